Background: an optimization exercise with open tools, aiming at small area. Do not read the settings as production practice. RTL that was checked went through simulation tests only; none was proved equivalent to the original. Runs are listed by start time; runs that overlapped did not see each other's results, and the first one shown may already differ from the original design. Not every run is shown, and edits may drop behaviour that the tests do not exercise. For run 2, only the layout was checked, not whether the RTL still works. Power is estimated from default activity; no workload was simulated.

## design/flow/design.v

```verilog
module data_memory #(
  parameter int DATA_W = 32,
  parameter int ADDR_W = 32,
  parameter int DEPTH  = 256
) (
  input  logic              clk,
  input  logic              reset,
  input  logic [ADDR_W-1:0] addr,
  input  logic [DATA_W-1:0] data_in,
  input  logic              write_signal,
  input  logic              read_signal,
  output logic [DATA_W-1:0] data_out
);
  localparam int IDX_W = (DEPTH > 1) ? $clog2(DEPTH) : 1;
  localparam logic [ADDR_W-1:0] DEPTH_A = ADDR_W'(DEPTH);
  logic [DATA_W-1:0] mem [DEPTH];
  logic              in_range;
  logic [IDX_W-1:0]  idx;
  assign in_range = (addr < DEPTH_A);
  assign idx      = addr[IDX_W-1:0];
  always_ff @(posedge clk or posedge reset) begin
    if (reset) begin
      for (int i = 0; i < DEPTH; i++) begin
        mem[i] <= '0;
      end
    end else if (write_signal && in_range) begin
      mem[idx] <= data_in;
    end
  end
  always_comb begin
    data_out = '0;
    if (!reset && read_signal && in_range) begin
      data_out = mem[idx];
    end
  end
endmodule
```

## design/flow/run.sh

```bash
#!/bin/bash
# synth_recipe.tcl (not shown) runs the flow's synth.tcl, then flattens the netlist and writes it again
# the make line also repeats each setting of config.mk as NAME=value (left out here)
make -C /OpenROAD-flow-scripts/flow DESIGN_CONFIG=/design/flow/config.mk WORK_HOME=/design/flow/orfs CLKGATE_MAP_FILE= SYNTH_SCRIPT=/design/flow/synth_recipe.tcl finish
```

## design/flow/config.mk

```make
export PLATFORM = sky130hd
export DESIGN_NAME = data_memory
export DESIGN_NICKNAME = data_memory
export VERILOG_FILES = /design/flow/design.v
export SDC_FILE = /design/flow/constraint.sdc
export NUM_CORES = 8
export LEC_CHECK = 0
export CAP_MARGIN = 20
export CORE_MARGIN = 2
export CORE_UTILIZATION = 30
export PLACE_DENSITY = 0.5
export SLEW_MARGIN = 20
export SYNTH_MEMORY_MAX_BITS = 16384
```

## design/flow/constraint.sdc

```tcl
create_clock -name core_clock -period 14.0 [get_ports {clk}]
set_input_delay 2.8000 -clock core_clock [delete_from_list [all_inputs] [get_ports {clk}]]
set_output_delay 2.8000 -clock core_clock [all_outputs]
set_load 0.01 [all_outputs]
```

==> metrics list, run 1 <==
- Maximum root-to-sink buffer count: 5
* Data required time of the critical path: around 11000 ps
* Number of resized instances in the post-cts repair step: 0
- The later pin in the worst-skew pair is clocked with a latency of 1280 ps.
* Largest Register: mem
* Clock-pin slew of the registers on the worst-case setup and hold paths: 60 ps
* Final period demand of the worst path: 13120 ps
- Buffers placed on the I/O ports in this run total 99.
* Clock tree from TritonCTS: done
* Setup slack after placement: 1380 ps
* Post-synthesis cell type with the largest combined area: sky130_fd_sc_hd__dfrtp_1
- In the final layout, the share of cells above drive strength 1 is 43.1%.
* DP Wirelength: 971000 um
- When the netlist entered floorplanning its net count stood at 26121.
* Global-route wire length before repair: around 2100000 um
- Number of fill cells in the layout: 114938
- Area share of the largest cell type after synthesis: 57.4%
- The worst register-to-register path begins at mem[214][30].
- Critical-path cell with the highest stage delay: sky130_fd_sc_hd__nand4_1
- The finished cells cover between 400000 and 500000 um^2.
* First drt pass iteration count: 9
- Worst clock skew: 0 ps
* Mean instance size in the synthesized netlist: between 10 and 15 um^2
- Critical hold path startpoint: mem[178][7]
- CTS placed an instance of sky130_fd_sc_hd__clkbuf_16 at the clock tree root.
- Crit path cell chain: buf_4 > buf_4 > nand4bb_4 > nor2_4 > buf_4 > a22oi_1 > nand4_1 > nor4_2 > nand4_1 > nor4_2 > a31oi_2 > clkdlybuf4s50_1
* Area of the die: around 1200000 um^2
- The largest single stage delay on the critical path is approximately 1300 ps.
- The initialized floorplan defines 400 standard-cell rows.
- After technology mapping, the gate count stands at between 20000 and 30000.
- Among cell families on the critical path, the largest total delay comes from simple AND/OR/NAND/NOR gates.
- Counting distinct cell types in the post-synthesis netlist gives 72.
- The critical path is of the input pin to primary output type.
- Clock tree synthesis found a total of 8192 sinks.
- Worst max-slew margin expressed relative to the limit: between 10 and 15%
- Dominant cell type by count on the critical path: sky130_fd_sc_hd__buf_4
- After the last flow step, the layout net total stands at 25350.
- Vertical die dimension: roughly 1100 um
* Outcome: no timing/DRC/antenna violations
* Power per unit of standard cell area: between 100 and 150 nW/um^2
- Total standard cell area after synthesis: 357000 um^2
- The final layout contains routed wiring with a total length of 1520000 um.
- The number of buffers and inverters on the critical path is 4.
- The most critical setup path has its startpoint at addr[3].
- Area overhead of the layout relative to synthesis: 14.7%
* Number of antenna violations at the first check in global routing: 177
* Placer congestion estimate: ~0.96
- Dividing the detail-routed via count by the number of cells gives 5.87.
- Global routing consumed, on the met1 layer, ~32% of the routing resources.
* Maximum frequency from static timing analysis: roughly 76 MHz
- Standard cell core area: 1190000 um^2
- Entering global routing, the biggest net connects 176 pins.
* Vias in the first global route: 244905
* Share of synthesized flip-flops with an asynchronous set or reset: 100%
* Sequential share of the synthesized area: 57.4%
* Final Max Slew Viols: 0
* TritonCTS Buffers: 868
- In the final timing run, aggregate negative setup slack is 0 ps.
- I/O pin cnt: 100
- In the synthesized netlist the dominant register cell turns out to be sky130_fd_sc_hd__dfrtp_1.
- The count of nets left with antenna violations once routing finished came out at 0.
- Setup repair after global routing left no endpoint under its margin.
* Largest regs: mem x8192
- Starting density of the core: 30.1%
- The finished layout holds between 40000 and 50000 standard cells, fillers aside.
* Area contributors post-synth: sky130_fd_sc_hd__dfrtp_1, sky130_fd_sc_hd__mux2_2, sky130_fd_sc_hd__a22oi_1
- Along the worst path, the maximum fanout reaches 38.
* Actual transition at the worst max-transition pin: 1340 ps
- Worst r2r path cells: 1
* Leak: 193 nW
* Share of the core filled with cells: 34.5%
- The final hold violation count is 0.
- The die is 1090 um wide.
- Counting tap cells, the placed design contains a total of 40069 instances.
- Of the available clock period, the critical path in the final layout requires about 94%.
* Startpoint kind of the worst setup timing path: input pin
- After detailed placement, the total cell area comes to ~380000 um^2.
* Met2 global-route usage: between 30% and 40%
- Counting instances, the worst hold path has a depth of 1.
- Hold_buf cts: 0
* Via count: approximately 250k
* Total global-route track usage: 24.6%
- Across all setup checks in the final design, the least slack found is a little under 900 ps.
* Endpoint type of the worst setup path: primary output
- Flops & latches, synth: 8192
- Global routing consumed, on the met3 layer, about 6.3% of the routing resources.
* Initial DRC count: 28307
* Number of max-cap violations: 0
- Yosys printed 2 warnings.
- Setup violations remaining at the end of the flow were counted as 0.
- In this run the number of cells on the critical path is 12.
* Max reg flops: between 8000 and 9000
- Most crowded layer after global routing: met2
- STA puts the critical path data arrival time at 10320 ps.
* Detailed-route wire length per cell: 36.2 um
- Counting flops with a built-in enable in the synthesized netlist gives 0.
- IR analysis of the VDD net gives a maximum drop of 118 uV.
* Class of the worst hold path: flip-flop to flip-flop
- For this run, design rule violations remaining after detail routing come to 0.
- Once the clock tree was built, the setup fixing pass inserted 0 buffers.
* Number of H-tree levels: 6
- After global routing the overflow that remains totals 0.
## cell usage in the layout (no fill, tap or decap), drive strengths merged, types with 17 or more instances in the layout
master            n
and4             28
nor4            215
o2111ai          38
nand2           415
clkbuf         1325
nand3           223
diode           234
a21oi           192
a22o            587
a2111oi          20
and3             61
mux2i            21
or4b             21
o211ai           54
buf            1114
dfrtp          8192
or4              45
clkdlybuf4s50    59
a32oi           151
mux2           8192
o22ai           401
a222oi          225
bufinv           47
nor2            301
inv              28
o2bb2ai          30
nor3            304
a221oi          343
o31ai            28
a31oi            45
a32o             17
o21ai            94
a22oi          2557
clkinv          187
o22a             42
nand4           274
## cell type report
class,instances,area [um^2],share of cell area [%]
clock inverter,267,3460,0.846
multi-input combinational,15042,144000,35.2
tap,15678,19600,4.79
timing repair buffer,1173,10500,2.57
sequential,8192,205000,50.1
inverter,5,22.5,0.00550
antenna,234,586,0.143
clock buffer,1325,26100,6.37
## per-layer routing
layer  wire [um]  vias up
met5         426        -
met3      136000     3094
met4      104000       48
li1            -    96848
met2      655000    11805
met1      620000   134333
## where the power goes
part           switching, mW  internal [mW]  leakage [nW]  total [mW]
Clock                   10.3           13.7          14.6        24.0
Sequential      0.0000000926           23.7           115        23.7
Combinational           1.52          0.166          63.9        1.68
Total                   11.8           37.6           193        49.4
## cells in the mapped netlist, types with 273 or more instances
library cell	count
sky130_fd_sc_hd__a221oi_1	343
sky130_fd_sc_hd__a22o_1	587
sky130_fd_sc_hd__a22oi_1	2557
sky130_fd_sc_hd__buf_1	304
sky130_fd_sc_hd__buf_2	785
sky130_fd_sc_hd__clkbuf_1	1689
sky130_fd_sc_hd__dfrtp_1	8192
sky130_fd_sc_hd__mux2_2	8071
sky130_fd_sc_hd__nand2_1	414
sky130_fd_sc_hd__nand4_1	273
sky130_fd_sc_hd__nor2_1	298
sky130_fd_sc_hd__nor3_1	299
sky130_fd_sc_hd__o22ai_1	401
## cell families after synthesis
kind of cell    synth area share (%)
mux                             25.9
flops                           57.4
compound gates                  10.5
buf+inv                         3.29
simple gates                    2.92
xor+xnor                     0.00491
## metrics by stage
stage / power [mW] / hold slack (ps)
finish: 49.4 / 487
global route: 50.8 / 493
CTS: 49.7 / 489
detailed placement: 25.8 / 475
global placement: 25.7 / 467
floorplan: 25.4 / 457
## worst paths after layout
path | endpoint | slack [ps]
min in group asynchronous | mem[176][19] | 2210
worst min-delay path | mem[178][7] | 490
max in group asynchronous | mem[156][25] | 5420
worst min register to register | mem[178][7] | 490
worst max register to register | mem[214][30] | 12850
worst max-delay path | data_out[19] | 880
==> run 2: changes to the inputs <==
==> design/flow/design.v (replaced) <==
module data_memory_hold (
  input  logic we,
  input  logic wen,
  input  logic d,
  input  logic q,
  output logic nxt
);
  assign nxt = (we && d) || (wen && q);
endmodule
module data_memory_word #(
  parameter int DATA_W = 32
) (
  input  logic              clk,
  input  logic              we,
  input  logic              wen,
  input  logic [DATA_W-1:0] din,
  output logic [DATA_W-1:0] q
);
  logic [DATA_W-1:0] nxt;
  for (genvar b = 0; b < DATA_W; b++) begin : g_bit
    data_memory_hold u_hold (
      .we  (we),
      .wen (wen),
      .d   (din[b]),
      .q   (q[b]),
      .nxt (nxt[b])
    );
  end
  always_ff @(posedge clk) begin
    q <= nxt;
  end
endmodule
module data_memory_valid #(
  parameter int DEPTH = 256
) (
  input  logic             clk,
  input  logic             reset,
  input  logic [DEPTH-1:0] we,
  output logic [DEPTH-1:0] valid
);
  always_ff @(posedge clk or posedge reset) begin
    if (reset) valid <= '0;
    else       valid <= valid | we;
  end
endmodule
module data_memory_wdec (
  input  logic lo,
  input  logic lo_n,
  input  logic whi,
  input  logic whi_n,
  input  logic rhi,
  input  logic valid,
  output logic we,
  output logic wen,
  output logic rsel
);
  assign we   = !(lo_n || whi_n);
  assign wen  = !(lo && whi);
  assign rsel = lo && rhi && valid;
endmodule
module data_memory_pdec #(
  parameter int ADDR_W = 32,
  parameter int DEPTH  = 256
) (
  input  logic [ADDR_W-1:0] addr,
  input  logic              reset,
  input  logic              write_signal,
  input  logic              read_signal,
  output logic [15:0]       lo,
  output logic [15:0]       lo_n,
  output logic [15:0]       whi,
  output logic [15:0]       whi_n,
  output logic [15:0]       rhi
);
  localparam logic [ADDR_W-1:0] DEPTH_A = ADDR_W'(DEPTH);
  logic in_range, wr_ok, rd_ok;
  assign in_range = (addr < DEPTH_A);
  assign wr_ok    = write_signal && in_range;
  assign rd_ok    = read_signal && in_range && !reset;
  always_comb begin
    for (int i = 0; i < 16; i++) begin
      lo[i]    = (addr[3:0] == 4'(i));
      lo_n[i]  = !lo[i];
      whi[i]   = wr_ok && (addr[7:4] == 4'(i));
      whi_n[i] = !whi[i];
      rhi[i]   = rd_ok && (addr[7:4] == 4'(i));
    end
  end
endmodule
module data_memory_aoi3 (
  input  logic s0, d0, s1, d1, s2, d2,
  output logic y_n
);
  assign y_n = !((s0 && d0) || (s1 && d1) || (s2 && d2));
endmodule
module data_memory_aoi1 (
  input  logic s0, d0,
  output logic y_n
);
  assign y_n = !(s0 && d0);
endmodule
module data_memory_orn #(
  parameter int N = 86
) (
  input  logic [N-1:0] x_n,
  output logic         y
);
  assign y = !(&x_n);
endmodule
module data_memory_rd #(
  parameter int DEPTH = 256
) (
  input  logic [DEPTH-1:0] rsel,
  input  logic [DEPTH-1:0] d,
  output logic             y
);
  localparam int N3 = DEPTH / 3;
  localparam int R  = DEPTH % 3;
  localparam int NT = N3 + R;
  logic [NT-1:0] t_n;
  for (genvar g = 0; g < N3; g++) begin : g_aoi3
    data_memory_aoi3 u_aoi (
      .s0 (rsel[3*g]),   .d0 (d[3*g]),
      .s1 (rsel[3*g+1]), .d1 (d[3*g+1]),
      .s2 (rsel[3*g+2]), .d2 (d[3*g+2]),
      .y_n (t_n[g])
    );
  end
  for (genvar g = 0; g < R; g++) begin : g_aoi1
    data_memory_aoi1 u_aoi (
      .s0 (rsel[3*N3+g]), .d0 (d[3*N3+g]),
      .y_n (t_n[N3+g])
    );
  end
  data_memory_orn #(.N(NT)) u_or (
    .x_n (t_n),
    .y   (y)
  );
endmodule
module data_memory #(
  parameter int DATA_W = 32,
  parameter int ADDR_W = 32,
  parameter int DEPTH  = 256
) (
  input  logic              clk,
  input  logic              reset,
  input  logic [ADDR_W-1:0] addr,
  input  logic [DATA_W-1:0] data_in,
  input  logic              write_signal,
  input  logic              read_signal,
  output logic [DATA_W-1:0] data_out
);
  logic [15:0]       lo, lo_n, whi, whi_n, rhi;
  logic [DEPTH-1:0]  we, wen, rsel, valid;
  logic [DATA_W-1:0] q [DEPTH];
  data_memory_pdec #(
    .ADDR_W (ADDR_W),
    .DEPTH  (DEPTH)
  ) u_pdec (
    .addr         (addr),
    .reset        (reset),
    .write_signal (write_signal),
    .read_signal  (read_signal),
    .lo           (lo),
    .lo_n         (lo_n),
    .whi          (whi),
    .whi_n        (whi_n),
    .rhi          (rhi)
  );
  for (genvar w = 0; w < DEPTH; w++) begin : g_word
    data_memory_wdec u_wdec (
      .lo    (lo[w % 16]),
      .lo_n  (lo_n[w % 16]),
      .whi   (whi[w / 16]),
      .whi_n (whi_n[w / 16]),
      .rhi   (rhi[w / 16]),
      .valid (valid[w]),
      .we    (we[w]),
      .wen   (wen[w]),
      .rsel  (rsel[w])
    );
    data_memory_word #(.DATA_W(DATA_W)) u_word (
      .clk   (clk),
      .we    (we[w]),
      .wen   (wen[w]),
      .din   (data_in),
      .q     (q[w])
    );
  end
  data_memory_valid #(.DEPTH(DEPTH)) u_valid (
    .clk   (clk),
    .reset (reset),
    .we    (we),
    .valid (valid)
  );
  for (genvar b = 0; b < DATA_W; b++) begin : g_bit
    logic [DEPTH-1:0] col;
    for (genvar w = 0; w < DEPTH; w++) begin : g_col
      assign col[w] = q[w][b];
    end
    data_memory_rd #(.DEPTH(DEPTH)) u_rd (
      .rsel (rsel),
      .d    (col),
      .y    (data_out[b])
    );
  end
endmodule
--- a/design/flow/config.mk
+++ b/design/flow/config.mk
@@ -9,5 +9,6 @@
 export CORE_MARGIN = 2
-export CORE_UTILIZATION = 30
-export PLACE_DENSITY = 0.5
+export CORE_UTILIZATION = 60
+export PLACE_DENSITY = 0.7
 export SLEW_MARGIN = 20
+export SYNTH_HIERARCHICAL = 1
 export SYNTH_MEMORY_MAX_BITS = 16384
==> run 2 against run 1 <==
Now fails the layout checks on negative setup slack. Sequential cell count is 256 higher. Die area is 60% lower. Setup slack worse by 1100 ps. Clock power is 7% lower. Routed wire length is 22% lower. Clock skew stayed put. Fmax is 7.7% lower. Register-to-register slack better by 340 ps. Largest cell class unchanged.
==> metrics list, run 2 <==
- Power per unit of standard cell area: 144 nW/um^2 (was 121 nW/um^2)
- DP Wirelength: 700000 um (was 971000 um)
* Area share of the largest cell type after synthesis: 58.3% (was 57.4%)
* Endpoint type of the worst setup path: primary output (unchanged)
- The fraction of the yosys area taken by sequential cells is 60.6% (was 57.4%).
- Cell Rows: 251 (was 400)
- Buffers inserted during post-CTS setup optimization: 0 (unchanged)
- The insertion delay of the later-clocked pin in the worst-skew pair came to 1200 ps (was 1280 ps).
* Setup slack after placement: 788 ps (was 1380 ps)
- The worst hold-check slack came to 452 ps (was 487 ps).
- Data required time of the critical path: 11200 ps (about the same)
- Via count: 244827 (was 246128)
* Largest regs: g_word.u_word.q x8192, u_valid.valid x256 (was mem x8192)
* Per-cell via count in the routed design: 8.09 (was 5.87)
- DRC Markers: 0 (unchanged)
- Actual transition at the worst max-transition pin: 1390 ps (was 1340 ps)
- The maximum clock rate was 70.4 MHz (was 76.2 MHz).
- The post-placement cell area is 299000 um^2 (was 379000 um^2).
* Net switching power of the design: 10.3 mW (was 11.8 mW)
- Port Buf Inserts: 99 (unchanged)
* Number of nets in the synthesized netlist: 21537 (was 26121)
* Detailed-route wire length per cell: 39.3 um (was 36.2 um)
- The number of storage elements in the synthesis netlist was 8448 (was 8192).
- The worst setup skew after layout was 0 ps (unchanged).
* Area of the die: 474000 um^2 (was 1200000 um^2)
* Total global-route track usage: 47.6% (was 24.6%)
* Max reg flops: 8192 (unchanged)
- The global-route wire length before repair came to 1680000 um (was 2080000 um).
- The worst hold path cell count is 1 (unchanged).
* Share of the clock period used by the worst path: 101% (was 93.7%)
- Number of antenna violations at the first check in global routing: 123 (was 177)
* Post-synthesis cell type with the largest combined area: sky130_fd_sc_hd__dfxtp_1 (was sky130_fd_sc_hd__dfrtp_1)
- Number of max-cap violations: 0 (unchanged)
* Maximum root-to-sink buffer count: 4 (was 5)
- The TritonCTS clock tree is done (unchanged).
- The part of the total power dissipated in combinational logic came to 1.7% (was 3.4%).
- Setup slack of the critical path after layout: -208 ps (was 883 ps)
- Die Wd: 688 um (was 1090 um)
- The clock transition at the registers of the reported paths is 60 ps (about the same).
* Largest Register: g_word.u_word.q (was mem)
- Unrepaired setup endpoints after global routing: no (unchanged).
- Post-synthesis cell count: 21469 (was 26053)
- The number of clock sinks is 8448 (was 8192).
* CP Max Fanout: 20 (was 38)
- Starting density of the core: 60.2% (was 30.1%)
* Worst max-slew margin expressed relative to the limit: 6.79% (was 10.2%)
- The number of cells on the worst reg-to-reg path is 1 (unchanged).
- Overall routed net length: 1190000 um (was 1520000 um)
- The final-stage net count is 23341 (was 25350).
- The type of the worst setup path was input pin to primary output (unchanged).
- Startpoint kind of the worst setup timing path: input pin (unchanged)
* Number of resized instances in the post-cts repair step: 0 (unchanged)
- Mean instance size in the synthesized netlist: 13.1 um^2 (was 13.7 um^2)
- The first-pass detailed-route iteration total is 13 (was 9).
- Clk root buf: sky130_fd_sc_hd__clkbuf_16 (unchanged)
- The maximum level of the CTS H-tree was 6 (unchanged).
- Vias in the first global route: 225980 (was 244905)
* Pint: 36.9 mW (was 37.6 mW)
- Sequential Power Share: 51.0% (was 47.9%)
- Most instantiated cells after synthesis: sky130_fd_sc_hd__a22o_1, sky130_fd_sc_hd__dfxtp_1, sky130_fd_sc_hd__a222oi_1 (was sky130_fd_sc_hd__dfrtp_1, sky130_fd_sc_hd__mux2_2, sky130_fd_sc_hd__a22oi_1)
- The time the final worst path needs with I/O delays and setup is 14210 ps (was 13120 ps).
* Share of the core filled with cells: 69.9% (was 34.5%)
- Hold_buf cts: 0 (unchanged)
* Number of nets with antenna violations after routing: 0 (unchanged)
* Switching Fraction: 21.7% (was 23.9%)
* Total gr overflow: 0 (unchanged)
- The placed instance count is 28661 (was 40069).
* Area overhead of the layout relative to synthesis: 16.2% (was 14.7%)
* Standard cell core area: 467000 um^2 (was 1190000 um^2)
- The area of the mapped netlist came to 281000 um^2 (was 357000 um^2).
- Initial DRC count: 49558 (was 28307)
- The count of flip-flops with a built-in enable after synthesis was 0 (unchanged).
- Non-filler cells, final: 30256 (was 41916)
- The flop-to-flop setup slack was 13190 ps (was 12850 ps).
- The arrival time reported for the critical path endpoint came to 11410 ps (was 10320 ps).
* Number of hold violations in the final report: 0 (unchanged)
- The clock network fraction of design power came to 47.3% (was 48.7%).
- The pin count of the biggest net entering global routing was 135 (was 176).
- Share of cells above drive strength 1: 12.0% (was 43.1%)
* Area contributors post-synth: sky130_fd_sc_hd__dfxtp_1, sky130_fd_sc_hd__a22o_1, sky130_fd_sc_hd__a222oi_1 (was sky130_fd_sc_hd__dfrtp_1, sky130_fd_sc_hd__mux2_2, sky130_fd_sc_hd__a22oi_1)
- I/O pin cnt: 100 (unchanged)
- The routability congestion estimate from global placement came to 0.997 (was 0.961).
- Top flip-flop cell by instance count after synthesis: sky130_fd_sc_hd__dfxtp_1 (was sky130_fd_sc_hd__dfrtp_1)
* Number of unique standard cell types used by synthesis: 20 (was 72)
- Class of the worst hold path: flip-flop to flip-flop (unchanged)
- Synthesis warning total: 11 (was 2)
- Outcome: failed layout checks (was no timing/DRC/antenna violations)
- Total negative slack: -208 ps (was 0 ps)
- Final-report setup violation count: 1 (was 0)
* Vertical die dimension: 688 um (was 1090 um)
* Overall power of the completed layout: 47.2 mW (was 49.4 mW)
- Most frequent cells in the layout: sky130_fd_sc_hd__a22o_1, sky130_fd_sc_hd__dfxtp_1, sky130_fd_sc_hd__a222oi_1 (was sky130_fd_sc_hd__dfrtp_1, sky130_fd_sc_hd__mux2_2, sky130_fd_sc_hd__a22oi_1).
- The largest vdd supply drop came to 151 uV (was 118 uV).
* Final cell area excluding filler cells: 327000 um^2 (was 409000 um^2)
- The share of flip-flops with an asynchronous set or reset came to 3.03% (was 100%).
* Final Max Slew Viols: 0 (unchanged)
- Leak: 125 nW (was 193 nW)
- A clean result was blocked by negative setup slack.
* TritonCTS Buffers: 804 (was 868)
## run 2: layout make-up
cell class / instances / area (um^2)
Multi-Input combinational cell: 12989 / 113000
Clock buffer: 1246 / 24600
Sequential cell: 8448 / 170000
Tap cell: 6198 / 7750
Timing Repair Buffer: 1013 / 8210
Inverter: 17 / 92.6
Clock inverter: 227 / 2360
Antenna cell: 118 / 295
Fill cell: 33187 / 140000
## run 2: logic make-up after synthesis
family	synth area share, %
AO/OA/AOI/OAI	35.2
AND/OR/NAND/NOR	4.13
flip-flops	60.6
buffers and inverters	0.0445
## run 2: modules after synthesis, one instance, submodules excluded, a selection
module            cell area (um^2)  copies in the design  flip-flops and latches  cells
data_memory_wdec              13.8                   256                       0      3
data_memory_aoi3              10.0                  2720                       0      1
data_memory_hold              8.76                  8192                       0      1
data_memory_aoi1              3.75                    32                       0      1
## run 2: final timing paths
| check | startpoint | end |
|---|---|---|
| worst max-delay path | addr[2] | data_out[23] |
| max in group asynchronous | reset | u_valid.valid[88] |
| min in group asynchronous | reset | u_valid.valid[211] |
| worst min register to register | u_valid.valid[152] | u_valid.valid[152] |
| worst max register to register | u_valid.valid[193] | u_valid.valid[193] |
| worst min-delay path | u_valid.valid[152] | u_valid.valid[152] |
## run 2: metal layers
layer  vias up  GRT usage, %  wire [um]
met5         -         0.153        708
met4        96          32.9      95700
met3      3685          20.0     199000
met2     20652          62.8     461000
met1    121461          62.6     433000
li1      98933             -          -
## run 2: power groups by stage
stage                     clock (mW)  combinational, mW  sequential (mW)
final                           22.3              0.809             24.0
after global routing            23.2              0.785             24.0
after CTS                       22.2              0.749             24.0
after detailed placement           0              0.748             24.6
after global placement             0              0.742             24.6
after floorplan                    0             0.0568             24.6
## run 2: worst max-delay path: stages
cell	delay (ps)
sky130_fd_sc_hd__clkdlybuf4s50_1	880
sky130_fd_sc_hd__nor2_1	370
sky130_fd_sc_hd__nand2_4	160
sky130_fd_sc_hd__clkinv_2	770
sky130_fd_sc_hd__and3_1	810
sky130_fd_sc_hd__buf_4	400
sky130_fd_sc_hd__a222oi_1	420
sky130_fd_sc_hd__nand4_1	810
sky130_fd_sc_hd__nor4_2	1200
sky130_fd_sc_hd__buf_4	260
sky130_fd_sc_hd__nand4_1	770
sky130_fd_sc_hd__or4_1	1060
sky130_fd_sc_hd__clkdlybuf4s50_1	580
==> run 3: changes to the inputs <==
--- a/design/flow/design.v
+++ b/design/flow/design.v
@@ -45,9 +45,12 @@
 endmodule
+module data_memory_inv (
+  input  logic a,
+  output logic y
+);
+  assign y = !a;
+endmodule
 module data_memory_wdec (
   input  logic lo,
-  input  logic lo_n,
   input  logic whi,
-  input  logic whi_n,
-  input  logic rhi,
-  input  logic valid,
+  input  logic hi,
   output logic we,
@@ -56,5 +59,8 @@
 );
-  assign we   = !(lo_n || whi_n);
-  assign wen  = !(lo && whi);
-  assign rsel = lo && rhi && valid;
+  logic we_n, rsel_n;
+  data_memory_nand #(.N(2)) u_we_n   (.a({lo, whi}), .y(we_n));
+  data_memory_inv           u_we     (.a(we_n),      .y(we));
+  data_memory_inv           u_wen    (.a(we),        .y(wen));
+  data_memory_nand #(.N(2)) u_rsel_n (.a({lo, hi}),  .y(rsel_n));
+  data_memory_inv           u_rsel   (.a(rsel_n),    .y(rsel));
 endmodule
@@ -69,9 +75,8 @@
   output logic [15:0]       lo,
-  output logic [15:0]       lo_n,
+  output logic [15:0]       hi,
   output logic [15:0]       whi,
-  output logic [15:0]       whi_n,
-  output logic [15:0]       rhi
+  output logic              rd_ok
 );
   localparam logic [ADDR_W-1:0] DEPTH_A = ADDR_W'(DEPTH);
-  logic in_range, wr_ok, rd_ok;
+  logic in_range, wr_ok;
   assign in_range = (addr < DEPTH_A);
@@ -81,7 +86,5 @@
     for (int i = 0; i < 16; i++) begin
-      lo[i]    = (addr[3:0] == 4'(i));
-      lo_n[i]  = !lo[i];
-      whi[i]   = wr_ok && (addr[7:4] == 4'(i));
-      whi_n[i] = !whi[i];
-      rhi[i]   = rd_ok && (addr[7:4] == 4'(i));
+      lo[i]  = (addr[3:0] == 4'(i));
+      hi[i]  = (addr[7:4] == 4'(i));
+      whi[i] = wr_ok && hi[i];
     end
@@ -95,2 +98,8 @@
 endmodule
+module data_memory_aoi2 (
+  input  logic s0, d0, s1, d1,
+  output logic y_n
+);
+  assign y_n = !((s0 && d0) || (s1 && d1));
+endmodule
 module data_memory_aoi1 (
@@ -101,12 +110,35 @@
 endmodule
-module data_memory_orn #(
-  parameter int N = 86
-) (
-  input  logic [N-1:0] x_n,
+module data_memory_nand #(
+  parameter int N = 4
+) (
+  input  logic [N-1:0] a,
   output logic         y
 );
-  assign y = !(&x_n);
+  assign y = !(&a);
+endmodule
+module data_memory_nor #(
+  parameter int N = 2
+) (
+  input  logic [N-1:0] a,
+  output logic         y
+);
+  assign y = !(|a);
+endmodule
+module data_memory_orand #(
+  parameter int N = 3
+) (
+  input  logic [N-1:0] a,
+  input  logic         g,
+  output logic         y
+);
+  assign y = (|a) && g;
 endmodule
 module data_memory_rd #(
-  parameter int DEPTH = 256
+  parameter int DEPTH = 256,
+  parameter int N3    = DEPTH / 3,
+  parameter int R     = DEPTH % 3,
+  parameter int NT    = N3 + (R > 0 ? 1 : 0),
+  parameter int N2    = (NT + 3) / 4,
+  parameter int NN    = (N2 + 1) / 2,
+  parameter int N4    = (NN + 3) / 4
 ) (
@@ -114,9 +146,8 @@
   input  logic [DEPTH-1:0] d,
-  output logic             y
-);
-  localparam int N3 = DEPTH / 3;
-  localparam int R  = DEPTH % 3;
-  localparam int NT = N3 + R;
-  logic [NT-1:0] t_n;
-  for (genvar g = 0; g < N3; g++) begin : g_aoi3
+  output logic [N4-1:0]    y
+);
+  logic [NT-1:0] t_n;    
+  logic [N2-1:0] u;      
+  logic [NN-1:0] v_n;    
+  for (genvar g = 0; g < N3; g++) begin : g_l1
     data_memory_aoi3 u_aoi (
@@ -128,12 +159,26 @@
   end
-  for (genvar g = 0; g < R; g++) begin : g_aoi1
+  if (R == 1) begin : g_l1r1
     data_memory_aoi1 u_aoi (
-      .s0 (rsel[3*N3+g]), .d0 (d[3*N3+g]),
-      .y_n (t_n[N3+g])
-    );
-  end
-  data_memory_orn #(.N(NT)) u_or (
-    .x_n (t_n),
-    .y   (y)
-  );
+      .s0 (rsel[3*N3]), .d0 (d[3*N3]),
+      .y_n (t_n[N3])
+    );
+  end else if (R == 2) begin : g_l1r2
+    data_memory_aoi2 u_aoi (
+      .s0 (rsel[3*N3]),   .d0 (d[3*N3]),
+      .s1 (rsel[3*N3+1]), .d1 (d[3*N3+1]),
+      .y_n (t_n[N3])
+    );
+  end
+  for (genvar g = 0; g < N2; g++) begin : g_l2
+    localparam int W = (NT - 4*g) < 4 ? (NT - 4*g) : 4;
+    data_memory_nand #(.N(W)) u_g (.a(t_n[4*g +: W]), .y(u[g]));
+  end
+  for (genvar g = 0; g < NN; g++) begin : g_l3
+    localparam int W = (N2 - 2*g) < 2 ? (N2 - 2*g) : 2;
+    data_memory_nor #(.N(W)) u_g (.a(u[2*g +: W]), .y(v_n[g]));
+  end
+  for (genvar g = 0; g < N4; g++) begin : g_l4
+    localparam int W = (NN - 4*g) < 4 ? (NN - 4*g) : 4;
+    data_memory_nand #(.N(W)) u_g (.a(v_n[4*g +: W]), .y(y[g]));
+  end
 endmodule
@@ -152,5 +197,9 @@
 );
-  logic [15:0]       lo, lo_n, whi, whi_n, rhi;
+  localparam int NT = DEPTH / 3 + (DEPTH % 3 > 0 ? 1 : 0);
+  localparam int N4 = (((NT + 3) / 4 + 1) / 2 + 3) / 4;
+  logic [15:0]       lo, hi, whi;
+  logic              rd_ok, rd_en;
   logic [DEPTH-1:0]  we, wen, rsel, valid;
   logic [DATA_W-1:0] q [DEPTH];
+  logic [N4-1:0]     vpart;
   data_memory_pdec #(
@@ -164,6 +213,5 @@
     .lo           (lo),
-    .lo_n         (lo_n),
+    .hi           (hi),
     .whi          (whi),
-    .whi_n        (whi_n),
-    .rhi          (rhi)
+    .rd_ok        (rd_ok)
   );
@@ -172,7 +220,4 @@
       .lo    (lo[w % 16]),
-      .lo_n  (lo_n[w % 16]),
       .whi   (whi[w / 16]),
-      .whi_n (whi_n[w / 16]),
-      .rhi   (rhi[w / 16]),
-      .valid (valid[w]),
+      .hi    (hi[w / 16]),
       .we    (we[w]),
@@ -195,4 +240,15 @@
   );
+  data_memory_rd #(.DEPTH(DEPTH)) u_rd_valid (
+    .rsel (rsel),
+    .d    (valid),
+    .y    (vpart)
+  );
+  data_memory_orand #(.N(N4)) u_rd_en (
+    .a (vpart),
+    .g (rd_ok),
+    .y (rd_en)
+  );
   for (genvar b = 0; b < DATA_W; b++) begin : g_bit
     logic [DEPTH-1:0] col;
+    logic [N4-1:0]    part;
     for (genvar w = 0; w < DEPTH; w++) begin : g_col
@@ -203,5 +259,10 @@
       .d    (col),
-      .y    (data_out[b])
-    );
-  end
-endmodule
+      .y    (part)
+    );
+    data_memory_orand #(.N(N4)) u_out (
+      .a (part),
+      .g (rd_en),
+      .y (data_out[b])
+    );
+  end
+endmodule
--- a/design/flow/config.mk
+++ b/design/flow/config.mk
@@ -10,4 +10,7 @@
 export CORE_UTILIZATION = 60
+export CTS_BUF_LIST = sky130_fd_sc_hd__clkbuf_8
+export CTS_CLUSTER_DIAMETER = 80
+export CTS_CLUSTER_SIZE = 14
 export PLACE_DENSITY = 0.7
-export SLEW_MARGIN = 20
+export SLEW_MARGIN = 35
 export SYNTH_HIERARCHICAL = 1
==> run 3 against run 2 <==
Now clean on timing, DRC and antenna. Count of clock-buffer cells in the layout fell by 543. Sequential power barely moved. Cell area fell by 4.8%. Clock power fell by 44%. Global-route usage fell by 3.3 points. First-iteration DRC count rose by 2.5%. Routed wire length fell by 5.3%. Critical path depth rose by 2. Critical endpoint is now data_out[2].
==> metrics list, run 3 <==
- CP Max Fanout: 32 (was 20)
* DP Wirelength: 679000 um (was 700000 um)
- Number of fill cells in the layout: 35883 (was 33187)
- Share of the clock period used by the worst path: 89.6% (was 101%)
- The end of the worst register-to-register path is u_valid.valid[143] (was u_valid.valid[193]).
- The pre-CTS setup slack is 2060 ps (was 788 ps).
- Total standard cell area after synthesis: 284000 um^2 (was 281000 um^2)
- The ratio of cells with drive above 1 in the final layout is 8.02% (was 12.0%).
- Worst R2R Start: u_valid.valid[143] (was u_valid.valid[193])
- Final Max Slew Viols: 0 (unchanged)
- Number of unique standard cell types used by synthesis: 22 (was 20)
- The clock transition at the registers of the reported paths came to 100 ps (was 60 ps).
- The met3 global-route usage is 17.4% (was 20.0%).
* Flops & latches, synth: 8448 (unchanged)
- The met1 global-route usage is 61.5% (was 62.6%).
- The total setup buffers inserted after CTS was 0 (unchanged).
- Maximum vdd drop: 124 uV (was 151 uV)
- The timing startpoint of the critical path is addr[3] (was addr[2]).
* Per-cell via count in the routed design: 7.93 (was 8.09)
- DRC Markers: 0 (unchanged)
* Number of H-tree levels: 6 (unchanged)
* Clock insertion delay at the later pin of the skew report: 1360 ps (was 1200 ps)
* Clk root buf: sky130_fd_sc_hd__clkbuf_8 (was sky130_fd_sc_hd__clkbuf_16)
* Power per unit of standard cell area: 120 nW/um^2 (was 144 nW/um^2)
- Area overhead of the layout relative to synthesis: 9.51% (was 16.2%)
- The core box area was 471000 um^2 (was 467000 um^2).
- The critical path endpoint was data_out[2] (was data_out[23]).
- Most instantiated cells after synthesis: sky130_fd_sc_hd__a22o_1, sky130_fd_sc_hd__dfxtp_1, sky130_fd_sc_hd__a222oi_1 (unchanged)
- Number of antenna violations at the first check in global routing: 68 (was 123)
- Port Buf Inserts: 99 (unchanged)
- Maximum root-to-sink buffer count: 4 (unchanged)
- Most frequent cells in the layout: sky130_fd_sc_hd__a22o_1, sky130_fd_sc_hd__dfxtp_1, sky130_fd_sc_hd__a222oi_1 (unchanged)
- The register with the highest flop count is g_word.u_word.q (unchanged).
* Synthesis warning total: 11 (unchanged)
* Vias in the first global route: 219067 (was 225980)
* FF-to-FF setup slack: 13250 ps (was 13190 ps)
- Via count: 241385 (was 244827)
* Global-route wire length before repair: 1600000 um (was 1680000 um)
- The boundary pin count came to 100 (unchanged).
* Top flip-flop cell by instance count after synthesis: sky130_fd_sc_hd__dfxtp_1 (unchanged)
* Fin nets: 24054 (was 23341)
* Number of sinks driven by the clock tree: 8448 (unchanged)
- Post-synthesis cell count: 22318 (was 21469)
- Share of synthesized flip-flops with an asynchronous set or reset: 3.03% (unchanged)
* Met2 global-route usage: 59.2% (was 62.8%)
* Number of nets in the synthesized netlist: 22386 (was 21537)
- The kind of capture point of the worst setup path was a primary output (unchanged).
* Maximum frequency from static timing analysis: 79.7 MHz (was 70.4 MHz)
- Max reg flops: 8192 (unchanged)
* Setup slack of the critical path after layout: 1460 ps (was -208 ps)
* Placer congestion estimate: 1.05 (was 0.997)
- The number of DRC violations after detailed-routing iteration 0 is 50805 (was 49558).
* Total negative slack: 0 ps (was -208 ps)
- Number of flops mapped to enable cells by yosys: 0 (unchanged)
* Cell Rows: 252 (was 251)
- The count of cells resized by post-cts repair is 0 (unchanged).
- The number of max-cap violations was 0 (unchanged).
* Data required time of the critical path: 11200 ps (about the same)
- The worst slew margin relative to its limit was 20.0% (was 6.79%).
- The worst setup skew after layout came to 0 ps (unchanged).
- Die Wd: 692 um (was 688 um)
- The most utilized layer in the global route result is met1 (was met2).
* Detailed-route wire length per cell: 37.0 um (was 39.3 um)
- Outcome: no timing/DRC/antenna violations (was failed layout checks).
- The final hold violation count came to 0 (unchanged).
* Pin count of the biggest net entering global routing: 130 (was 135)
- Overall routed net length: 1130000 um (was 1190000 um)
- Number of nets with antenna violations after routing: 0 (unchanged)
* Hold_buf cts: 0 (unchanged)
- The clock buffer count from CTS came to 673 (was 804).
- Worst r2r path cells: 1 (unchanged)
- The first-pass detailed-route iteration total came to 15 (was 13).
- Largest regs: g_word.u_word.q x8192, u_valid.valid x256 (unchanged)
- Area share of the largest cell type after synthesis: 57.8% (was 58.3%)
- The TritonCTS clock tree is done (unchanged).
- Post-synthesis cell type with the largest combined area: sky130_fd_sc_hd__dfxtp_1 (unchanged)
- The path type of the worst min-delay path is flip-flop to flip-flop (unchanged).
- The time the final worst path needs with I/O delays and setup came to 12540 ps (was 14210 ps).
* Mean instance size in the synthesized netlist: 12.7 um^2 (was 13.1 um^2)
* Total gr overflow: 0 (unchanged)
- The arrival time reported for the critical path endpoint was 9740 ps (was 11410 ps).
- The static leakage is 121 nW (was 125 nW).
* Vertical die dimension: 692 um (was 688 um)
- Actual transition at the worst max-transition pin: 1200 ps (was 1390 ps)
* Total global-route track usage: 44.3% (was 47.6%)
* Area contributors post-synth: sky130_fd_sc_hd__dfxtp_1, sky130_fd_sc_hd__a22o_1, sky130_fd_sc_hd__a222oi_1 (unchanged)
* Critical path start-end classification: input pin to primary output (unchanged)
* Unrepaired setup endpoints after global routing: no (unchanged)
* Final-report setup violation count: 0 (was 1)
- The fraction of the yosys area taken by sequential cells is 60.0% (was 60.6%).
- Area of the die: 479000 um^2 (was 474000 um^2)
- Startpoint kind of the worst setup timing path: input pin (unchanged)
- Starting density of the core: 60.3% (was 60.2%)
## run 3: per-module statistics from Yosys (local to each module, per instance), a selection
module | cell area, um^2 | cells
data_memory_inv | 3.75 | 1
data_memory_hold | 8.76 | 1
data_memory_aoi1 | 3.75 | 1
data_memory_aoi3 | 10.0 | 1
## run 3: power breakdown
group	switching (mW)	internal, mW	leakage [nW]	total, mW
Sequential	0.000000105	24.0	69.5	24.0
Combinational	0.764	0.0997	46.1	0.864
Clock	7.92	4.54	5.71	12.5
## run 3: cell families (layout without fill, tap and decap cells)
logic type	count (synthesis)	after routing	share of synthesized area, %
other	0	70	0
DFF	8448	8448	60.0
AOI/OAI and AO/OA	11030	11030	35.3
buffers and inverters	776	2617	1.03
and+or+nand+nor	2064	2064	3.71
## run 3: how the worst min path moves through the flow
stage	start	endpoint	slack (ps)	cells after the start
detailed placement	u_valid.valid[225]	u_valid.valid[225]	450	1
floorplan	u_valid.valid[0]	u_valid.valid[0]	430	1
global placement	u_valid.valid[147]	u_valid.valid[147]	440	1
CTS	u_valid.valid[69]	u_valid.valid[69]	470	1
finish	u_valid.valid[61]	u_valid.valid[61]	470	1
global route	g_word[107].u_word.q[22]	g_word[107].u_word.q[22]	480	1
## run 3: critical path, cell delays in order
cell                              delay (ps)
sky130_fd_sc_hd__clkdlybuf4s50_1         710
sky130_fd_sc_hd__nand2_1                 310
sky130_fd_sc_hd__nor2_4                  580
sky130_fd_sc_hd__buf_4                   730
sky130_fd_sc_hd__buf_4                   420
sky130_fd_sc_hd__nand2_1                 100
sky130_fd_sc_hd__inv_1                   490
sky130_fd_sc_hd__a222oi_1                280
sky130_fd_sc_hd__nand4_1                 170
sky130_fd_sc_hd__nor2_1                  220
sky130_fd_sc_hd__nand4_1                 410
sky130_fd_sc_hd__o31a_1                  200
sky130_fd_sc_hd__buf_4                   430
sky130_fd_sc_hd__o31a_1                 1020
sky130_fd_sc_hd__clkdlybuf4s50_1         710
## run 3: per-stage QoR
stage,hold slack (ps),util [%],area (um^2),instances,total power [mW]
detailed placement,446,63.7,300000,29504,25.4
floorplan,430,-,284000,22318,24.7
global placement,445,63.6,300000,29467,25.4
global route,482,66.0,311000,30398,38.2
CTS,471,65.9,311000,30352,37.3
finish,472,66.0,311000,30452,37.3
## run 3: area by class of cell
class / count / area, um^2 / area share, %
Sequential cell: 8448 / 170000 / 54.8
Multi-Input combinational cell: 13094 / 111000 / 35.7
Clock buffer: 703 / 9680 / 3.11
Timing Repair Buffer: 1000 / 8230 / 2.65
Tap cell: 6223 / 7790 / 2.50
Inverter: 769 / 2890 / 0.931
Clock inverter: 145 / 676 / 0.217
Antenna cell: 70 / 175 / 0.0563
## run 3: metal layers
metal	part of all wire [%]	vias up	wire, um
li1	-	99611	-
met1	38	120021	431000
met2	40	19027	445000
met3	16	2680	181000
met4	6.0	46	68000
met5	0.092	-	1040
==> run 4: changes to the inputs <==
--- a/design/flow/design.v
+++ b/design/flow/design.v
@@ -1,3 +1,3 @@
 module data_memory_hold (
-  input  logic we,
+  input  logic sel,
   input  logic wen,
@@ -7,3 +7,3 @@
 );
-  assign nxt = (we && d) || (wen && q);
+  assign nxt = (sel && d) || (wen && q);
 endmodule
@@ -13,3 +13,3 @@
   input  logic              clk,
-  input  logic              we,
+  input  logic              sel,
   input  logic              wen,
@@ -21,3 +21,3 @@
     data_memory_hold u_hold (
-      .we  (we),
+      .sel (sel),
       .wen (wen),
@@ -37,3 +37,3 @@
   input  logic             reset,
-  input  logic [DEPTH-1:0] we,
+  input  logic [DEPTH-1:0] wen,
   output logic [DEPTH-1:0] valid
@@ -42,3 +42,3 @@
     if (reset) valid <= '0;
-    else       valid <= valid | we;
+    else       valid <= valid | ~wen;
   end
@@ -55,12 +55,9 @@
   input  logic hi,
-  output logic we,
   output logic wen,
-  output logic rsel
-);
-  logic we_n, rsel_n;
-  data_memory_nand #(.N(2)) u_we_n   (.a({lo, whi}), .y(we_n));
-  data_memory_inv           u_we     (.a(we_n),      .y(we));
-  data_memory_inv           u_wen    (.a(we),        .y(wen));
-  data_memory_nand #(.N(2)) u_rsel_n (.a({lo, hi}),  .y(rsel_n));
-  data_memory_inv           u_rsel   (.a(rsel_n),    .y(rsel));
+  output logic sel
+);
+  logic sel_n;
+  data_memory_nand #(.N(2)) u_wen   (.a({lo, whi}), .y(wen));
+  data_memory_nand #(.N(2)) u_sel_n (.a({lo, hi}),  .y(sel_n));
+  data_memory_inv           u_sel   (.a(sel_n),     .y(sel));
 endmodule
@@ -77,2 +74,3 @@
   output logic [15:0]       whi,
+  output logic              wr_ok,
   output logic              rd_ok
@@ -80,3 +78,3 @@
   localparam logic [ADDR_W-1:0] DEPTH_A = ADDR_W'(DEPTH);
-  logic in_range, wr_ok;
+  logic in_range;
   assign in_range = (addr < DEPTH_A);
@@ -200,4 +198,5 @@
   logic [15:0]       lo, hi, whi;
-  logic              rd_ok, rd_en;
-  logic [DEPTH-1:0]  we, wen, rsel, valid;
+  logic              wr_ok, rd_ok, rd_en;
+  logic [DATA_W-1:0] din;
+  logic [DEPTH-1:0]  wen, rsel, valid;
   logic [DATA_W-1:0] q [DEPTH];
@@ -215,4 +214,6 @@
     .whi          (whi),
+    .wr_ok        (wr_ok),
     .rd_ok        (rd_ok)
   );
+  assign din = data_in & {DATA_W{wr_ok}};
   for (genvar w = 0; w < DEPTH; w++) begin : g_word
@@ -222,5 +223,4 @@
       .hi    (hi[w / 16]),
-      .we    (we[w]),
       .wen   (wen[w]),
-      .rsel  (rsel[w])
+      .sel   (rsel[w])
     );
@@ -228,5 +228,5 @@
       .clk   (clk),
-      .we    (we[w]),
+      .sel   (rsel[w]),
       .wen   (wen[w]),
-      .din   (data_in),
+      .din   (din),
       .q     (q[w])
@@ -237,3 +237,3 @@
     .reset (reset),
-    .we    (we),
+    .wen   (wen),
     .valid (valid)
--- a/design/flow/config.mk
+++ b/design/flow/config.mk
@@ -9,3 +9,3 @@
 export CORE_MARGIN = 2
-export CORE_UTILIZATION = 60
+export CORE_UTILIZATION = 70
 export CTS_BUF_LIST = sky130_fd_sc_hd__clkbuf_8
@@ -13,3 +13,3 @@
 export CTS_CLUSTER_SIZE = 14
-export PLACE_DENSITY = 0.7
+export PLACE_DENSITY = 0.8
 export SLEW_MARGIN = 35
==> run 4 against run 3 <==
Still clean. Hold slack barely moved. Sequential share of layout area increased by 0.74 points. Synthesized area fell by 0.59%. Die area down 15%. Global-route usage up 0.80 points. Fmax is 1.1% higher. Critical endpoint unchanged. Largest cell class unchanged.
==> metrics list, run 4 <==
- Outcome: no timing/DRC/antenna violations (unchanged).
* Worst clock skew: 0 ps (unchanged)
- The die outline area is 408000 um^2 (was 479000 um^2).
* Endpoint type of the worst setup path: primary output (unchanged)
- Post-synthesis cell type with the largest combined area: sky130_fd_sc_hd__dfxtp_1 (unchanged)
* Initial DRC count: 44903 (was 50805)
- Mean instance size in the synthesized netlist: 12.9 um^2 (was 12.7 um^2)
- Share of the clock period used by the worst path: 88.6% (was 89.6%)
* Min-Delay Path Depth: 1 (unchanged)
- Number of nets in the synthesized netlist: 21910 (was 22386)
- The boundary pin count was 100 (unchanged).
- The leftover overflow at the end of global routing was 0 (unchanged).
* Share of synthesized flip-flops with an asynchronous set or reset: 3.03% (unchanged)
- The clock transition at the registers of the reported paths came to 80 ps (was 100 ps).
- The summed negative setup slack over all endpoints came to 0 ps (unchanged).
- The TritonCTS clock tree is done (unchanged).
- Unrepaired setup endpoints after global routing: no (unchanged)
- The ratio of cells with drive above 1 in the final layout is 7.84% (was 8.02%).
- TritonCTS Buffers: 673 (unchanged)
- Maximum frequency from static timing analysis: 80.6 MHz (was 79.7 MHz)
- Clk root buf: sky130_fd_sc_hd__clkbuf_8 (unchanged)
- Number of flops mapped to enable cells by yosys: 0 (unchanged)
- The number of non-filler instances in the completed layout came to 28794 (was 30452).
- Flops & latches, synth: 8448 (unchanged)
* Crit path max-delay family: simple AND/OR/NAND/NOR gates (was buffers and inverters)
- Vertical die dimension: 639 um (was 692 um)
- The half-perimeter wire length after placement is 572000 um (was 679000 um).
- The number of buffer and inverter instances along the worst setup path is 3 (was 6).
- The final setup violation count came to 0 (unchanged).
* Top flip-flop cell by instance count after synthesis: sky130_fd_sc_hd__dfxtp_1 (unchanged)
- Multi-input combinational cell area: 111000 um^2 (about the same)
* Placer congestion estimate: 0.925 (was 1.05)
- Die Wd: 639 um (was 692 um)
- The time the final worst path needs with I/O delays and setup was 12400 ps (was 12540 ps).
* Hold_buf cts: 0 (unchanged)
- Number of resized instances in the post-cts repair step: 0 (unchanged)
- The fraction of synthesized cell area taken by the top area cell type is 58.1% (was 57.8%).
- The worst slew margin relative to its limit was 20.0% (about the same).
- The number of cells on the worst reg-to-reg path is 1 (unchanged).
- Critical path depth in cells: 11 (was 15)
* Number of max-cap violations: 0 (unchanged)
- Number of fill cells in the layout: 26638 (was 35883)
- The type of the worst setup path is input pin to primary output (unchanged).
* Number of antenna violations at the first check in global routing: 57 (was 68)
- Clock insertion delay at the later pin of the skew report: 1310 ps (was 1360 ps)
- Class of the worst hold path: flip-flop to flip-flop (unchanged)
- Total standard cell area after synthesis: 282000 um^2 (was 284000 um^2)
* Crit path cell chain: clkdlybuf4s50_1 > nand2b_1 > nor2_1 > nand2_1 > clkinv_2 > a222oi_1 > nand4_1 > nor2_1 > nand4_1 > o31a_1 > clkdlybuf4s50_1 (was clkdlybuf4s50_1 > nand2_1 > nor2_4 > buf_4 > buf_4 > nand2_1 > inv_1 > a222oi_1 > nand4_1 > nor2_1 > nand4_1 > o31a_1 > buf_4 > o31a_1 > clkdlybuf4s50_1)
* Most frequent cells in the layout: sky130_fd_sc_hd__a22o_1, sky130_fd_sc_hd__dfxtp_1, sky130_fd_sc_hd__a222oi_1 (unchanged)
- Stage delay of the slowest cell on the critical path: 930 ps (was 1020 ps)
- Data required time of the critical path: 11200 ps (about the same)
- The flip-flop count of the largest register after layout came to 8192 (unchanged).
* Cell Rows: 233 (was 252)
- The count of nets left with antenna violations after detail routing was 0 (unchanged).
- Per-cell via count in the routed design: 8.11 (was 7.93)
- Overall routed net length: 971000 um (was 1130000 um)
- The total vias in the final route is 233440 (was 241385).
- The highest net fanout along the worst path is 45 (was 32).
* Number of hold violations in the final report: 0 (unchanged)
* Vias in the first global route: 217991 (was 219067)
* Number of unique standard cell types used by synthesis: 23 (was 22)
* Buffers inserted during post-CTS setup optimization: 0 (unchanged)
- Post-synthesis cell count: 21842 (was 22318)
- Starting density of the core: 70.2% (was 60.3%)
- The number of synthesis warnings came to 11 (unchanged).
- The global-route wire length before repair was 1420000 um (was 1600000 um).
* Actual transition at the worst max-transition pin: 1200 ps (about the same)
- Area contributors post-synth: sky130_fd_sc_hd__dfxtp_1, sky130_fd_sc_hd__a22o_1, sky130_fd_sc_hd__a222oi_1 (unchanged).
* Critical-path cell with the highest stage delay: sky130_fd_sc_hd__clkdlybuf4s50_1 (was sky130_fd_sc_hd__o31a_1)
- Port Buf Inserts: 99 (unchanged)
* Critical Path AT: 9600 ps (was 9740 ps)
- The core box area came to 402000 um^2 (was 471000 um^2).
- Fin nets: 23432 (was 24054)
* Largest regs: g_word.u_word.q x8192, u_valid.valid x256 (unchanged)
- Number of H-tree levels: 6 (unchanged)
- Detailed-route wire length per cell: 33.7 um (was 37.0 um)
- Placed Instances: 27963 (was 29504)
- The area overhead of the layout relative to synthesis came to 8.69% (was 9.51%).
- The register with the highest flop count is g_word.u_word.q (unchanged).
- DRC Markers: 0 (unchanged)
- Number of sinks driven by the clock tree: 8448 (unchanged)
- The number of buffers on the longest clock path came to 4 (unchanged).
* First drt pass iteration count: 10 (was 15)
* FF/Latch Area: 170000 um^2 (unchanged)
- The startpoint class of the critical path is an input pin (unchanged).
- Most instantiated cells after synthesis: sky130_fd_sc_hd__a22o_1, sky130_fd_sc_hd__dfxtp_1, sky130_fd_sc_hd__a222oi_1 (unchanged).
* Pin count of the biggest net entering global routing: 143 (was 130)
- Total global-route track usage: 45.1% (was 44.3%)
* Sequential share of the synthesized area: 60.4% (was 60.0%)
- The number of pins exceeding their max-slew limit in the final report was 0 (unchanged).
-- run 4: cell count changes in the layout (fill, tap and decap cells not counted), moves of 45 or more --
cell,delta
sky130_fd_sc_hd__buf_4,-106
sky130_fd_sc_hd__nor2_2,-54
sky130_fd_sc_hd__inv_2,+113
sky130_fd_sc_hd__nor2_1,+55
sky130_fd_sc_hd__or2_1,-256
sky130_fd_sc_hd__nand2b_1,+256
sky130_fd_sc_hd__diode_2,-45
sky130_fd_sc_hd__inv_1,-648
sky130_fd_sc_hd__buf_2,-54
-- run 4: area by class of cell --
cell class / count / area share (%)
timing repair buffer: 857 / 2.41
clock buffer: 701 / 3.14
tap: 5287 / 2.16
inverter: 258 / 0.320
antenna: 25 / 0.0204
multi-input combinational: 13126 / 36.3
clock inverter: 92 / 0.119
sequential: 8448 / 55.5
-- run 4: path summary, 6_finish.rpt --
check                      slack (ps)                       end                startpoint
setup / recovery                 1600               data_out[2]                   addr[6]
hold / removal                    470  g_word[193].u_word.q[31]  g_word[193].u_word.q[31]
setup reg to reg                13290        u_valid.valid[225]        u_valid.valid[225]
hold reg to reg                   470  g_word[193].u_word.q[31]  g_word[193].u_word.q[31]
max in group asynchronous        9710         u_valid.valid[35]                     reset
min in group asynchronous        2330         u_valid.valid[97]                     reset
-- run 4: routing by layer --
layer | share of wire (%) | wire length, um | track usage [%] | vias to the layer above
li1 | - | - | - | 98240
met1 | 37 | 360000 | 59.9 | 114939
met2 | 41 | 399000 | 64.0 | 17212
met3 | 14 | 135000 | 12.0 | 3005
met4 | 8.0 | 77300 | 31.6 | 44
met5 | 0.038 | 368 | 0 | -
-- run 4: metrics by stage --
stage | util [%] | hold slack, ps | worst slack [ps] | area (um^2)
after floorplan | - | 434 | 3480 | 282000
after global placement | 73.6 | 448 | 1810 | 296000
after detailed placement | 73.7 | 451 | 2160 | 296000
after CTS | 76.2 | 474 | 2170 | 306000
after global routing | 76.3 | 482 | 1950 | 307000
final | 76.3 | 472 | 1600 | 307000
-- run 4: cell families after synthesis --
logic type	count (synthesis)	synth area share, %
AND/OR/NAND/NOR	2096	3.81
flip-flops	8448	60.4
buffers and inverters	268	0.361
AO/OA/AOI/OAI	11030	35.5
-- run 4: per-module statistics from Yosys (local to each module, per instance), a selection --
module            cell area (um^2)  cells inside  flops+latches  times used
data_memory                    255            35              0           1
data_memory_aoi1              3.75             1              0          33
data_memory_aoi3              10.0             1              0        2805
data_memory_hold              8.76             1              0        8192
data_memory_inv               3.75             1              0         256
Power of run 4 is not shown: the default activity estimate is doubtful for this run.
==> run 5: changes to the inputs <==
==> design/flow/flow/run.sh (new file) <==
#!/bin/bash
set -euo pipefail
export CTS_ARGS="-sink_clustering_enable -repair_clock_nets -sink_clustering_size 16 -sink_clustering_max_diameter 70 -buf_list sky130_fd_sc_hd__clkbuf_8 -dont_use_dummy_load"
bash standard.sh > standard.log 2>&1
==> design/flow/standard.sh (new file) <==
#!/bin/bash
# synth_recipe.tcl (not shown) runs the flow's synth.tcl, then flattens the netlist and writes it again
# the make line also repeats each setting of config.mk as NAME=value (left out here)
make -C /OpenROAD-flow-scripts/flow DESIGN_CONFIG=/design/flow/config.mk WORK_HOME=/design/flow/orfs CLKGATE_MAP_FILE= SYNTH_SCRIPT=/design/flow/synth_recipe.tcl "${@:-finish}"
--- a/design/flow/config.mk
+++ b/design/flow/config.mk
@@ -11,4 +11,4 @@
 export CTS_BUF_LIST = sky130_fd_sc_hd__clkbuf_8
-export CTS_CLUSTER_DIAMETER = 80
-export CTS_CLUSTER_SIZE = 14
+export CTS_CLUSTER_DIAMETER = 70
+export CTS_CLUSTER_SIZE = 16
 export PLACE_DENSITY = 0.8
removed: design/flow/run.sh
==> run 5 against run 4 <==
Count of clock-buffer cells in the layout decreased by 103. Still clean on timing, DRC and antenna. Synthesized cell count did not move. Clock skew unchanged. Non-clock buffer count down 1. Sequential cell count unchanged. Critical path depth up 2. Final cell count fell by 0.65%. Register-to-register slack lost 20 ps. Setup slack better by 150 ps. First-iteration DRC count decreased by 2.0%.
==> metrics list, run 5 <==
* Vertical die dimension: 639 um (unchanged)
- The insertion delay of the later-clocked pin in the worst-skew pair is 1300 ps (was 1310 ps).
- Area contributors post-synth: sky130_fd_sc_hd__dfxtp_1, sky130_fd_sc_hd__a22o_1, sky130_fd_sc_hd__a222oi_1 (unchanged)
* Die Wd: 639 um (unchanged)
- DP Wirelength: 572000 um (unchanged)
- Total global-route track usage: 45.0% (was 45.1%)
- Worst R2R Start: u_valid.valid[50] (was u_valid.valid[225])
* Number of nets with antenna violations after routing: 0 (unchanged)
- The number of synthesis warnings was 11 (unchanged).
- The count of unique library cells instantiated by Yosys was 23 (unchanged).
- The worst slew margin relative to its limit was 7.13% (was 20.0%).
- The leftover overflow at the end of global routing came to 0 (unchanged).
- Max reg flops: 8192 (unchanged)
* Startpoint kind of the worst setup timing path: input pin (unchanged)
* Number of antenna violations at the first check in global routing: 62 (was 57)
- The number of input and output port buffers inserted came to 99 (unchanged).
- The maximum clock rate came to 81.6 MHz (was 80.6 MHz).
* Final-report setup violation count: 0 (unchanged)
- Outcome: no timing/DRC/antenna violations (unchanged).
- The die outline area was 408000 um^2 (unchanged).
- The final-stage net count came to 23356 (was 23432).
- The number of non-filler instances in the completed layout is 28608 (was 28794).
- Final Max Slew Viols: 0 (unchanged)
- Most instantiated cells after synthesis: sky130_fd_sc_hd__a22o_1, sky130_fd_sc_hd__dfxtp_1, sky130_fd_sc_hd__a222oi_1 (unchanged)
* Critical path start-end classification: input pin to primary output (unchanged)
- Largest regs: g_word.u_word.q x8192, u_valid.valid x256 (unchanged).
* Via count: 232303 (was 233440)
- The final design area excluding fillers was 305000 um^2 (was 307000 um^2).
- Number of flops mapped to enable cells by yosys: 0 (unchanged)
- The routability congestion estimate from global placement is 0.925 (unchanged).
- Vias in the first global route: 216753 (was 217991)
- The ratio of cells with drive above 1 in the final layout is 7.43% (was 7.84%).
- Most frequent cells in the layout: sky130_fd_sc_hd__a22o_1, sky130_fd_sc_hd__dfxtp_1, sky130_fd_sc_hd__a222oi_1 (unchanged)
* Actual transition at the worst max-transition pin: 1390 ps (was 1200 ps)
* Total standard cell area after synthesis: 282000 um^2 (unchanged)
- FF-to-FF setup slack: 13270 ps (was 13290 ps)
* Critical Path AT: 9450 ps (was 9600 ps)
- The pin count of the biggest net entering global routing came to 143 (unchanged).
* Share of synthesized flip-flops with an asynchronous set or reset: 3.03% (unchanged)
- Standard cell core area: 402000 um^2 (unchanged)
* Clock tree from TritonCTS: done (unchanged)
- The fraction of synthesized cell area taken by the top area cell type is 58.1% (unchanged).
* Critical hold path startpoint: g_word[199].u_word.q[29] (was g_word[193].u_word.q[31])
- Setup slack after placement: 2160 ps (unchanged)
- The root buffer cell was sky130_fd_sc_hd__clkbuf_8 (unchanged).
* Clock-pin slew of the registers on the worst-case setup and hold paths: 70 ps (was 80 ps)
* Number of nets in the synthesized netlist: 21910 (unchanged)
* Hold_buf cts: 0 (unchanged)
- Area overhead of the layout relative to synthesis: 8.05% (was 8.69%)
- Placed cell areas: 296000 um^2 (unchanged)
- Final period demand of the worst path: 12250 ps (was 12400 ps)
- Number of resized instances in the post-cts repair step: 0 (unchanged)
- Total negative slack: 0 ps (unchanged)
- Data required time of the critical path: 11200 ps (about the same)
- Overall routed net length: 970000 um (was 971000 um)
* Setup slack of the critical path after layout: 1750 ps (was 1600 ps)
- Unrepaired setup endpoints after global routing: no (unchanged)
- Maximum root-to-sink buffer count: 4 (unchanged)
- The placement row count came to 233 (unchanged).
* Initial DRC count: 44014 (was 44903)
- The fraction of the yosys area taken by sequential cells was 60.4% (unchanged).
* TritonCTS Buffers: 598 (was 673)
- The path type of the worst min-delay path was flip-flop to flip-flop (unchanged).
- The boundary pin count was 100 (unchanged).
- Buffers inserted during post-CTS setup optimization: 0 (unchanged)
* Post-synthesis cell type with the largest combined area: sky130_fd_sc_hd__dfxtp_1 (unchanged)
- Global-route wire length before repair: 1410000 um (was 1420000 um)
* Flops & latches, synth: 8448 (unchanged)
* Largest Register: g_word.u_word.q (unchanged)
- The critical path endpoint is data_out[10] (was data_out[2]).
- The kind of capture point of the worst setup path is a primary output (unchanged).
- Number of max-cap violations: 0 (unchanged)
- The number of cells on the worst reg-to-reg path was 1 (unchanged).
- The end of the worst register-to-register path is u_valid.valid[50] (was u_valid.valid[225]).
* CP Max Fanout: 43 (was 45)
- The share of the clock period used by the worst path after layout was 87.5% (was 88.6%).
- The post-synthesis average cell area is 12.9 um^2 (unchanged).
- The placed instance count was 27963 (unchanged).
* Source of the critical timing path: addr[6] (unchanged)
- Number of H-tree levels: 6 (unchanged)
- DRC Markers: 0 (unchanged)
* Detailed-route wire length per cell: 33.9 um (was 33.7 um)
- The via density per instance came to 8.12 (was 8.11).
* First drt pass iteration count: 14 (was 10)
- The starting density of the core came to 70.2% (unchanged).
- Worst clock skew: 0 ps (unchanged)
- The post-synthesis cell count was 21842 (unchanged).
- Number of hold violations in the final report: 0 (unchanged)
- The number of clock sinks was 8448 (unchanged).
- The commonest register cell after synthesis is sky130_fd_sc_hd__dfxtp_1 (unchanged).
## run 5: changes by cell type in the layout (fill, tap and decap cells not counted), moves of 3 or more
cell,change
sky130_fd_sc_hd__clkbuf_8,-103
sky130_fd_sc_hd__inv_1,-87
sky130_fd_sc_hd__diode_2,+10
sky130_fd_sc_hd__clkinvlp_4,-4
sky130_fd_sc_hd__nor2_1,+3
sky130_fd_sc_hd__nor2_2,-3
## run 5: area by class of cell
type / instances / area (um^2)
Multi-Input combinational cell: 13126 / 111000
Fill cell: 26853 / 97000
Tap cell: 5287 / 6620
Antenna cell: 35 / 87.6
Sequential cell: 8448 / 170000
Clock buffer: 598 / 8230
Timing Repair Buffer: 856 / 7370
Inverter: 258 / 982
## run 5: worst min-delay path by stage
| stage | cells after the start | endpoint |
|---|---|---|
| after floorplan | 1 | u_valid.valid[0] |
| after global placement | 1 | u_valid.valid[237] |
| after detailed placement | 1 | u_valid.valid[33] |
| after CTS | 1 | u_valid.valid[243] |
| after global routing | 1 | g_word[142].u_word.q[31] |
| final | 1 | g_word[199].u_word.q[29] |
## run 5: stage by stage
| step | hold slack [ps] | util, % |
|---|---|---|
| after global placement | 448 | 73.6 |
| final | 473 | 75.9 |
| after global routing | 485 | 75.9 |
| after floorplan | 434 | - |
| after detailed placement | 451 | 73.7 |
| after CTS | 474 | 75.8 |
## run 5: modules after synthesis (local to each module, per instance), a selection
module / flip-flops and latches / area (um^2) / cells
data_memory_hold: 0 / 8.76 / 1
data_memory_inv: 0 / 3.75 / 1
data_memory_aoi3: 0 / 10.0 / 1
data_memory_aoi1: 0 / 3.75 / 1
data_memory: 0 / 255 / 35
## run 5: cell families (layout without fill, tap and decap cells)
| group | Yosys count | after routing | share of synthesized area [%] |
|---|---|---|---|
| DFF | 8448 | 8448 | 60.4 |
| and+or+nand+nor | 2096 | 2096 | 3.81 |
| other | 0 | 35 | 0 |
| buffers and inverters | 268 | 1712 | 0.361 |
| AOI/OAI and AO/OA | 11030 | 11030 | 35.5 |
## run 5: per-layer routing
metal | global-route usage (%) | part of all wire (%)
met5 | 0.236 | 0.051
met2 | 64.0 | 41
met1 | 59.9 | 37
met3 | 11.9 | 14
met4 | 31.4 | 8.0
## run 5: critical path, stage by stage
cell and delay (ps):
sky130_fd_sc_hd__clkdlybuf4s50_1 1040, sky130_fd_sc_hd__nand2b_1 500, sky130_fd_sc_hd__nor2_1 830, sky130_fd_sc_hd__nand2_1 190, sky130_fd_sc_hd__inv_2 690, sky130_fd_sc_hd__buf_4 440
sky130_fd_sc_hd__a222oi_1 170, sky130_fd_sc_hd__nand4_1 180, sky130_fd_sc_hd__nor2_1 120, sky130_fd_sc_hd__nand4_1 340, sky130_fd_sc_hd__o31a_4 590, sky130_fd_sc_hd__o31a_1 780
sky130_fd_sc_hd__clkdlybuf4s50_1 700
Power of run 5 is not shown: the default activity estimate is doubtful for this run.
==> run 6: changes to the inputs <==
==> design/flow/flow/run.sh (replaced) <==
#!/bin/bash
set -euo pipefail
export CTS_ARGS="-sink_clustering_enable -repair_clock_nets -sink_clustering_size 16 -sink_clustering_max_diameter 60 -buf_list sky130_fd_sc_hd__clkbuf_8 -dont_use_dummy_load"
export BUFFER_PORTS_ARGS="-buffer_cell sky130_fd_sc_hd__buf_2"
bash standard.sh > standard.log 2>&1
--- a/design/flow/config.mk
+++ b/design/flow/config.mk
@@ -11,3 +11,3 @@
 export CTS_BUF_LIST = sky130_fd_sc_hd__clkbuf_8
-export CTS_CLUSTER_DIAMETER = 70
+export CTS_CLUSTER_DIAMETER = 60
 export CTS_CLUSTER_SIZE = 16
==> run 6 against run 5 <==
Die area unchanged. Sequential cell count stayed put. Non-clock buffer count fell by 32. Routed wire length down 0.14%. Critical path depth fell by 1. Register-to-register slack worse by 90 ps. Critical path type unchanged. Via count down 0.14%. Hold slack about the same.
==> metrics list, run 6 <==
- The worst setup skew after layout was 0 ps (unchanged).
* Met1 usage: 60.2% (was 59.9%)
- The highest net fanout along the worst path came to 47 (was 43).
- Port Buf Inserts: 99 (unchanged)
- First drt pass iteration count: 12 (was 14)
- Number of resized instances in the post-cts repair step: 0 (unchanged)
* Placed Instances: 27919 (was 27963)
- The startpoint class of the critical path is an input pin (unchanged).
- The half-perimeter wire length after placement came to 570000 um (was 572000 um).
- The clock transition at the registers of the reported paths came to 100 ps (was 70 ps).
- The total global-route track usage was 45.0% (about the same).
* Largest Register: g_word.u_word.q (unchanged)
* Endpoint type of the worst setup path: primary output (unchanged)
* Worst max-slew margin expressed relative to the limit: 21.8% (was 7.13%)
- The global-route wire length before repair is 1410000 um (about the same).
- Area contributors post-synth: sky130_fd_sc_hd__dfxtp_1, sky130_fd_sc_hd__a22o_1, sky130_fd_sc_hd__a222oi_1 (unchanged)
- The share of flip-flops with an asynchronous set or reset came to 3.03% (unchanged).
- Critical Path AT: 8520 ps (was 9450 ps)
- The TritonCTS clock tree was done (unchanged).
* Unrepaired setup endpoints after global routing: no (unchanged)
- Source of the critical timing path: addr[6] (unchanged)
- The insertion delay of the later-clocked pin in the worst-skew pair was 1330 ps (was 1300 ps).
- Overall routed net length: 968000 um (was 970000 um)
- The number of buffers on the longest clock path is 4 (unchanged).
- Number of nets with antenna violations after routing: 0 (unchanged)
* Number of H-tree levels: 6 (unchanged)
- Detailed-route wire length per cell: 33.9 um (about the same)
- The worst hold path cell count came to 1 (unchanged).
- The routability congestion estimate from global placement came to 0.966 (was 0.925).
- Largest regs: g_word.u_word.q x8192, u_valid.valid x256 (unchanged).
- I/O pin cnt: 100 (unchanged)
- The core box area came to 402000 um^2 (unchanged).
- Outcome: no timing/DRC/antenna violations (unchanged)
* Worst hold path endpoint: u_valid.valid[142] (was g_word[199].u_word.q[29])
* Starting density of the core: 70.2% (unchanged)
- Critical hold path startpoint: u_valid.valid[142] (was g_word[199].u_word.q[29])
- The area of the mapped netlist was 282000 um^2 (unchanged).
* Crit path cell chain: buf_2 > nand2b_1 > nor2_1 > buf_4 > nand2_1 > clkinv_2 > a222oi_1 > nand4_1 > nor2_1 > nand4_1 > o31a_1 > buf_2 (was clkdlybuf4s50_1 > nand2b_1 > nor2_1 > nand2_1 > inv_2 > buf_4 > a222oi_1 > nand4_1 > nor2_1 > nand4_1 > o31a_4 > o31a_1 > clkdlybuf4s50_1)
- Class of the worst hold path: flip-flop to flip-flop (unchanged)
- Crit path max-delay family: simple AND/OR/NAND/NOR gates (was buffers and inverters)
* Final Max Slew Viols: 0 (unchanged)
- Most frequent cells in the layout: sky130_fd_sc_hd__a22o_1, sky130_fd_sc_hd__dfxtp_1, sky130_fd_sc_hd__a222oi_1 (unchanged)
- The pin count of the biggest net entering global routing was 148 (was 143).
- The detailed-route DRC error count came to 0 (unchanged).
- The post-synthesis cell count came to 21842 (unchanged).
- The number of synthesis warnings was 11 (unchanged).
- The met3 global-route usage is 15.3% (was 11.9%).
* Share of cells above drive strength 1: 7.91% (was 7.43%)
- The most utilized layer in the global route result is met2 (unchanged).
* Non-filler cells, final: 28599 (was 28608)
* Maximum frequency from static timing analysis: 88.3 MHz (was 81.6 MHz)
- Number of nets in the synthesized netlist: 21910 (unchanged)
* Buffers inserted during post-CTS setup optimization: 0 (unchanged)
- Mean instance size in the synthesized netlist: 12.9 um^2 (unchanged)
- The commonest register cell after synthesis is sky130_fd_sc_hd__dfxtp_1 (unchanged).
* Final cell area excluding filler cells: 304000 um^2 (was 305000 um^2)
- The root buffer cell is sky130_fd_sc_hd__clkbuf_8 (unchanged).
- Hold_buf cts: 0 (unchanged)
- The total vias in the final route came to 231984 (was 232303).
- Number of sinks driven by the clock tree: 8448 (unchanged)
* Vias in the first global route: 215703 (was 216753)
- Initial DRC count: 45450 (was 44014)
* Number of max-cap violations: 0 (unchanged)
* Stage delay of the slowest cell on the critical path: 1030 ps (was 1040 ps)
* Vertical die dimension: 639 um (unchanged)
- Number of flops mapped to enable cells by yosys: 0 (unchanged)
* Area share of the largest cell type after synthesis: 58.1% (unchanged)
- Die Wd: 639 um (unchanged)
- The largest area contributor in the synthesized netlist is sky130_fd_sc_hd__dfxtp_1 (unchanged).
- The number of filler cells placed in the layout came to 26867 (was 26853).
- Met2 global-route usage: 62.2% (was 64.0%)
- The final hold violation count was 0 (unchanged).
- The flop-to-flop setup slack is 13180 ps (was 13270 ps).
- Worst R2R Start: u_valid.valid[154] (was u_valid.valid[50])
* Placed cell areas: 295000 um^2 (was 296000 um^2)
- The flip-flop count of the largest register after layout was 8192 (unchanged).
* WP buf/inv: 4 (unchanged)
- The fraction of the yosys area taken by sequential cells was 60.4% (unchanged).
* Final period demand of the worst path: 11320 ps (was 12250 ps)
* Per-cell via count in the routed design: 8.11 (was 8.12)
- Cell Rows: 233 (unchanged)
- Actual transition at the worst max-transition pin: 1170 ps (was 1390 ps)
- Number of unique standard cell types used by synthesis: 23 (unchanged)
- Total gr overflow: 0 (unchanged)
- Share of the core filled with cells: 75.7% (was 75.9%)
- The end of the worst register-to-register path is u_valid.valid[154] (was u_valid.valid[50]).
- The die outline area is 408000 um^2 (unchanged).
* Number of antenna violations at the first check in global routing: 62 (unchanged)
- The type of the worst setup path is input pin to primary output (unchanged).
* Share of the clock period used by the worst path: 80.9% (was 87.5%)
- The cell type of the slowest stage on the worst timing path is sky130_fd_sc_hd__nand4_1 (was sky130_fd_sc_hd__clkdlybuf4s50_1).
- Final-report setup violation count: 0 (unchanged)
- The summed negative setup slack over all endpoints was 0 ps (unchanged).
- Fin nets: 23332 (was 23356)
- Most instantiated cells after synthesis: sky130_fd_sc_hd__a22o_1, sky130_fd_sc_hd__dfxtp_1, sky130_fd_sc_hd__a222oi_1 (unchanged)
- The clock buffer count from CTS is 606 (was 598).
- The area overhead of the layout relative to synthesis came to 7.84% (was 8.05%).
- The required time reported for the critical path endpoint is 11200 ps (about the same).
- The number of storage elements in the synthesis netlist was 8448 (unchanged).
- The number of cells on the worst reg-to-reg path was 1 (unchanged).
## run 6: cell counts after synthesis
Identical to the previous run, type by type.
## run 6: logic make-up (layout without fill, tap and decap cells)
group                  after synthesis  count (layout)  share of synthesized area [%]
AOI/OAI and AO/OA                11030           11030                           35.5
DFF                               8448            8448                           60.4
and+or+nand+nor                   2096            2096                           3.81
buffers and inverters              268            1688                          0.361
other                                0              50                              0
## run 6: area by class of cell
class | instances | area (um^2) | area share, %
Sequential cell | 8448 | 170000 | 56.0
Multi-Input combinational cell | 13126 | 111000 | 36.6
Clock buffer | 606 | 8340 | 2.74
Tap cell | 5287 | 6620 | 2.17
Timing Repair Buffer | 824 | 6560 | 2.16
Inverter | 258 | 978 | 0.321
Antenna cell | 50 | 125 | 0.0411
## run 6: worst max-delay path by stage
stage	to	slack, ps	cells past startpoint
finish	data_out[11]	2680	12
global route	data_out[3]	2830	14
CTS	data_out[19]	3250	14
detailed placement	data_out[19]	3240	14
global placement	data_out[19]	2910	13
floorplan	data_out[0]	3480	9
## run 6: per-module statistics from Yosys, one instance, submodules excluded, excerpt
module	cells inside	flip-flops and latches
data_memory_aoi1	1	0
data_memory_aoi3	1	0
data_memory	35	0
data_memory_hold	1	0
data_memory_inv	1	0
## run 6: through the flow
step,setup WS [ps],hold slack (ps)
4_1_cts,3250,471
3_3_place_gp,2910,448
5_1_grt,2830,483
3_5_place_dp,3240,451
6_report,2680,473
2_1_floorplan,3480,434
## run 6: routing by layer
| metal | vias up | share of wire [%] |
|---|---|---|
| li1 | 97925 | - |
| met1 | 114682 | 38 |
| met2 | 16622 | 40 |
| met3 | 2705 | 15 |
| met4 | 50 | 6.9 |
| met5 | - | 0.041 |
Power of run 6 is not shown: the default activity estimate is doubtful for this run.

-- separate check: timing with driven ports --
The results above use ideal ports. As a check the final layouts listed here were re-extracted and re-timed, cells and wires unchanged. Step 1 assumes that a clkbuf_16 drives the clock port and a buf_2 every other input. Step 2 times the ports against the registers' clock, not the clock port: input delays grow and output delays shrink by t, the midpoint of the rising clock arrivals with the driver on. Slacks: ideal / step 1 / step 2; pairs: ideal / step 1.
run | shift t [ns] | slack for setup (ns) | worst data-port slew with drivers (ns)
run 1 | 1.414 | 0.883 / 0.613 / 0.613 | 0.34
run 2 | 1.297 | -0.208 / -0.235 / -0.235 | 0.27
run 3 | 1.481 | 1.460 / 1.263 / 1.263 | 0.31
run 4 | 1.438 | 1.596 / 1.568 / 1.568 | 0.19
run 5 | 1.409 | 1.745 / 1.717 / 1.717 | 0.18
run 6 | 1.437 | 2.680 / 2.441 / 2.441 | 0.23
The setup slack of run 1, which loses most, moves by -0.270 ns with the drivers and by -0.270 ns with both steps.
